Background: an optimization exercise with open tools, aiming at small area, a short achievable clock period and few clock cycles. Do not read the settings as production practice.
RTL that was checked went through simulation tests only; none was proved equivalent to the original.
Runs are listed by start time; runs that overlapped did not see each other's results, and the first one shown may already differ from the original design.
The series may have gaps, and a smaller design here may also do less where the tests do not look.
For run 3, only the layout was checked, not whether the RTL still works.

[flow/run.sh]
#!/bin/bash
# synth_recipe.tcl (not shown) runs the flow's synth.tcl, then flattens the netlist and writes it again
# the make line also repeats each setting of config.mk as NAME=value (left out here)
make -C /OpenROAD-flow-scripts/flow DESIGN_CONFIG=/design/flow/config.mk WORK_HOME=/design/flow/orfs CLKGATE_MAP_FILE= SYNTH_SCRIPT=/design/flow/synth_recipe.tcl finish
[flow/config.mk]
export PLATFORM = sky130hd
export DESIGN_NAME = keyed_slot_table_top
export DESIGN_NICKNAME = keyed_slot_table_top
export VERILOG_FILES = /design/flow/design.v
export SDC_FILE = /design/flow/constraint.sdc
export NUM_CORES = 4
export LEC_CHECK = 0
export CAP_MARGIN = 20
export CORE_MARGIN = 2
export CORE_UTILIZATION = 40
export SLEW_MARGIN = 20
[flow/constraint.sdc]
create_clock -name core_clock -period 8.0 [get_ports {clk}]
set_input_delay 1.6000 -clock core_clock [delete_from_list [all_inputs] [get_ports {clk}]]
set_output_delay 1.6000 -clock core_clock [all_outputs]
set_load 0.01 [all_outputs]
[flow/design.v]
package ksl_pkg;
    localparam int CAPACITY   = 32;
    localparam int FLOOR_BITS = 6;
    localparam int TIME_BITS  = 32;
    localparam int OCC_BITS   = 6;
    localparam int ADDR_BITS  = (CAPACITY > 1) ? $clog2(CAPACITY) : 1;
    localparam int IDX_BITS   = $clog2(CAPACITY + 1);
    localparam int ENTRY_BITS = FLOOR_BITS + TIME_BITS;
    localparam int MEM_REQ_BITS = 1 + ADDR_BITS + ENTRY_BITS + ADDR_BITS;
    localparam int RESULT_BITS  = 2 + TIME_BITS + OCC_BITS + OCC_BITS + 1;
    localparam logic [OCC_BITS-1:0] SLOTS_RESET = OCC_BITS'(32);
    typedef enum logic {
        CMD_ADD    = 1'b0,
        CMD_REMOVE = 1'b1
    } command_t;
    typedef enum logic [1:0] {
        STAT_ADDED   = 2'd0,
        STAT_FULL    = 2'd1,
        STAT_REMOVED = 2'd2,
        STAT_DONE    = 2'd3
    } status_t;
    typedef enum logic {
        ST_IDLE,
        ST_SCAN
    } state_t;
    typedef struct packed {
        status_t               status;
        logic [TIME_BITS-1:0]  removed_time;
        logic [OCC_BITS-1:0]   occupancy;
        logic [OCC_BITS-1:0]   removed_count;
        logic                  last;
    } result_t;
    typedef struct packed {
        logic                  wr_en;
        logic [ADDR_BITS-1:0]  wr_addr;
        logic [ENTRY_BITS-1:0] wr_data;
        logic [ADDR_BITS-1:0]  rd_addr;
    } mem_req_t;
endpackage
module ksl_ram #(
    parameter int DEPTH = 32,
    parameter int WIDTH = 38
) (
    input  logic                                       clk,
    input  logic                                       wr_en,
    input  logic [((DEPTH > 1) ? $clog2(DEPTH) : 1)-1:0] wr_addr,
    input  logic [WIDTH-1:0]                           wr_data,
    input  logic [((DEPTH > 1) ? $clog2(DEPTH) : 1)-1:0] rd_addr,
    output logic [WIDTH-1:0]                           rd_data
);
    logic [WIDTH-1:0] mem [DEPTH];
    logic [WIDTH-1:0] rd_data_reg;
    always_ff @(posedge clk)
    begin
        if (wr_en)
        begin
            mem[wr_addr] <= wr_data;
        end
        rd_data_reg <= mem[rd_addr];
    end
    assign rd_data = rd_data_reg;
endmodule
import ksl_pkg::*;
module ksl_ctrl
(
    input  logic                  clk,
    input  logic                  rst_n,
    input  logic [IDX_BITS-1:0]   limit,
    input  logic                  in_valid,
    output logic                  in_stall,
    input  logic                  command,
    input  logic [FLOOR_BITS-1:0] key_floor,
    input  logic [TIME_BITS-1:0]  entry_time,
    output logic [MEM_REQ_BITS-1:0] mem_req_o,
    input  logic [ENTRY_BITS-1:0] mem_rd_data,
    output logic                  out_valid,
    input  logic                  out_stall,
    output logic [RESULT_BITS-1:0]  result_o
);
    ksl_pkg::mem_req_t              mem_req;
    ksl_pkg::state_t                state_reg, state_next;
    logic [IDX_BITS-1:0]   idx_reg, idx_next;
    ksl_pkg::command_t              cmd_reg, cmd_next;
    logic [FLOOR_BITS-1:0] key_reg, key_next;
    logic [TIME_BITS-1:0]  time_reg, time_next;
    logic [CAPACITY-1:0]   valid_reg, valid_next;
    logic [OCC_BITS-1:0]   count_reg, count_next;
    logic [OCC_BITS-1:0]   removed_reg, removed_next;
    logic                  out_valid_reg, out_valid_next;
    ksl_pkg::result_t               res_reg, res_next;
    logic                  out_free;
    logic                  at_end;
    logic [ADDR_BITS-1:0]  slot;
    logic [FLOOR_BITS-1:0] rd_floor;
    logic [TIME_BITS-1:0]  rd_time;
    assign slot     = idx_reg[ADDR_BITS-1:0];
    assign at_end   = (idx_reg == limit);
    assign out_free = !out_valid_reg || !out_stall;
    assign rd_floor = mem_rd_data[ENTRY_BITS-1:TIME_BITS];
    assign rd_time  = mem_rd_data[TIME_BITS-1:0];
    always_ff @(posedge clk or negedge rst_n)
    begin
        if (!rst_n)
        begin
            state_reg     <= ST_IDLE;
            idx_reg       <= '0;
            valid_reg     <= '0;
            count_reg     <= '0;
            removed_reg   <= '0;
            out_valid_reg <= 1'b0;
        end
        else
        begin
            state_reg     <= state_next;
            idx_reg       <= idx_next;
            valid_reg     <= valid_next;
            count_reg     <= count_next;
            removed_reg   <= removed_next;
            out_valid_reg <= out_valid_next;
        end
    end
    always_ff @(posedge clk)
    begin
        cmd_reg  <= cmd_next;
        key_reg  <= key_next;
        time_reg <= time_next;
        res_reg  <= res_next;
    end
    always_comb
    begin
        state_next     = state_reg;
        idx_next       = idx_reg;
        cmd_next       = cmd_reg;
        key_next       = key_reg;
        time_next      = time_reg;
        valid_next     = valid_reg;
        count_next     = count_reg;
        removed_next   = removed_reg;
        res_next       = res_reg;
        out_valid_next = out_valid_reg;
        in_stall       = 1'b1;
        mem_req.wr_en   = 1'b0;
        mem_req.wr_addr = slot;
        mem_req.wr_data = {key_reg, time_reg};
        if (out_valid_reg && !out_stall)
        begin
            out_valid_next = 1'b0;
        end
        unique case (state_reg)
            ST_IDLE:
            begin
                in_stall = 1'b0;
                if (in_valid)
                begin
                    cmd_next     = ksl_pkg::command_t'(command);
                    key_next     = key_floor;
                    time_next    = entry_time;
                    idx_next     = '0;
                    removed_next = '0;
                    state_next   = ST_SCAN;
                end
            end
            ST_SCAN:
            begin
                if (at_end)
                begin
                    if (out_free)
                    begin
                        res_next.status        = (cmd_reg == CMD_ADD) ? STAT_FULL : STAT_DONE;
                        res_next.removed_time  = '0;
                        res_next.occupancy     = count_reg;
                        res_next.removed_count = (cmd_reg == CMD_ADD) ? '0 : removed_reg;
                        res_next.last          = 1'b1;
                        out_valid_next         = 1'b1;
                        state_next             = ST_IDLE;
                    end
                end
                else if (cmd_reg == CMD_ADD)
                begin
                    if (!valid_reg[slot])
                    begin
                        if (out_free)
                        begin
                            mem_req.wr_en          = 1'b1;
                            valid_next[slot]       = 1'b1;
                            count_next             = count_reg + 1'b1;
                            res_next.status        = STAT_ADDED;
                            res_next.removed_time  = '0;
                            res_next.occupancy     = count_reg + 1'b1;
                            res_next.removed_count = '0;
                            res_next.last          = 1'b1;
                            out_valid_next         = 1'b1;
                            state_next             = ST_IDLE;
                        end
                    end
                    else
                    begin
                        idx_next = idx_reg + 1'b1;
                    end
                end
                else
                begin
                    if (valid_reg[slot] && (rd_floor == key_reg))
                    begin
                        if (out_free)
                        begin
                            valid_next[slot]       = 1'b0;
                            count_next             = count_reg - 1'b1;
                            removed_next           = removed_reg + 1'b1;
                            res_next.status        = STAT_REMOVED;
                            res_next.removed_time  = rd_time;
                            res_next.occupancy     = count_reg - 1'b1;
                            res_next.removed_count = '0;
                            res_next.last          = 1'b0;
                            out_valid_next         = 1'b1;
                            idx_next               = idx_reg + 1'b1;
                        end
                    end
                    else
                    begin
                        idx_next = idx_reg + 1'b1;
                    end
                end
            end
            default:
            begin
                state_next = ST_IDLE;
            end
        endcase
        mem_req.rd_addr = idx_next[ADDR_BITS-1:0];
    end
    assign out_valid = out_valid_reg;
    assign result_o  = res_reg;
    assign mem_req_o = mem_req;
endmodule
import ksl_pkg::*;
module keyed_slot_table_top
(
    input  logic                  clk,
    input  logic                  rst_n,
    input  logic                  in_valid,
    output logic                  in_stall,
    input  logic                  command,
    input  logic [FLOOR_BITS-1:0] key_floor,
    input  logic [TIME_BITS-1:0]  entry_time,
    output logic                  out_valid,
    input  logic                  out_stall,
    output logic [1:0]            status,
    output logic [TIME_BITS-1:0]  removed_time,
    output logic [OCC_BITS-1:0]   occupancy,
    output logic [OCC_BITS-1:0]   removed_count,
    output logic                  last,
    input  logic                  cfg_valid,
    output logic                  cfg_ready,
    input  logic [OCC_BITS-1:0]   cfg_data
);
    logic [OCC_BITS-1:0]   slots_reg;
    logic [IDX_BITS-1:0]   limit;
    ksl_pkg::mem_req_t              mem_req;
    logic [ENTRY_BITS-1:0] mem_rd_data;
    ksl_pkg::result_t               result;
    assign cfg_ready = 1'b1;
    always_ff @(posedge clk or negedge rst_n)
    begin
        if (!rst_n)
        begin
            slots_reg <= SLOTS_RESET;
        end
        else if (cfg_valid && cfg_ready)
        begin
            slots_reg <= cfg_data;
        end
    end
    assign limit = (slots_reg > OCC_BITS'(CAPACITY)) ? IDX_BITS'(CAPACITY)
                                                     : IDX_BITS'(slots_reg);
    ksl_ram #(
        .DEPTH (CAPACITY),
        .WIDTH (ENTRY_BITS)
    ) u_ram (
        .clk     (clk),
        .wr_en   (mem_req.wr_en),
        .wr_addr (mem_req.wr_addr),
        .wr_data (mem_req.wr_data),
        .rd_addr (mem_req.rd_addr),
        .rd_data (mem_rd_data)
    );
    ksl_ctrl u_ctrl (
        .clk         (clk),
        .rst_n       (rst_n),
        .limit       (limit),
        .in_valid    (in_valid),
        .in_stall    (in_stall),
        .command     (command),
        .key_floor   (key_floor),
        .entry_time  (entry_time),
        .mem_req_o   (mem_req),
        .mem_rd_data (mem_rd_data),
        .out_valid   (out_valid),
        .out_stall   (out_stall),
        .result_o    (result)
    );
    assign status        = result.status;
    assign removed_time  = result.removed_time;
    assign occupancy     = result.occupancy;
    assign removed_count = result.removed_count;
    assign last          = result.last;
endmodule
==> results by group, run 1 <==
Critical path
  – FF-to-FF path depth: 13
  – Cell chain of the critical path: mux4_2, a31o_1, and2_1, nor4_2, o211a_4, a21oi_1, a31o_4, inv_2, buf_4, o2111a_1, a211o_1, a21o_1, o221ai_1
  – Flop2flop setup slack: around 2 ns
  – Crit path from: u_ctrl.idx_reg[0]$_DFF_PN0_
  – Crit-path slowest cell: o211a_4
  – CP bufs+invs: 2
  – RR Endpoint: u_ram.rd_data_reg[3]$_DFF_P_
  – Data required, critical path: 8.65 ns
  – Worst-path fanout max: 75
  – Kind of cell with the highest combined delay on the critical path: compound AO/OA/AOI/OAI gates
  – Reg2reg start: u_ctrl.idx_reg[0]$_DFF_PN0_
  – Worst Setup Path Type: reg -> reg
  – Worst setup SP type: register
  – Max incr delay on CP: 0.96 ns
  – CP Capture Type: register
  – Worst setup endpoint: u_ram.rd_data_reg[3]$_DFF_P_
  – Worst path depth: 13
  – Crit path DAT: 6.65 ns

Timing
  – Setup TNS: 0 ns
  – Slew @ Worst Pin: 1.20 ns
  – Hold_ws: 0.480 ns
  – Slack of the critical path: 1.99 ns
  – Slew headroom: 19.8%
  – Max Slew Vio Count: 0
  – Period utilisation layout: approximately 75%
  – Final setup fails: 0
  – RSZ-0062 raised after global routing: no
  – Hold Vio Cnt, Final: 0
  – Fmax: roughly 170 MHz
  – Layout Skew: 0.0706 ns
  – Fin crit period: ~6 ns

Clock tree
  – CTS Buf Count: around 150
  – Clk latency of the worst-skew pair: 0.80 ns
  – Root buf cell: clkbuf_16
  – Buffer depth of the longest clock path: 3
  – CTS tree: built
  – Clock-pin slew on the worst setup and hold paths: 0.06 ns
  – Hold_buf cts: 0
  – H-tree depth: 4
  – Sink Count: 1398
  – Post-CTS Setup Bufs: 0
  – PostCTS Resize Cnt: 0

Die
  – Die Y: 399 um
  – Core footprint: between 150000 and 200000 um^2
  – Die ar.: roughly 160000 um^2
  – Die Span X: 399 um
  – # IOs: 100
  – Initial core utilization: 40.4%
  – Num rows: 144

Cells and area
  – Diodes inserted: 0
  – P&R area growth vs syn: 13.1%
  – Largest register FFs: 1216
  – Fillers: approximately 14000
  – Core Util, Final: 45.7%
  – Final Net Count: ~5000
  – Sequential cell area: between 40000 and 50000 um^2
  – Multi-input logic area: 19200 um^2
  – Share of cells above drive strength 1: under 10%

Drt
  – Via-per-instance ratio: 6.38
  – DR pass1 iterations: 6
  – WL final: between 200000 and 250000 um
  – DRT iter0 DRCs: 5748
  – DRC Markers: 0
  – Routed length per placed instance: 28.3 um
  – Metal1 wirelength: roughly 85000 um
  – Met3 WL: 20700 um
  – Met2 Wirelength: 89200 um
  – Uppermost layer routed: met5
  – ANT nets after route: 0
  – Vias: approximately 46000

Global routing
  – GRT overflow: 0
  – Antenna violations before repair: 6
  – Global-route wire length before repair: 294000 um
  – Number of global-route vias before repair: ~43000
  – Total GRT Usage: between 20% and 30%
  – Pin count of the biggest net entering global routing: 161

Place
  – IO buf count: 98
  – Pre-CTS setup slack: 1.86 ns
  – Gpl congestion: just under 0.8
  – DP HPWL: between 100000 and 150000 um

Synthesis
  – Multiplexer area fraction after synthesis: 2.16%
  – Post-synthesis simple-gate area fraction: a little under an eighth
  – Adder-cell area share of the yosys netlist: less than 1%
  – Sequential share of the synthesized area: 66.3%
  – Syn avg cell area: 12.3 um^2
  – XOR/XNOR Fraction of Synth Area: less than 1%
  – Number of synthesized register bits: 1398
  – Post-synth EDFFs: 1302
  – Mapped Area: just over 60000 um^2
  – Cell count after synthesis: 5078
  – Syn nets: approximately 5100
  – Synth unique cells: 71
  – Synth async-reset ratio: approximately 4.1%
  – Synth Flop Type: edfxtp_1
  – Largest family of logic cells by synthesized area: compound AO/OA/AOI/OAI gates
  – Compound-Gate Fraction of Synth Area: 15.9%
  – Yosys warns: 3

Min path
  – Tightest Hold Check Type: reg -> reg

Run
  – MaxCap Viol Count: 0

Outcome
  – Status: complete, no violations
## worst register-to-register path: stages (launching register included)
cell and delay [ns]:
dfrtp_4 0.89, mux4_2 0.63, a31o_1 0.24, and2_1 0.15, nor4_2 0.52, o211a_4 0.96
a21oi_1 0.19, a31o_4 0.41, inv_2 0.77, buf_4 0.48, o2111a_1 0.26, a211o_1 0.13
a21o_1 0.12, o221ai_1 0.11
## cell families after synthesis
| logic type | Yosys count |
|---|---|
| XOR/XNOR | 30 |
| other | 1 |
| multiplexers | 120 |
| flip-flops | 1398 |
| AND/OR/NAND/NOR | 1672 |
| adder cells (fa/ha/maj) | 9 |
| AO/OA/AOI/OAI | 1282 |
| buffers and inverters | 566 |
## layer usage
metal	vias up	global-route usage, %
li1	19600	-
met1	23100	35.3
met2	2521	37.2
met3	392	5.58
met4	4	9.25
met5	-	0
## cell type report
| type | instances | area share [%] |
|---|---|---|
| Clock buffer | 206 | 5.84 |
| Sequential cell | 1398 | 58.6 |
| Inverter | 91 | 0.516 |
| Timing Repair Buffer | 224 | 3.14 |
| Multi-Input combinational cell | 3114 | 27.3 |
| Clock inverter | 67 | 1.03 |
| Tap cell | 2044 | 3.63 |
## stage by stage
| stage | area, um^2 | cells |
|---|---|---|
| global route | 70500 | 7144 |
| floorplan | 62300 | 5078 |
| global placement | 65600 | 6864 |
| finish | 70500 | 7144 |
| CTS | 70400 | 7139 |
| detailed placement | 65600 | 6866 |
## worst min path at each step
stage | from | endpoint | cells after the start
after detailed placement | register | register | 2
after global placement | register | register | 2
after global routing | register | register | 2
after CTS | register | register | 2
final | register | register | 2
after floorplan | register | register | 2
## synthesized netlist by cell type (9+ instances only)
cell type	n	area share [%]
edfxtp_1	1302	63
nand2_1	1049	6.3
clkbuf_1	407	2.5
o22ai_1	381	3.8
nand3_1	344	2.8
a31oi_1	154	1.5
a211o_1	152	2.1
nor3_1	87	0.70
inv_1	82	0.49
o32ai_1	80	1.1
and3_1	78	0.78
a211oi_1	77	0.93
a31o_1	77	1.1
a311oi_1	76	1.1
mux2_1	76	1.4
o2111a_1	76	1.4
o311a_1	76	1.2
nor2_1	60	0.36
dfrtp_1	57	2.3
a21o_1	39	0.47
o221ai_1	39	0.55
dfxtp_1	38	1.2
buf_2	31	0.25
buf_1	28	0.17
mux2_2	27	0.49
o21ai_0	22	0.18
xnor2_1	19	0.27
mux2i_1	15	0.24
xor2_1	11	0.15
a21oi_1	10	0.080
and2_1	9	0.090
ha_1	9	0.18
## placed cells by master (no fill, tap or decap), drive strengths merged, types with 87 or more instances in the layout
cell type / Yosys / layout
a31oi: 154 / 154
clkbuf: 407 / 206
edfxtp: 1302 / 1302
nor3: 87 / 87
mux2: 104 / 104
a211o: 152 / 152
nand3: 344 / 344
inv: 88 / 95
nand2: 1049 / 1049
clkdlybuf4s50: 0 / 97
buf: 68 / 127
o22ai: 381 / 381
Testbench counts, summed over its fixed seeds: cycles 143,371.
Power of run 1 is not shown: the default activity estimate is doubtful for this run.
==> inputs of run 2 (changes only) <==
==> flow/design.v (replaced) <==
package ksl_pkg;
    localparam int CAPACITY   = 32;
    localparam int FLOOR_BITS = 6;
    localparam int TIME_BITS  = 32;
    localparam int OCC_BITS   = 6;
    localparam int ADDR_BITS  = (CAPACITY > 1) ? $clog2(CAPACITY) : 1;
    localparam int IDX_BITS   = $clog2(CAPACITY + 1);
    localparam int ENTRY_BITS = FLOOR_BITS + TIME_BITS;
    localparam int RESULT_BITS  = 2 + TIME_BITS + OCC_BITS + OCC_BITS + 1;
    localparam logic [OCC_BITS-1:0] SLOTS_RESET = OCC_BITS'(32);
    typedef enum logic {
        CMD_ADD    = 1'b0,
        CMD_REMOVE = 1'b1
    } command_t;
    typedef enum logic [1:0] {
        STAT_ADDED   = 2'd0,
        STAT_FULL    = 2'd1,
        STAT_REMOVED = 2'd2,
        STAT_DONE    = 2'd3
    } status_t;
    typedef struct packed {
        status_t               status;
        logic [TIME_BITS-1:0]  removed_time;
        logic [OCC_BITS-1:0]   occupancy;
        logic [OCC_BITS-1:0]   removed_count;
        logic                  last;
    } result_t;
endpackage
module ksl_ram #(
    parameter int DEPTH = 32,
    parameter int WIDTH = 38
) (
    input  logic                   clk,
    input  logic [DEPTH-1:0]       wr_en,
    input  logic [WIDTH-1:0]       wr_data,
    input  logic [DEPTH-1:0]       rd_sel,
    output logic [WIDTH-1:0]       rd_data,
    output logic [DEPTH*WIDTH-1:0] words_o
);
    logic [WIDTH-1:0] mem [DEPTH];
    always_ff @(posedge clk)
    begin
        for (int i = 0; i < DEPTH; i++)
        begin
            if (wr_en[i])
            begin
                mem[i] <= wr_data;
            end
        end
    end
    always_comb
    begin
        rd_data = '0;
        for (int i = 0; i < DEPTH; i++)
        begin
            rd_data = rd_data | (mem[i] & {WIDTH{rd_sel[i]}});
        end
    end
    genvar g;
    generate
        for (g = 0; g < DEPTH; g++)
        begin : g_words
            assign words_o[g*WIDTH +: WIDTH] = mem[g];
        end
    endgenerate
endmodule
import ksl_pkg::*;
module ksl_ctrl
(
    input  logic                      clk,
    input  logic                      rst_n,
    input  logic [CAPACITY-1:0]       slot_mask,
    input  logic                      in_valid,
    output logic                      in_stall,
    input  logic                      command,
    input  logic [FLOOR_BITS-1:0]     key_floor,
    input  logic [CAPACITY*FLOOR_BITS-1:0] keys,
    output logic [CAPACITY-1:0]       wr_en,
    output logic [CAPACITY-1:0]       rd_sel,
    input  logic [TIME_BITS-1:0]      rd_time,
    output logic                      out_valid,
    input  logic                      out_stall,
    output logic [RESULT_BITS-1:0]    result_o
);
    logic                  rv_reg;        
    logic                  rcmd_reg;      
    logic                  rfull_reg;     
    logic [CAPACITY-1:0]   match_reg;     
    logic [OCC_BITS-1:0]   rcnt_reg;      
    logic [CAPACITY-1:0]   valid_reg;
    logic [OCC_BITS-1:0]   count_reg;
    logic                  stall_reg;
    logic                  ov_reg;
    ksl_pkg::result_t      res_reg;
    logic                  kv_reg;
    logic [1:0]            k_status_reg;
    logic [OCC_BITS-1:0]   k_occ_reg;
    logic [OCC_BITS-1:0]   k_rc_reg;
    logic [CAPACITY-1:0]   free_vec, free_1h, pick_1h, cand;
    logic                  any_free, match_any, match_multi;
    assign free_vec = ~valid_reg & slot_mask;
    always_comb
    begin
        for (int i = 0; i < CAPACITY; i++)
        begin
            free_1h[i] = free_vec[i];
            pick_1h[i] = match_reg[i];
            for (int j = 0; j < i; j++)
            begin
                free_1h[i] = free_1h[i] & ~free_vec[j];
                pick_1h[i] = pick_1h[i] & ~match_reg[j];
            end
        end
    end
    assign any_free    = |free_vec;
    assign match_any   = |match_reg;
    assign match_multi = |(match_reg & ~pick_1h);
    always_comb
    begin
        for (int i = 0; i < CAPACITY; i++)
        begin
            cand[i] = valid_reg[i] & slot_mask[i]
                      & (keys[i*FLOOR_BITS +: FLOOR_BITS] == key_floor);
        end
    end
    logic                  out_free;
    logic                  accept, acc_add, acc_rem;
    logic                  complete, removal;
    logic                  kv_next, rv_next, more_next;
    ksl_pkg::result_t      core_res;
    assign out_free = !ov_reg || !out_stall;
    assign accept   = in_valid && !stall_reg;
    assign acc_add  = accept && !command;
    assign acc_rem  = accept && command;
    assign complete = rv_reg && !kv_reg && !match_any;
    assign removal  = rv_reg && !kv_reg && match_any && out_free;
    assign wr_en  = acc_add ? free_1h : '0;
    assign rd_sel = pick_1h;
    always_comb
    begin
        core_res.status        = ksl_pkg::status_t'({rcmd_reg, rcmd_reg ? !match_any : rfull_reg});
        core_res.removed_time  = rd_time;
        core_res.occupancy     = count_reg - {{(OCC_BITS-1){1'b0}}, match_any};
        core_res.removed_count = match_any ? '0 : rcnt_reg;
        core_res.last          = !match_any;
    end
    assign kv_next   = !out_free && (kv_reg || complete);
    assign rv_next   = accept || (rv_reg && !complete);
    assign more_next = accept ? (command && |cand)
                              : (removal ? match_multi : match_any);
    always_ff @(posedge clk or negedge rst_n)
    begin
        if (!rst_n)
        begin
            rv_reg    <= 1'b0;
            valid_reg <= '0;
            count_reg <= '0;
            stall_reg <= 1'b0;
            ov_reg    <= 1'b0;
            kv_reg    <= 1'b0;
        end
        else
        begin
            rv_reg    <= rv_next;
            valid_reg <= (valid_reg | wr_en) & ~(removal ? pick_1h : '0);
            count_reg <= count_reg + {{(OCC_BITS-1){1'b0}}, acc_add && any_free}
                                   - {{(OCC_BITS-1){1'b0}}, removal};
            stall_reg <= rv_next && (kv_next || more_next);
            if (out_free)
            begin
                ov_reg <= kv_reg || rv_reg;
            end
            kv_reg    <= kv_next;
        end
    end
    always_ff @(posedge clk)
    begin
        if (accept)
        begin
            rcmd_reg  <= command;
            rfull_reg <= !any_free;
            match_reg <= command ? cand : '0;
            rcnt_reg  <= '0;
        end
        else if (removal)
        begin
            match_reg <= match_reg & ~pick_1h;
            rcnt_reg  <= rcnt_reg + 1'b1;
        end
        if (out_free)
        begin
            if (kv_reg)
            begin
                res_reg.status        <= ksl_pkg::status_t'(k_status_reg);
                res_reg.removed_time  <= '0;
                res_reg.occupancy     <= k_occ_reg;
                res_reg.removed_count <= k_rc_reg;
                res_reg.last          <= 1'b1;
            end
            else
            begin
                res_reg <= core_res;
            end
        end
        if (!kv_reg)
        begin
            k_status_reg <= core_res.status;
            k_occ_reg    <= core_res.occupancy;
            k_rc_reg     <= core_res.removed_count;
        end
    end
    assign in_stall  = stall_reg;
    assign out_valid = ov_reg;
    assign result_o  = res_reg;
endmodule
import ksl_pkg::*;
module keyed_slot_table_top
(
    input  logic                  clk,
    input  logic                  rst_n,
    input  logic                  in_valid,
    output logic                  in_stall,
    input  logic                  command,
    input  logic [FLOOR_BITS-1:0] key_floor,
    input  logic [TIME_BITS-1:0]  entry_time,
    output logic                  out_valid,
    input  logic                  out_stall,
    output logic [1:0]            status,
    output logic [TIME_BITS-1:0]  removed_time,
    output logic [OCC_BITS-1:0]   occupancy,
    output logic [OCC_BITS-1:0]   removed_count,
    output logic                  last,
    input  logic                  cfg_valid,
    output logic                  cfg_ready,
    input  logic [OCC_BITS-1:0]   cfg_data
);
    logic [OCC_BITS-1:0]            slots_reg;
    logic [CAPACITY-1:0]            slot_mask;
    logic [CAPACITY-1:0]            wr_en;
    logic [CAPACITY-1:0]            rd_sel;
    logic [TIME_BITS-1:0]           rd_time;
    logic [CAPACITY*FLOOR_BITS-1:0] keys;
    logic [FLOOR_BITS-1:0]          key_rd_unused;
    logic [CAPACITY*TIME_BITS-1:0]  times_unused;
    ksl_pkg::result_t               result;
    assign cfg_ready = 1'b1;
    always_ff @(posedge clk or negedge rst_n)
    begin
        if (!rst_n)
        begin
            slots_reg <= SLOTS_RESET;
        end
        else if (cfg_valid && cfg_ready)
        begin
            slots_reg <= cfg_data;
        end
    end
    always_comb
    begin
        for (int i = 0; i < CAPACITY; i++)
        begin
            slot_mask[i] = (slots_reg > OCC_BITS'(i));
        end
    end
    ksl_ram #(
        .DEPTH (CAPACITY),
        .WIDTH (FLOOR_BITS)
    ) u_keys (
        .clk     (clk),
        .wr_en   (wr_en),
        .wr_data (key_floor),
        .rd_sel  ('0),
        .rd_data (key_rd_unused),
        .words_o (keys)
    );
    ksl_ram #(
        .DEPTH (CAPACITY),
        .WIDTH (TIME_BITS)
    ) u_times (
        .clk     (clk),
        .wr_en   (wr_en),
        .wr_data (entry_time),
        .rd_sel  (rd_sel),
        .rd_data (rd_time),
        .words_o (times_unused)
    );
    ksl_ctrl u_ctrl (
        .clk       (clk),
        .rst_n     (rst_n),
        .slot_mask (slot_mask),
        .in_valid  (in_valid),
        .in_stall  (in_stall),
        .command   (command),
        .key_floor (key_floor),
        .keys      (keys),
        .wr_en     (wr_en),
        .rd_sel    (rd_sel),
        .rd_time   (rd_time),
        .out_valid (out_valid),
        .out_stall (out_stall),
        .result_o  (result)
    );
    assign status        = result.status;
    assign removed_time  = result.removed_time;
    assign occupancy     = result.occupancy;
    assign removed_count = result.removed_count;
    assign last          = result.last;
endmodule
==> run 2 against run 1 <==
Against the previous run: via count is 33% lower; count of clock-buffer cells in the layout is 33 lower; critical endpoint is now u_times.mem[28][30]$_DFFE_PP_; flip-flop and latch count down 33.
==> results by group, run 2 <==
Place
  – Pre-CTS setup slack: 2.52 ns (+0.652 ns)
  – Gpl congestion: 0.842 (+6.2%)
  – IO buf count: 98 (unchanged)
  – DP HPWL: 82800 um (-21%)

Synthesis
  – Number of synthesized register bits: 1365 (-2.4%)
  – Cell taking the most area after synthesis: edfxtp_1
  – Synth async-reset ratio: 3.52% (-0.63 points)
  – Area contributors post-synth: edfxtp_1, xnor2_1, dfrtp_1, a22oi_1, a222oi_1
  – Sequential share of the synthesized area: 76.9% (+11 points)
  – Share of the synthesized area in the top cell type: 73.9% (+11 points)
  – Most frequent cell after synthesis: edfxtp_1
  – Yosys warns: 6 (+3)
  – Post-synth EDFFs: 1297 (-0.38%)
  – Synth Flop Type: edfxtp_1
  – Cell count after synthesis: 3212 (-37%)
  – Syn avg cell area: 16.4 um^2 (+34%)
  – Syn nets: 3277 (-36%)
  – Synth cell count leaders: edfxtp_1, nand2_1, xnor2_1
  – Mapped Area: 52700 um^2 (-15%)
  – Synth unique cells: 91 (+28%)

Timing
  – Slack of the critical path: 3.22 ns (+1.22 ns)
  – Fin crit period: 4.78 ns (-1.22 ns)
  – Fmax: 209 MHz (+26%)
  – RSZ-0062 raised after global routing: no
  – Setup TNS: 0 ns (unchanged)
  – Slew @ Worst Pin: 1.13 ns (-0.0739 ns)
  – Slew headroom: 24.7% (+4.9 points)
  – Period utilisation layout: 59.8% (-15 points)
  – Max Slew Vio Count: 0 (unchanged)
  – Hold_ws: 0.467 ns (-0.0136 ns)
  – Layout Skew: 0.0282 ns (-0.0424 ns)
  – Hold Vio Cnt, Final: 0 (unchanged)
  – Final setup fails: 0 (unchanged)

Critical path
  – Max incr delay on CP: 0.62 ns (-0.34 ns)
  – FF-to-FF path depth: 8 (-5)
  – Data required, critical path: 8.43 ns (-0.22 ns)
  – Cell chain of the critical path: clkdlybuf4s50_1, nand2b_1, buf_4, nor2_1, nand4_1, or3_1, or4_4, nor2_4, buf_4
  – Worst Setup Path Type: in -> reg
  – Crit-path slowest cell: or3_1
  – Worst-path fanout max: 32 (-57%)
  – Crit path DAT: 5.21 ns (-1.44 ns)
  – Crit path top cell by count: buf_4
  – CP Capture Type: register
  – Worst setup SP type: primary input
  – Flop2flop setup slack: 3.44 ns (+1.45 ns)

Die
  – # IOs: 100 (unchanged)
  – Num rows: 133 (-7.6%)
  – Die Span X: 367 um (-8.0%)
  – Core footprint: 131000 um^2 (-15%)
  – Die Y: 367 um (-8.0%)
  – Die ar.: 135000 um^2 (-15%)
  – Initial core utilization: 40.2% (-0.17 points)

Clock tree
  – Root buf cell: clkbuf_16
  – Sink Count: 1365 (-2.4%)
  – CTS Buf Count: 138 (-8.6%)
  – Hold_buf cts: 0 (unchanged)
  – Post-CTS Setup Bufs: 0 (unchanged)
  – CTS tree: built
  – Buffer depth of the longest clock path: 3 (unchanged)
  – H-tree depth: 4 (unchanged)
  – PostCTS Resize Cnt: 0 (unchanged)
  – Clock-pin slew on the worst setup and hold paths: 0.06 ns (about the same)
  – Clk latency of the worst-skew pair: 0.78 ns (-0.02 ns)

Cells and area
  – Commonest non-fill, non-tap cell in the layout: edfxtp_1
  – Fillers: 11300 (-17%)
  – Most frequent cells in the layout: edfxtp_1, nand2_1, xnor2_1
  – Final Net Count: 3427 (-32%)
  – Largest register FFs: 1024 (-16%)
  – P&R area growth vs syn: 15.0%
  – Diodes inserted: 0 (unchanged)
  – Share of cells above drive strength 1: 12.2% (+3.6 points)

Global routing
  – Met3 GRT Util: 4.24% (-1.3 points)
  – Met1 usage: 28.9% (-6.4 points)
  – Global-route wire length before repair: 202000 um (-32%)
  – Number of global-route vias before repair: 29400 (-31%)
  – Antenna violations before repair: 2 (-4)
  – Most Used Layer, Global Route: met2
  – Pin count of the biggest net entering global routing: 64 (-60%)
  – Met2 Use GR: 31.4% (-5.7 points)
  – Total GRT Usage: 20.2% (-4.6 points)
  – GRT overflow: 0 (unchanged)

Min path
  – Tightest Hold Check Type: reg -> reg
  – Hold-critical path depth: 2 (unchanged)

Drt
  – WL final: 138000 um (-32%)
  – ANT nets after route: 0 (unchanged)
  – DRT iter0 DRCs: 3436 (-40%)
  – DRC Markers: 0 (unchanged)
  – Via-per-instance ratio: 5.81 (-9.0%)
  – Vias: 30300 (-33%)
  – DR pass1 iterations: 7 (+1)
  – Routed length per placed instance: 26.4 um (-6.6%)

Run
  – MaxCap Viol Count: 0 (unchanged)

Outcome
  – Status: complete, no violations
==> run 2: cell types whose count changed in the layout (fill, tap and decap cells not counted), sizes merged, moves of 78 or more <==
cell    change
a211o     -151
a222oi    +100
a22oi     +143
a31o       -78
a31oi     -116
mux2       -98
nand2     -825
nand3     -253
nand4     +104
o22ai     -376
o32ai      -78
xnor2     +147
==> run 2: area by class of cell <==
class	count	area, um^2	area share (%)
multi-input cells	1601	11400	18.9
flip-flops and latches	1365	40600	66.9
clock inverters	75	832	1.37
inverters	41	154	0.254
clock buffers	173	3690	6.08
well taps	1755	2200	3.62
repair buffers	215	1800	2.97
==> run 2: logic make-up after synthesis <==
group | synth area share [%]
other | 0.00711
flip-flops | 76.9
AO/OA/AOI/OAI | 9.46
adder cells (fa/ha/maj) | 0.427
multiplexers | 0.166
XOR/XNOR | 3.42
AND/OR/NAND/NOR | 7.65
buffers and inverters | 1.97
==> run 2: routing by layer <==
layer	vias to the layer above	part of all wire, %
met5	-	0
met4	0	1.9
met3	178	8.5
met2	1340	46
met1	15500	43
li1	13300	-
==> run 2: final timing paths <==
path / from / endpoint
min reg2reg: u_ctrl.k_occ_reg[4]$_DFF_P_ / u_ctrl.k_occ_reg[4]$_DFF_P_
max reg2reg: slots_reg[2]$_DFFE_PN0P_ / u_times.mem[28][30]$_DFFE_PP_
max: in_valid / u_times.mem[28][30]$_DFFE_PP_
max in group asynchronous: rst_n / u_ctrl.kv_reg$_DFF_PN0_
min in group asynchronous: rst_n / slots_reg[0]$_DFFE_PN0P_
min: u_ctrl.k_occ_reg[4]$_DFF_P_ / u_ctrl.k_occ_reg[4]$_DFF_P_
==> run 2: per-stage QoR <==
stage | cell area [um^2] | util (%) | std cells
after global routing | 60700 | 46.3 | 5225
after global placement | 56200 | 42.8 | 4976
final | 60700 | 46.3 | 5225
after detailed placement | 56100 | 42.8 | 4976
after CTS | 60700 | 46.3 | 5224
after floorplan | 52700 | - | 3212
==> run 2: critical path: cells and delay by family <==
family | cells | cell delay (ns)
buffers and inverters | 3 | 1.13
AND/OR/NAND/NOR | 6 | 2.39
Testbench counts for the RTL of run 2, summed over its fixed seeds: cycles 5,719.
Power of run 2 is not shown: the default activity estimate is doubtful for this run.
==> inputs of run 3 (changes only) <==
--- a/flow/design.v
+++ b/flow/design.v
@@ -236,3 +236,2 @@
 );
-    logic [OCC_BITS-1:0]            slots_reg;
     logic [CAPACITY-1:0]            slot_mask;
@@ -250,3 +249,3 @@
         begin
-            slots_reg <= SLOTS_RESET;
+            slot_mask <= '1;
         end
@@ -254,10 +253,6 @@
         begin
-            slots_reg <= cfg_data;
-        end
-    end
-    always_comb
-    begin
-        for (int i = 0; i < CAPACITY; i++)
-        begin
-            slot_mask[i] = (slots_reg > OCC_BITS'(i));
+            for (int i = 0; i < CAPACITY; i++)
+            begin
+                slot_mask[i] <= (cfg_data > OCC_BITS'(i));
+            end
         end
--- a/flow/config.mk
+++ b/flow/config.mk
@@ -7,5 +7,7 @@
 export LEC_CHECK = 0
+export ABC_CLOCK_PERIOD_IN_PS = 3000
 export CAP_MARGIN = 20
 export CORE_MARGIN = 2
-export CORE_UTILIZATION = 40
+export CORE_UTILIZATION = 50
+export SETUP_SLACK_MARGIN = 5
 export SLEW_MARGIN = 20
==> run 3 against run 2 <==
Against the previous run: first-iteration DRC count rose by 110%; global-route usage up 14 points; clock skew up 0.020 ns; design area up 21%; count of clock-buffer cells in the layout is 8 higher; non-clock buffer count is 625 higher; wire length rose by 49%; die area fell by 19%; largest cell class unchanged.
==> results by group, run 3 <==
Timing
  – RSZ-0062 raised after global routing: yes
  – Max Slew Vio Count: 0 (unchanged)
  – Fmax: 281 MHz (+35%)
  – Slew @ Worst Pin: 1.07 ns (-0.0578 ns)
  – Period utilisation layout: 44.4% (-15 points)
  – Slew headroom: 28.6% (+3.9 points)
  – Fin crit period: 3.56 ns (-1.23 ns)
  – Setup TNS: 0 ns (unchanged)
  – Hold Vio Cnt, Final: 0 (unchanged)
  – Final setup fails: 0 (unchanged)
  – Layout Skew: 0.0482 ns (+0.0200 ns)

Synthesis
  – Synth cell count leaders: edfxtp_1, nand2_1, a22oi_1
  – Most frequent cell after synthesis: edfxtp_1
  – Area contributors post-synth: edfxtp_1, a22oi_1, dfrtp_1, xnor2_1, xor2_1
  – Mapped Area: 53400 um^2 (+1.2%)
  – Synth unique cells: 80 (-12%)
  – Syn avg cell area: 16.3 um^2 (-0.66%)
  – Share of the synthesized area in the top cell type: 73.0% (-0.89 points)
  – Yosys warns: 6 (unchanged)
  – Number of synthesized register bits: 1391 (+1.9%)
  – Synth async-reset ratio: 5.32% (+1.8 points)
  – Post-synth EDFFs: 1297 (unchanged)
  – Cell taking the most area after synthesis: edfxtp_1
  – Cell count after synthesis: 3273 (+1.9%)
  – Synth Flop Type: edfxtp_1
  – Sequential share of the synthesized area: 77.3% (+0.36 points)
  – Syn nets: 3338 (+1.9%)

Critical path
  – Crit path from: command
  – Crit path DAT: 4.04 ns (-1.17 ns)
  – Crit-path slowest cell: or4_4
  – Crit path top cell by count: buf_12
  – CP bufs+invs: 5 (+2)
  – Flop2flop setup slack: 4.62 ns (+1.18 ns)
  – Data required, critical path: 8.48 ns (+0.05 ns)
  – Reg2reg start: u_ctrl.match_reg[22]$_DFFE_PP_
  – RR Endpoint: u_ctrl.res_reg[33]$_SDFFCE_PP0N_
  – Worst-path fanout max: 5 (-84%)
  – Worst path depth: 12 (+3)
  – Kind of cell with the highest combined delay on the critical path: simple AND/OR/NAND/NOR gates
  – FF-to-FF path depth: 8 (unchanged)
  – Worst setup SP type: primary input
  – Cell chain of the critical path: buf_12, nor3b_4, nand4_1, or4_4, or2_4, buf_6, nor2_4, nand4_1, nor2_4, buf_12, buf_12, buf_16
  – Worst setup endpoint: u_times.mem[25][8]$_DFFE_PP_
  – Max incr delay on CP: 0.54 ns (-0.08 ns)
  – CP Capture Type: register
  – Worst Setup Path Type: in -> reg

Outcome
  – Status: complete, no violations

Clock tree
  – Root buf cell: clkbuf_16
  – Clk latency of the worst-skew pair: 0.79 ns (about the same)
  – Sink Count: 1391 (+1.9%)
  – Clock-pin slew on the worst setup and hold paths: 0.06 ns (about the same)
  – Hold_buf cts: 0 (unchanged)
  – CTS Buf Count: 141 (+2.2%)
  – CTS tree: built
  – H-tree depth: 4 (unchanged)
  – Buffer depth of the longest clock path: 3 (unchanged)

Drt
  – DR pass1 iterations: 7 (unchanged)
  – Via-per-instance ratio: 6.83 (+18%)
  – ANT nets after route: 0 (unchanged)
  – DRC Markers: 0 (unchanged)
  – DRT iter0 DRCs: 7156 (+110%)
  – Vias: 38000 (+25%)
  – WL final: 206000 um (+49%)
  – Routed length per placed instance: 37.1 um (+40%)

Global routing
  – Number of global-route vias before repair: 34400 (+17%)
  – Total GRT Usage: 33.9% (+14 points)
  – Global-route wire length before repair: 259000 um (+28%)
  – Antenna violations before repair: 4 (+2)
  – GRT overflow: 0 (unchanged)
  – Pin count of the biggest net entering global routing: 62 (-3.1%)

Place
  – DP HPWL: 91100 um (+10%)
  – Gpl congestion: 0.892 (+5.9%)
  – IO buf count: 98 (unchanged)

Die
  – Core footprint: 106000 um^2 (-19%)
  – Die Y: 331 um (-9.9%)
  – Die ar.: 109000 um^2 (-19%)
  – Initial core utilization: 50.6% (+10 points)
  – Die Span X: 331 um (-9.9%)
  – Num rows: 119 (-11%)
  – # IOs: 100 (unchanged)

Cells and area
  – Final Net Count: 4129 (+20%)
  – Largest register FFs: 1024 (unchanged)
  – Commonest non-fill, non-tap cell in the layout: edfxtp_1
  – Most frequent cells in the layout: edfxtp_1, buf_4, nand2_1
  – Core Util, Final: 69.6% (+23 points)
  – Share of cells above drive strength 1: 31.3% (+19 points)
  – P&R area growth vs syn: 37.6%

Run
  – MaxCap Viol Count: 0 (unchanged)

Min path
  – Tightest Hold Check Type: reg -> reg
[run 3: how the worst min path moves through the flow]
stage	cells after the start	endpoint	startpoint	slack, ns
after floorplan	2	u_ctrl.k_occ_reg[0]$_DFF_P_	u_ctrl.k_occ_reg[0]$_DFF_P_	0.43
after global placement	2	u_ctrl.k_rc_reg[3]$_DFF_P_	u_ctrl.k_rc_reg[3]$_DFF_P_	0.44
after detailed placement	2	u_ctrl.k_occ_reg[2]$_DFF_P_	u_ctrl.k_occ_reg[2]$_DFF_P_	0.46
after CTS	2	u_ctrl.k_occ_reg[2]$_DFF_P_	u_ctrl.k_occ_reg[2]$_DFF_P_	0.47
after global routing	2	u_ctrl.k_occ_reg[4]$_DFF_P_	u_ctrl.k_occ_reg[4]$_DFF_P_	0.50
final	2	u_ctrl.k_occ_reg[2]$_DFF_P_	u_ctrl.k_occ_reg[2]$_DFF_P_	0.47
[run 3: layer usage]
layer / track usage [%] / part of all wire [%]
met5: 0 / 0.020
met4: 17.5 / 8.1
met3: 7.97 / 14
met2: 52.3 / 45
met1: 45.1 / 34
[run 3: cell families after synthesis]
logic type      share of synthesized area (%)
buf+inv                                  1.80
mux                                    0.0797
fa+ha+maj                               0.424
xor+xnor                                 3.38
flops                                    77.3
other cells                           0.00703
simple gates                             6.31
compound gates                           10.7
[run 3: final cells by class]
| cell class | count | area, um^2 |
|---|---|---|
| timing repair buffer | 840 | 12700 |
| fill | 6311 | 32100 |
| clock buffer | 181 | 3800 |
| multi-input combinational | 1660 | 13200 |
| sequential | 1391 | 41200 |
| tap | 1391 | 1740 |
| inverter | 30 | 124 |
| antenna | 2 | 5.00 |
| clock inverter | 68 | 556 |
[run 3: worst register-to-register path: stages, from the launching register on]
cell and delay [ns]:
edfxtp_1 0.43, buf_12 0.21, or4_4 0.62, nor4b_4 0.29, bufbuf_16 0.36, a22oi_1 0.11
o21ai_1 0.69, a221oi_4 0.15, a41oi_2 0.30
[run 3: per-stage QoR]
stage / cells / hold slack, ns / worst slack (ns) / cell area [um^2]
floorplan: 3273 / 0.431 / 3.59 / 53900
global placement: 4692 / 0.442 / 2.06 / 56600
detailed placement: 4696 / 0.456 / 1.98 / 56700
CTS: 5365 / 0.471 / 4.50 / 69500
global route: 5561 / 0.500 / 4.42 / 73400
finish: 5563 / 0.466 / 4.44 / 73400
[run 3: timing repair]
| action | 4_1_cts | 5_1_grt |
|---|---|---|
| setup buffers | 291 | 134 |
| cloned | 129 | 61 |
| pin swaps | 107 | 138 |
| gates resized for setup | 724 | 337 |
| setup endpoints to repair | 1398 | 1166 |
Power of run 3 is not shown: the default activity estimate is doubtful for this run.
==> inputs of run 4 (changes only) <==
--- a/flow/design.v
+++ b/flow/design.v
@@ -30,3 +30,4 @@
     parameter int DEPTH = 32,
-    parameter int WIDTH = 38
+    parameter int WIDTH = 38,
+    parameter int GROUP = 8
 ) (
@@ -35,3 +36,4 @@
     input  logic [WIDTH-1:0]       wr_data,
-    input  logic [DEPTH-1:0]       rd_sel,
+    input  logic [DEPTH-1:0]       rd_local,    
+    input  logic [DEPTH/GROUP-1:0] rd_group,    
     output logic [WIDTH-1:0]       rd_data,
@@ -39,3 +41,5 @@
 );
+    localparam int NG = DEPTH / GROUP;
     logic [WIDTH-1:0] mem [DEPTH];
+    logic [WIDTH-1:0] grp_data [NG];
     always_ff @(posedge clk)
@@ -52,13 +56,21 @@
     begin
+        for (int g = 0; g < NG; g++)
+        begin
+            grp_data[g] = '0;
+            for (int j = 0; j < GROUP; j++)
+            begin
+                grp_data[g] = grp_data[g] | (mem[g*GROUP+j] & {WIDTH{rd_local[g*GROUP+j]}});
+            end
+        end
         rd_data = '0;
-        for (int i = 0; i < DEPTH; i++)
+        for (int g = 0; g < NG; g++)
         begin
-            rd_data = rd_data | (mem[i] & {WIDTH{rd_sel[i]}});
+            rd_data = rd_data | (grp_data[g] & {WIDTH{rd_group[g]}});
         end
     end
-    genvar g;
+    genvar w;
     generate
-        for (g = 0; g < DEPTH; g++)
+        for (w = 0; w < DEPTH; w++)
         begin : g_words
-            assign words_o[g*WIDTH +: WIDTH] = mem[g];
+            assign words_o[w*WIDTH +: WIDTH] = mem[w];
         end
@@ -76,5 +88,9 @@
     input  logic [FLOOR_BITS-1:0]     key_floor,
+    input  logic [TIME_BITS-1:0]      entry_time,
     input  logic [CAPACITY*FLOOR_BITS-1:0] keys,
     output logic [CAPACITY-1:0]       wr_en,
-    output logic [CAPACITY-1:0]       rd_sel,
+    output logic [FLOOR_BITS-1:0]     wr_key,
+    output logic [TIME_BITS-1:0]      wr_time,
+    output logic [CAPACITY-1:0]       rd_local,
+    output logic [CAPACITY/8-1:0]     rd_group,
     input  logic [TIME_BITS-1:0]      rd_time,
@@ -84,2 +100,8 @@
 );
+    localparam int GROUP = 8;
+    localparam int NG    = CAPACITY / GROUP;
+    logic                  av_reg;
+    logic                  acmd_reg;
+    logic [FLOOR_BITS-1:0] akey_reg;
+    logic [TIME_BITS-1:0]  atime_reg;
     logic                  rv_reg;        
@@ -98,3 +120,5 @@
     logic [OCC_BITS-1:0]   k_rc_reg;
-    logic [CAPACITY-1:0]   free_vec, free_1h, pick_1h, cand;
+    logic [CAPACITY-1:0]   free_vec, free_1h, cand;
+    logic [CAPACITY-1:0]   loc_1h, pick_1h;
+    logic [NG-1:0]         grp_any, grp_1h;
     logic                  any_free, match_any, match_multi;
@@ -106,3 +130,2 @@
             free_1h[i] = free_vec[i];
-            pick_1h[i] = match_reg[i];
             for (int j = 0; j < i; j++)
@@ -110,3 +133,2 @@
                 free_1h[i] = free_1h[i] & ~free_vec[j];
-                pick_1h[i] = pick_1h[i] & ~match_reg[j];
             end
@@ -114,4 +136,31 @@
     end
+    always_comb
+    begin
+        for (int g = 0; g < NG; g++)
+        begin
+            grp_any[g] = |match_reg[g*GROUP +: GROUP];
+            for (int j = 0; j < GROUP; j++)
+            begin
+                loc_1h[g*GROUP+j] = match_reg[g*GROUP+j];
+                for (int k = 0; k < j; k++)
+                begin
+                    loc_1h[g*GROUP+j] = loc_1h[g*GROUP+j] & ~match_reg[g*GROUP+k];
+                end
+            end
+        end
+        for (int g = 0; g < NG; g++)
+        begin
+            grp_1h[g] = grp_any[g];
+            for (int h = 0; h < g; h++)
+            begin
+                grp_1h[g] = grp_1h[g] & ~grp_any[h];
+            end
+        end
+        for (int i = 0; i < CAPACITY; i++)
+        begin
+            pick_1h[i] = loc_1h[i] & grp_1h[i/GROUP];
+        end
+    end
     assign any_free    = |free_vec;
-    assign match_any   = |match_reg;
+    assign match_any   = |grp_any;
     assign match_multi = |(match_reg & ~pick_1h);
@@ -122,3 +171,3 @@
             cand[i] = valid_reg[i] & slot_mask[i]
-                      & (keys[i*FLOOR_BITS +: FLOOR_BITS] == key_floor);
+                      & (keys[i*FLOOR_BITS +: FLOOR_BITS] == akey_reg);
         end
@@ -126,14 +175,19 @@
     logic                  out_free;
-    logic                  accept, acc_add, acc_rem;
-    logic                  complete, removal;
-    logic                  kv_next, rv_next, more_next;
+    logic                  accept, issue, issue_add, complete, removal;
+    logic                  kv_next, av_next, rv_next, more_next;
+    logic [OCC_BITS-1:0]   count_inc, count_dec;
     ksl_pkg::result_t      core_res;
-    assign out_free = !ov_reg || !out_stall;
-    assign accept   = in_valid && !stall_reg;
-    assign acc_add  = accept && !command;
-    assign acc_rem  = accept && command;
-    assign complete = rv_reg && !kv_reg && !match_any;
-    assign removal  = rv_reg && !kv_reg && match_any && out_free;
-    assign wr_en  = acc_add ? free_1h : '0;
-    assign rd_sel = pick_1h;
+    assign out_free  = !ov_reg || !out_stall;
+    assign accept    = in_valid && !stall_reg;
+    assign complete  = rv_reg && !kv_reg && !match_any;
+    assign removal   = rv_reg && !kv_reg && match_any && out_free;
+    assign issue     = av_reg && (!rv_reg || complete);
+    assign issue_add = issue && !acmd_reg && any_free;
+    assign wr_en    = free_1h;
+    assign wr_key   = akey_reg;
+    assign wr_time  = atime_reg;
+    assign rd_local = loc_1h;
+    assign rd_group = grp_1h;
+    assign count_inc = count_reg + 1'b1;
+    assign count_dec = count_reg - 1'b1;
     always_comb
@@ -142,3 +196,3 @@
         core_res.removed_time  = rd_time;
-        core_res.occupancy     = count_reg - {{(OCC_BITS-1){1'b0}}, match_any};
+        core_res.occupancy     = match_any ? count_dec : count_reg;
         core_res.removed_count = match_any ? '0 : rcnt_reg;
@@ -147,5 +201,6 @@
     assign kv_next   = !out_free && (kv_reg || complete);
-    assign rv_next   = accept || (rv_reg && !complete);
-    assign more_next = accept ? (command && |cand)
-                              : (removal ? match_multi : match_any);
+    assign av_next   = accept || (av_reg && !issue);
+    assign rv_next   = issue || (rv_reg && !complete);
+    assign more_next = issue ? (acmd_reg && |cand)
+                             : (removal ? match_multi : match_any);
     always_ff @(posedge clk or negedge rst_n)
@@ -154,2 +209,3 @@
         begin
+            av_reg    <= 1'b0;
             rv_reg    <= 1'b0;
@@ -163,7 +219,14 @@
         begin
+            av_reg    <= av_next;
             rv_reg    <= rv_next;
-            valid_reg <= (valid_reg | wr_en) & ~(removal ? pick_1h : '0);
-            count_reg <= count_reg + {{(OCC_BITS-1){1'b0}}, acc_add && any_free}
-                                   - {{(OCC_BITS-1){1'b0}}, removal};
-            stall_reg <= rv_next && (kv_next || more_next);
+            valid_reg <= (valid_reg | (issue_add ? free_1h : '0)) & ~(removal ? pick_1h : '0);
+            if (issue_add)
+            begin
+                count_reg <= count_inc;
+            end
+            else if (removal)
+            begin
+                count_reg <= count_dec;
+            end
+            stall_reg <= av_next && rv_next && (kv_next || more_next);
             if (out_free)
@@ -177,7 +240,13 @@
     begin
-        if (accept)
+        if (!stall_reg)
+        begin
+            acmd_reg  <= command;
+            akey_reg  <= key_floor;
+            atime_reg <= entry_time;
+        end
+        if (issue)
         begin
-            rcmd_reg  <= command;
+            rcmd_reg  <= acmd_reg;
             rfull_reg <= !any_free;
-            match_reg <= command ? cand : '0;
+            match_reg <= acmd_reg ? cand : '0;
             rcnt_reg  <= '0;
@@ -238,3 +307,6 @@
     logic [CAPACITY-1:0]            wr_en;
-    logic [CAPACITY-1:0]            rd_sel;
+    logic [CAPACITY-1:0]            rd_local;
+    logic [CAPACITY/8-1:0]          rd_group;
+    logic [FLOOR_BITS-1:0]          wr_key;
+    logic [TIME_BITS-1:0]           wr_time;
     logic [TIME_BITS-1:0]           rd_time;
@@ -265,4 +337,5 @@
         .wr_en   (wr_en),
-        .wr_data (key_floor),
-        .rd_sel  ('0),
+        .wr_data  (wr_key),
+        .rd_local ('0),
+        .rd_group ('0),
         .rd_data (key_rd_unused),
@@ -276,4 +349,5 @@
         .wr_en   (wr_en),
-        .wr_data (entry_time),
-        .rd_sel  (rd_sel),
+        .wr_data  (wr_time),
+        .rd_local (rd_local),
+        .rd_group (rd_group),
         .rd_data (rd_time),
@@ -289,5 +363,9 @@
         .key_floor (key_floor),
+        .entry_time(entry_time),
         .keys      (keys),
         .wr_en     (wr_en),
-        .rd_sel    (rd_sel),
+        .wr_key    (wr_key),
+        .wr_time   (wr_time),
+        .rd_local  (rd_local),
+        .rd_group  (rd_group),
         .rd_time   (rd_time),
--- a/flow/config.mk
+++ b/flow/config.mk
@@ -10,4 +10,4 @@
 export CORE_MARGIN = 2
-export CORE_UTILIZATION = 50
-export SETUP_SLACK_MARGIN = 5
+export CORE_UTILIZATION = 45
+export SETUP_SLACK_MARGIN = 4.8
 export SLEW_MARGIN = 20
==> run 4 against run 3 <==
Against the previous run: via count decreased by 16%; register-to-register slack improved by 0.18 ns; global-route usage decreased by 10 points; worst setup slack improved by 0.36 ns; critical path depth decreased by 4; non-clock buffer count decreased by 603.
==> results by group, run 4 <==
Synthesis
  – Cell taking the most area after synthesis: edfxtp_1
  – Compound-Gate Fraction of Synth Area: 10.6% (-0.084 points)
  – Post-synthesis simple-gate area fraction: 6.12% (-0.19 points)
  – Share of the synthesized area in the top cell type: 73.8% (+0.78 points)
  – Adder-cell area share of the yosys netlist: 0.106% (-0.32 points)
  – Yosys warns: 8 (+2)
  – Synth cell count leaders: edfxtp_1, nand2_1, clkbuf_1
  – Largest family of logic cells by synthesized area: compound AO/OA/AOI/OAI gates
  – Number of synthesized register bits: 1431 (+2.9%)
  – Synth Flop Type: edfxtp_1
  – Post-synth EDFFs: 1336 (+3.0%)
  – Synth async-reset ratio: 5.24% (-0.079 points)
  – Cell count after synthesis: 3371 (+3.0%)
  – XOR/XNOR Fraction of Synth Area: 3.32% (-0.064 points)
  – Synth unique cells: 76 (-5.0%)
  – Syn avg cell area: 16.1 um^2 (-1.0%)
  – Mapped Area: 54400 um^2 (+1.9%)
  – Area contributors post-synth: edfxtp_1, a22oi_1, a221oi_1, dfrtp_1, nand2_1
  – Syn nets: 3424 (+2.6%)
  – Sequential share of the synthesized area: 78.0% (+0.75 points)
  – Most frequent cell after synthesis: edfxtp_1
  – Multiplexer area fraction after synthesis: 0.0391% (-0.041 points)

Die
  – Core footprint: 120000 um^2 (+14%)
  – Die ar.: 124000 um^2 (+13%)
  – Die Span X: 352 um (+6.3%)
  – Initial core utilization: 45.3% (-5.2 points)
  – Die Y: 352 um (+6.3%)
  – Num rows: 127 (+6.7%)
  – # IOs: 100 (unchanged)

Global routing
  – Pin count of the biggest net entering global routing: 76 (+23%)
  – Antenna violations before repair: 1 (-3)
  – Global-route wire length before repair: 211000 um (-19%)
  – Total GRT Usage: 23.5% (-10 points)
  – GRT overflow: 0 (unchanged)
  – Number of global-route vias before repair: 30600 (-11%)

Drt
  – WL final: 146000 um (-29%)
  – Vias: 31800 (-16%)
  – Via-per-instance ratio: 6.03 (-12%)
  – DRT iter0 DRCs: 4129 (-42%)
  – DR pass1 iterations: 6 (-1)
  – DRC Markers: 0 (unchanged)
  – Routed length per placed instance: 27.7 um (-25%)
  – ANT nets after route: 0 (unchanged)

Cells and area
  – Multi-input logic area: 11600 um^2 (-12%)
  – Largest register FFs: 1024 (unchanged)
  – Most frequent cells in the layout: edfxtp_1, nand2_1, a22oi_1
  – Fillers: 9681 (+53%)
  – Finished Cell Area: 63300 um^2 (-14%)
  – Share of cells above drive strength 1: 13.1% (-18 points)
  – Commonest non-fill, non-tap cell in the layout: edfxtp_1
  – Final Net Count: 3596 (-13%)
  – P&R area growth vs syn: 16.5%
  – Sequential cell area: 42400 um^2 (+2.9%)
  – Final Instance Count excl. Fillers: 5274 (-5.2%)

Clock tree
  – Clk latency of the worst-skew pair: 0.74 ns (-0.05 ns)
  – Clock-pin slew on the worst setup and hold paths: 0.06 ns (about the same)
  – Buffer depth of the longest clock path: 3 (unchanged)
  – H-tree depth: 4 (unchanged)
  – CTS tree: built
  – Sink Count: 1431 (+2.9%)
  – Root buf cell: clkbuf_16
  – CTS Buf Count: 146 (+3.5%)
  – Hold_buf cts: 0 (unchanged)

Timing
  – Final setup fails: 0 (unchanged)
  – Hold Vio Cnt, Final: 0 (unchanged)
  – Fin crit period: 3.20 ns (-0.356 ns)
  – Slew @ Worst Pin: 1.12 ns (+0.0452 ns)
  – Max Slew Vio Count: 0 (unchanged)
  – Period utilisation layout: 40.0% (-4.5 points)
  – RSZ-0062 raised after global routing: yes
  – Slew headroom: 25.6% (-3.0 points)
  – Layout Skew: 0.0211 ns (-0.0271 ns)
  – Fmax: 313 MHz (+11%)
  – Setup TNS: 0 ns (unchanged)

Place
  – Inst Count DP: 4956 (+5.5%)
  – Gpl congestion: 0.849 (-4.8%)
  – Post-DP Area: 57600 um^2 (+1.7%)
  – DP HPWL: 80000 um (-12%)
  – IO buf count: 98 (unchanged)

Critical path
  – Max incr delay on CP: 0.61 ns (+0.07 ns)
  – Data required, critical path: 8.48 ns (about the same)
  – CP Capture Type: register
  – Crit path DAT: 3.67 ns (-0.37 ns)
  – Kind of cell with the highest combined delay on the critical path: simple AND/OR/NAND/NOR gates
  – Crit-path slowest cell: or4_4
  – Cell chain of the critical path: buf_6, or4_4, nor4b_4, buf_4, or2_4, a31oi_1, nor3_1, nor2_1
  – CP bufs+invs: 2 (-3)
  – Worst-path fanout max: 40 (+35)
  – Worst Setup Path Type: reg -> reg
  – Worst setup SP type: register

Min path
  – Tightest Hold Check Type: reg -> reg

Run
  – MaxCap Viol Count: 0 (unchanged)

Outcome
  – Status: complete, no violations
[run 4: cell count changes in the layout (fill, tap and decap cells not counted), sizes merged, moves of 23 or more]
| cell | change |
|---|---|
| buf | -572 |
| a31oi | +57 |
| clkbuf | -49 |
| a22oi | -46 |
| dlygate4sd2 | +46 |
| nand2 | +46 |
| a221oi | +45 |
| o211ai | +45 |
| nor2 | +42 |
| edfxtp | +39 |
| a22o | -37 |
| a222oi | +34 |
| clkdlybuf4s15 | -28 |
| a221o | -23 |
[run 4: per-stage QoR]
| step | utilization (%) | hold slack (ns) | worst slack (ns) |
|---|---|---|---|
| detailed placement | 48.0 | 0.455 | 3.77 |
| floorplan | - | 0.424 | 4.65 |
| global route | 52.8 | 0.487 | 4.72 |
| finish | 52.8 | 0.464 | 4.80 |
| CTS | 52.4 | 0.470 | 4.77 |
| global placement | 48.0 | 0.445 | 3.82 |
[run 4: cell type report]
| cell class | instances | share of cell area [%] |
|---|---|---|
| Multi-Input combinational cell | 1700 | 18.4 |
| Timing Repair Buffer | 237 | 3.75 |
| Clock buffer | 188 | 6.23 |
| Clock inverter | 78 | 1.32 |
| Sequential cell | 1431 | 67.0 |
| Timing Repair inverter | 1 | 0.0119 |
| Inverter | 26 | 0.160 |
| Antenna cell | 1 | 0.00395 |
| Tap cell | 1612 | 3.18 |
[run 4: logic make-up after synthesis]
logic type / after synthesis
buf+inv: 242
mux: 2
flops: 1431
xor+xnor: 206
compound gates: 789
simple gates: 695
fa+ha+maj: 5
other cells: 1
[run 4: path summary, 6_finish.rpt]
path                                           startpoint                          endpoint  slack (ns)  cells after the start
max in group asynchronous                           rst_n           u_ctrl.kv_reg$_DFF_PN0_        6.55                      1
setup reg to reg           u_ctrl.match_reg[17]$_DFFE_PP_  u_ctrl.res_reg[27]$_SDFFCE_PP0N_        4.80                      8
setup / recovery           u_ctrl.match_reg[17]$_DFFE_PP_  u_ctrl.res_reg[27]$_SDFFCE_PP0N_        4.80                      8
hold / removal                u_ctrl.k_occ_reg[4]$_DFF_P_       u_ctrl.k_occ_reg[4]$_DFF_P_        0.46                      2
min in group asynchronous                           rst_n    u_ctrl.valid_reg[26]$_DFF_PN0_        0.93                      1
hold reg to reg               u_ctrl.k_occ_reg[4]$_DFF_P_       u_ctrl.k_occ_reg[4]$_DFF_P_        0.46                      2
[run 4: worst reg2reg max path: stages, from the launching register on]
cell and delay, ns:
edfxtp_1 0.37, buf_6 0.24, or4_4 0.61, nor4b_4 0.29, buf_4 0.21, or2_4 0.59, a31oi_1 0.16, nor3_1 0.40
nor2_1 0.08
[run 4: per-layer routing]
layer  up-vias  GRT usage (%)  share of wire, %
met5         -              0                 0
met4         0           7.63               2.7
met3       220           3.60               7.7
met2      1410           37.2                47
met1     16400           33.6                43
li1      13800              -                 -
[run 4: repair_timing]
item,4_1_cts,5_1_grt
resized for setup,121,28
cloned,3,0
setup endpoints to repair,833,559
pin swaps,14,5
setup buffers,26,4
Testbench counts for the RTL of run 4, summed over its fixed seeds: cycles 5,727.
Power of run 4 is not shown: the default activity estimate is doubtful for this run.
==> inputs of run 5 (changes only) <==
--- a/flow/config.mk
+++ b/flow/config.mk
@@ -11,3 +11,5 @@
 export CORE_UTILIZATION = 45
-export SETUP_SLACK_MARGIN = 4.8
+export CTS_CLUSTER_DIAMETER = 80
+export CTS_CLUSTER_SIZE = 24
+export SETUP_SLACK_MARGIN = 5
 export SLEW_MARGIN = 20
==> run 5 against run 4 <==
Against the previous run: critical endpoint is now u_ctrl.res_reg[17]$_SDFFCE_PP0N_; first-iteration DRC count grew 11%; clock skew grew 0.0092 ns; critical path depth shrank 1; worst hold slack gained 0.0046 ns; register-to-register slack gained 0.16 ns; via count grew 1.5%; non-clock buffer count grew 80; area after synthesis is the same; global-route usage grew 0.89 points.
==> results by group, run 5 <==
Outcome
  – Status: complete, no violations

Cells and area
  – Share of cells above drive strength 1: 14.5% (+1.4 points)
  – Fillers: 9782 (+1.0%)
  – Most frequent cells in the layout: edfxtp_1, nand2_1, a22oi_1
  – Commonest non-fill, non-tap cell in the layout: edfxtp_1
  – Largest register FFs: 1024 (unchanged)
  – P&R area growth vs syn: 14.4%
  – Multi-input logic area: 12000 um^2 (+2.8%)
  – Final Net Count: 3603 (+0.19%)
  – Sequential cell area: 42400 um^2 (unchanged)

Synthesis
  – Area contributors post-synth: edfxtp_1, a22oi_1, a221oi_1, dfrtp_1, nand2_1
  – Share of the synthesized area in the top cell type: 73.8% (unchanged)
  – Synth unique cells: 76 (unchanged)
  – Cell count after synthesis: 3371 (unchanged)
  – Sequential share of the synthesized area: 78.0% (unchanged)
  – Synth Flop Type: edfxtp_1
  – Syn avg cell area: 16.1 um^2 (unchanged)
  – Syn nets: 3424 (unchanged)
  – Most frequent cell after synthesis: edfxtp_1
  – Mapped Area: 54400 um^2 (unchanged)
  – Cell taking the most area after synthesis: edfxtp_1
  – Yosys warns: 8 (unchanged)
  – Post-synth EDFFs: 1336 (unchanged)
  – Synth cell count leaders: edfxtp_1, nand2_1, clkbuf_1
  – Number of synthesized register bits: 1431 (unchanged)
  – Synth async-reset ratio: 5.24% (unchanged)

Global routing
  – Total GRT Usage: 24.4% (+0.89 points)
  – Global-route wire length before repair: 218000 um (+3.7%)
  – Number of global-route vias before repair: 30400 (-0.84%)
  – Antenna violations before repair: 5 (+4)
  – Pin count of the biggest net entering global routing: 76 (unchanged)
  – GRT overflow: 0 (unchanged)

Critical path
  – Data required, critical path: 8.53 ns (+0.05 ns)
  – Flop2flop setup slack: 4.96 ns (+0.16 ns)
  – Worst setup endpoint: u_ctrl.res_reg[17]$_SDFFCE_PP0N_
  – Worst setup SP type: register
  – CP Capture Type: register
  – Crit path DAT: 3.57 ns (-0.10 ns)
  – FF-to-FF path depth: 7 (-1)
  – Crit path from: u_ctrl.match_reg[1]$_DFFE_PP_
  – Worst-path fanout max: 32 (-20%)
  – Worst Setup Path Type: reg -> reg
  – Reg2reg start: u_ctrl.match_reg[1]$_DFFE_PP_
  – RR Endpoint: u_ctrl.res_reg[17]$_SDFFCE_PP0N_

Drt
  – Via-per-instance ratio: 6.22 (+3.1%)
  – Routed length per placed instance: 29.9 um (+7.8%)
  – ANT nets after route: 0 (unchanged)
  – Vias: 32300 (+1.5%)
  – DRC Markers: 0 (unchanged)
  – DR pass1 iterations: 8 (+2)
  – WL final: 155000 um (+6.1%)
  – Met2 Wirelength: 73000 um (+6.5%)
  – Metal1 wirelength: 65300 um (+4.6%)
  – DRT iter0 DRCs: 4586 (+11%)
  – Uppermost layer routed: met5
  – Met3 WL: 12500 um (+10%)

Clock tree
  – Root buf cell: clkbuf_16
  – CTS tree: built
  – Sink Count: 1431 (unchanged)
  – H-tree depth: 3 (-1)
  – Hold_buf cts: 0 (unchanged)
  – Clock-pin slew on the worst setup and hold paths: 0.10 ns (+0.04 ns)
  – CTS Buf Count: 72 (-51%)
  – Clk latency of the worst-skew pair: 0.68 ns (-0.06 ns)
  – Buffer depth of the longest clock path: 3 (unchanged)

Die
  – Num rows: 127 (unchanged)
  – Die Span X: 352 um (unchanged)
  – Initial core utilization: 45.3% (unchanged)
  – Die ar.: 124000 um^2 (unchanged)
  – Die Y: 352 um (unchanged)
  – # IOs: 100 (unchanged)
  – Core footprint: 120000 um^2 (unchanged)

Timing
  – Fin crit period: 3.04 ns (-0.160 ns)
  – Setup TNS: 0 ns (unchanged)
  – Period utilisation layout: 38.0% (-2.0 points)
  – Slew headroom: 24.6% (-0.92 points)
  – Layout Skew: 0.0303 ns (+0.00923 ns)
  – RSZ-0062 raised after global routing: yes
  – Slew @ Worst Pin: 1.13 ns (+0.0138 ns)
  – Fmax: 329 MHz (+5.3%)
  – Final setup fails: 0 (unchanged)
  – Max Slew Vio Count: 0 (unchanged)
  – Hold Vio Cnt, Final: 0 (unchanged)

Place
  – DP HPWL: 81800 um (+2.3%)
  – Gpl congestion: 0.864 (+1.8%)
  – IO buf count: 98 (unchanged)

Min path
  – Tightest Hold Check Type: reg -> reg

Run
  – MaxCap Viol Count: 0 (unchanged)
==> run 5: cell counts after synthesis <==
Identical to the previous run, type by type.
==> run 5: stage by stage <==
step	util [%]	hold WS, ns	instances	setup slack, ns	cell area, um^2
2_1_floorplan	-	0.424	3371	4.78	54700
3_3_place_gp	48.0	0.448	4952	3.94	57600
3_5_place_dp	48.1	0.457	4955	3.86	57700
4_1_cts	51.1	0.479	5136	4.92	61300
5_1_grt	51.9	0.504	5192	4.92	62200
6_report	51.9	0.468	5193	4.96	62200
==> run 5: per-layer routing <==
metal  vias to the layer above  global-route usage, %
li1                      13800                      -
met1                     16800                   35.4
met2                      1611                   39.0
met3                       177                   3.12
met4                         4                   6.73
met5                         -                      0
==> run 5: cells by family after synthesis <==
group | synth area share [%]
xor gates and xnor gates | 3.32
other | 0.00689
AOI/OAI and AO/OA | 10.6
DFF | 78.0
buffers and inverters | 1.76
adders and majority gates | 0.106
muxes | 0.0391
and+or+nand+nor | 6.12
==> run 5: worst min path at each step <==
stage / from / cells past startpoint / slack (ns) / endpoint
detailed placement: u_ctrl.k_rc_reg[2]$_DFF_P_ / 2 / 0.46 / u_ctrl.k_rc_reg[2]$_DFF_P_
global placement: u_ctrl.k_rc_reg[4]$_DFF_P_ / 2 / 0.45 / u_ctrl.k_rc_reg[4]$_DFF_P_
floorplan: u_ctrl.acmd_reg$_DFFE_PN_ / 0 / 0.42 / u_ctrl.rcmd_reg$_DFFE_PP_
global route: u_ctrl.k_occ_reg[2]$_DFF_P_ / 2 / 0.50 / u_ctrl.k_occ_reg[2]$_DFF_P_
CTS: u_ctrl.k_rc_reg[2]$_DFF_P_ / 2 / 0.48 / u_ctrl.k_rc_reg[2]$_DFF_P_
finish: u_ctrl.k_rc_reg[2]$_DFF_P_ / 2 / 0.47 / u_ctrl.k_rc_reg[2]$_DFF_P_
==> run 5: what timing repair did <==
action                     CTS  global route
hold endpoints to repair     0             0
gates resized for setup    273            77
pin swaps                   35            39
cloned                      12             8
setup endpoints to repair  904           577
setup buffers               65            31
==> run 5: worst max-delay path: stages (launching register included) <==
cell and delay (ns):
edfxtp_1 0.41, or4_4 0.62, or2_2 0.38, a21o_2 0.29
buf_12 0.20, o211ai_1 0.77, nor3_1 0.09, nor2_1 0.13
==> run 5: final cells by class <==
| cell class | count | area share [%] |
|---|---|---|
| Sequential cell | 1431 | 68.2 |
| Multi-Input combinational cell | 1701 | 19.2 |
| Timing Repair Buffer | 317 | 5.78 |
| Tap cell | 1612 | 3.24 |
| Clock buffer | 92 | 3.10 |
| Clock inverter | 12 | 0.284 |
| Inverter | 26 | 0.163 |
| Timing Repair inverter | 1 | 0.0121 |
| Antenna cell | 1 | 0.00402 |
Power of run 5 is not shown: the default activity estimate is doubtful for this run.
==> inputs of run 6 (changes only) <==
--- a/flow/design.v
+++ b/flow/design.v
@@ -185,3 +185,3 @@
     assign issue_add = issue && !acmd_reg && any_free;
-    assign wr_en    = free_1h;
+    assign wr_en    = ~valid_reg;
     assign wr_key   = akey_reg;
@@ -305,2 +305,3 @@
 );
+    logic [OCC_BITS-1:0]            slots_reg;
     logic [CAPACITY-1:0]            slot_mask;
@@ -321,3 +322,3 @@
         begin
-            slot_mask <= '1;
+            slots_reg <= SLOTS_RESET;
         end
@@ -325,6 +326,10 @@
         begin
-            for (int i = 0; i < CAPACITY; i++)
-            begin
-                slot_mask[i] <= (cfg_data > OCC_BITS'(i));
-            end
+            slots_reg <= cfg_data;
+        end
+    end
+    always_comb
+    begin
+        for (int i = 0; i < CAPACITY; i++)
+        begin
+            slot_mask[i] = (slots_reg > OCC_BITS'(i));
         end
==> run 6 against run 5 <==
Against the previous run: still clean on timing, DRC and antenna; global-route usage is 2.8 points lower; worst hold slack improved by 0.013 ns; utilization down 0.45 points; design area down 2.4%; largest cell class unchanged; highest routed layer is now met4.
==> results by group, run 6 <==
Timing
  – RSZ-0062 raised after global routing: yes
  – Period utilisation layout: 38.6% (+0.58 points)
  – Hold_ws: 0.481 ns (+0.0129 ns)
  – Setup TNS: 0 ns (unchanged)
  – Fin crit period: 3.09 ns (+0.0466 ns)
  – Final setup fails: 0 (unchanged)
  – Layout Skew: 0.0414 ns (+0.0111 ns)
  – Max Slew Vio Count: 0 (unchanged)
  – Hold Vio Cnt, Final: 0 (unchanged)
  – Slack of the critical path: 4.91 ns (-0.0466 ns)
  – Slew headroom: 23.0% (-1.6 points)
  – Fmax: 324 MHz (-1.5%)
  – Slew @ Worst Pin: 1.15 ns (+0.0242 ns)

Critical path
  – FF-to-FF path depth: 8 (+1)
  – Crit-path slowest cell: or4_4
  – Cell chain of the critical path: or4_4, o21ai_4, o2111ai_4, a211o_1, nor4_4, nand4_4, or4_4, a22oi_2
  – Max incr delay on CP: 0.65 ns (-0.12 ns)
  – Data required, critical path: 8.59 ns (+0.06 ns)
  – Worst Setup Path Type: reg -> reg
  – Crit path DAT: 3.68 ns (+0.11 ns)
  – Worst setup SP type: register
  – Crit path top cell by count: or4_4
  – CP Capture Type: register
  – Worst-path fanout max: 6 (-81%)

Synthesis
  – Multiplexer area fraction after synthesis: 0.166% (+0.13 points)
  – Cell taking the most area after synthesis: edfxtp_1
  – Cell count after synthesis: 3369 (-0.059%)
  – Syn avg cell area: 15.9 um^2 (-1.3%)
  – Post-synth EDFFs: 1336 (unchanged)
  – Number of synthesized register bits: 1405 (-1.8%)
  – Compound-Gate Fraction of Synth Area: 10.4% (-0.22 points)
  – XOR/XNOR Fraction of Synth Area: 3.40% (+0.079 points)
  – Sequential share of the synthesized area: 77.8% (-0.20 points)
  – Yosys warns: 8 (unchanged)
  – Synth cell count leaders: edfxtp_1, nand2_1, a22oi_1
  – Share of the synthesized area in the top cell type: 74.8% (+1.0 points)
  – Syn nets: 3422 (-0.058%)
  – Synth async-reset ratio: 3.49% (-1.8 points)
  – Area contributors post-synth: edfxtp_1, a22oi_1, xnor2_1, dfrtp_1, a221oi_1
  – Mapped Area: 53600 um^2 (-1.4%)
  – Most frequent cell after synthesis: edfxtp_1
  – Post-synthesis simple-gate area fraction: 6.23% (+0.11 points)
  – Adder-cell area share of the yosys netlist: 0.126% (+0.020 points)
  – Synth unique cells: 80 (+5.3%)
  – Largest family of logic cells by synthesized area: compound AO/OA/AOI/OAI gates
  – Synth Flop Type: edfxtp_1

Die
  – Die ar.: 122000 um^2 (-1.4%)
  – Num rows: 126 (-0.79%)
  – Core footprint: 118000 um^2 (-1.6%)
  – # IOs: 100 (unchanged)
  – Die Span X: 349 um (-0.68%)
  – Initial core utilization: 45.4% (+0.091 points)
  – Die Y: 349 um (-0.68%)

Outcome
  – Status: complete, no violations

Clock tree
  – H-tree depth: 3 (unchanged)
  – CTS Buf Count: 71 (-1.4%)
  – Buffer depth of the longest clock path: 3 (unchanged)
  – Clock-pin slew on the worst setup and hold paths: 0.10 ns (about the same)
  – CTS tree: built
  – Sink Count: 1405 (-1.8%)
  – Clk latency of the worst-skew pair: 0.68 ns (about the same)
  – Root buf cell: clkbuf_16

Cells and area
  – Commonest non-fill, non-tap cell in the layout: edfxtp_1
  – Largest register FFs: 1024 (unchanged)
  – Most frequent cells in the layout: edfxtp_1, nand2_1, a22oi_1
  – Final Net Count: 3560 (-1.2%)
  – P&R area growth vs syn: 13.2%
  – Share of cells above drive strength 1: 13.2% (-1.3 points)
  – Finished Cell Area: 60700 um^2 (-2.4%)

Drt
  – DR pass1 iterations: 8 (unchanged)
  – ANT nets after route: 0 (unchanged)
  – DRC Markers: 0 (unchanged)
  – Uppermost layer routed: met4
  – WL final: 139000 um (-10%)
  – Routed length per placed instance: 27.4 um (-8.3%)
  – Via-per-instance ratio: 6.05 (-2.7%)
  – Vias: 30700 (-5.0%)
  – DRT iter0 DRCs: 3923 (-14%)
  – Met2 Wirelength: 62600 um (-14%)
  – Met3 WL: 11600 um (-7.1%)
  – Metal1 wirelength: 62300 um (-4.5%)

Global routing
  – Number of global-route vias before repair: 28300 (-6.7%)
  – GRT overflow: 0 (unchanged)
  – Global-route wire length before repair: 196000 um (-10%)
  – Pin count of the biggest net entering global routing: 75 (-1.3%)
  – Total GRT Usage: 21.6% (-2.8 points)
  – Antenna violations before repair: 2 (-3)

Place
  – Gpl congestion: 0.858 (-0.74%)
  – IO buf count: 98 (unchanged)
  – Post-DP Area: 56400 um^2 (-2.2%)
  – Pre-CTS setup slack: 3.47 ns (-0.386 ns)
  – DP HPWL: 79000 um (-3.5%)

Min path
  – Hold-critical path depth: 1 (-1)
  – Tightest Hold Check Type: reg -> reg

Run
  – MaxCap Viol Count: 0 (unchanged)
[run 6: cell families after synthesis]
kind of cell,Yosys count
flops,1405
compound gates,780
buf+inv,256
mux,8
xor+xnor,208
other cells,1
fa+ha+maj,6
simple gates,705
[run 6: cell type report]
| type | instances | area [um^2] |
|---|---|---|
| fill | 9551 | 57400 |
| sequential | 1405 | 41800 |
| multi-input combinational | 1708 | 12000 |
| timing repair buffer | 280 | 2840 |
| tap | 1536 | 1920 |
| clock buffer | 82 | 1870 |
| inverter | 41 | 160 |
| clock inverter | 14 | 156 |
| antenna | 2 | 5.00 |
[run 6: routing by layer]
metal,track usage [%],vias up
met1,33.8,15700
met2,32.0,1342
li1,-,13600
met5,0,-
met4,4.38,0
met3,3.48,129
[run 6: through the flow]
step / cells / utilization, %
after floorplan: 3369 / -
after CTS: 4998 / 50.3
after detailed placement: 4873 / 47.8
final: 5068 / 51.4
after global placement: 4872 / 47.8
after global routing: 5066 / 51.4
[run 6: worst paths after layout]
check                                               start                             end  slack, ns
setup / recovery                 slots_reg[4]$_DFFE_PN0P_  u_ctrl.valid_reg[29]$_DFF_PN0_       4.91
hold / removal             u_ctrl.k_status_reg[1]$_DFF_P_  u_ctrl.k_status_reg[1]$_DFF_P_       0.48
setup reg to reg                 slots_reg[4]$_DFFE_PN0P_  u_ctrl.valid_reg[29]$_DFF_PN0_       4.91
hold reg to reg            u_ctrl.k_status_reg[1]$_DFF_P_  u_ctrl.k_status_reg[1]$_DFF_P_       0.48
max in group asynchronous                           rst_n      u_ctrl.stall_reg$_DFF_PN0_       6.39
min in group asynchronous                           rst_n        slots_reg[4]$_DFFE_PN0P_       1.06
[run 6: critical path, delay by kind of cell, from the launching register on]
kind | cells | cell delay (ns)
simple gates | 4 | 1.61
flops | 1 | 0.54
compound gates | 4 | 0.84
[run 6: repair_timing]
| action | CTS | global route |
|---|---|---|
| setup buffers | 27 | 37 |
| setup endpoints to repair | 220 | 124 |
| pin swaps | 17 | 27 |
| resized for setup | 216 | 103 |
| cloned | 2 | 9 |
| hold buffers | 0 | 0 |
Testbench counts for the RTL of run 6, summed over its fixed seeds: cycles 5,727.
Power of run 6 is not shown: the default activity estimate is doubtful for this run.
==> inputs of run 7 (changes only) <==
--- a/flow/config.mk
+++ b/flow/config.mk
@@ -7,2 +7,3 @@
 export LEC_CHECK = 0
+export ABC_AREA = 1
 export ABC_CLOCK_PERIOD_IN_PS = 3000
@@ -12,3 +13,3 @@
 export CTS_CLUSTER_DIAMETER = 80
-export CTS_CLUSTER_SIZE = 24
+export CTS_CLUSTER_SIZE = 28
 export SETUP_SLACK_MARGIN = 5
==> run 7 against run 6 <==
Against the previous run: still clean on timing, DRC and antenna; worst setup slack gained 0.0037 ns; global-route usage grew 2.5 points; sequential share of layout area fell by 0.99 points.
==> results by group, run 7 <==
Synthesis
  – Number of synthesized register bits: 1405 (unchanged)
  – Synth Flop Type: edfxtp_1
  – Area contributors post-synth: edfxtp_1, nand2_1, inv_1, dfrtp_1, nand4_1
  – Mapped Area: 55700 um^2 (+3.9%)
  – Synth async-reset ratio: 3.49% (unchanged)
  – Cell count after synthesis: 4459 (+32%)
  – Syn nets: 4512 (+32%)
  – Post-synth EDFFs: 1336 (unchanged)
  – Syn avg cell area: 12.5 um^2 (-21%)
  – Synth cell count leaders: edfxtp_1, nand2_1, inv_1
  – Cell taking the most area after synthesis: edfxtp_1
  – Synth unique cells: 57 (-29%)
  – Yosys warns: 8 (unchanged)
  – Most frequent cell after synthesis: edfxtp_1
  – Sequential share of the synthesized area: 74.9% (-2.9 points)
  – Share of the synthesized area in the top cell type: 72.0% (-2.8 points)

Run
  – MaxCap Viol Count: 0 (unchanged)

Place
  – Gpl congestion: 0.853 (-0.57%)
  – DP HPWL: 89200 um (+13%)
  – IO buf count: 98 (unchanged)

Cells and area
  – Diodes inserted: 0 (-2)
  – Commonest non-fill, non-tap cell in the layout: edfxtp_1
  – Largest register FFs: 1024 (unchanged)
  – P&R area growth vs syn: 10.5%
  – Most frequent cells in the layout: edfxtp_1, nand2_1, inv_1
  – Share of cells above drive strength 1: 8.54% (-4.7 points)
  – Final Net Count: 4647 (+31%)

Critical path
  – Data required, critical path: 6.40 ns (-2.19 ns)
  – Flop2flop setup slack: 5.11 ns (+0.20 ns)
  – Crit-path slowest cell: edfxtp_1
  – Cell chain of the critical path: buf_2
  – Worst-path fanout max: 1 (-5)
  – Crit path DAT: 1.48 ns (-2.20 ns)
  – CP bufs+invs: 1 (+1)
  – Max incr delay on CP: 0.56 ns (-0.09 ns)
  – FF-to-FF path depth: 12 (+4)
  – Crit path from: u_ctrl.res_reg[15]$_SDFFCE_PP0N_
  – RR Endpoint: u_ctrl.res_reg[40]$_SDFFCE_PP0N_
  – Worst setup SP type: register
  – Worst Setup Path Type: reg -> out
  – Reg2reg start: u_ctrl.match_reg[25]$_DFFE_PP_
  – Kind of cell with the highest combined delay on the critical path: flip-flops
  – CP Capture Type: output port

Global routing
  – Global-route wire length before repair: 223000 um (+14%)
  – GRT overflow: 0 (unchanged)
  – Pin count of the biggest net entering global routing: 64 (-15%)
  – Antenna violations before repair: 6 (+4)
  – Total GRT Usage: 24.1% (+2.5 points)
  – Number of global-route vias before repair: 32600 (+15%)

Clock tree
  – Clock-pin slew on the worst setup and hold paths: 0.10 ns (about the same)
  – Sink Count: 1405 (unchanged)
  – Root buf cell: clkbuf_16
  – Hold_buf cts: 0 (unchanged)
  – H-tree depth: 3 (unchanged)
  – CTS Buf Count: 68 (-4.2%)
  – Buffer depth of the longest clock path: 3 (unchanged)
  – CTS tree: built
  – Clk latency of the worst-skew pair: 0.72 ns (+0.04 ns)

Drt
  – DRT iter0 DRCs: 4422 (+13%)
  – Vias: 34800 (+14%)
  – DRC Markers: 0 (unchanged)
  – WL final: 154000 um (+11%)
  – Routed length per placed instance: 24.5 um (-10%)
  – Via-per-instance ratio: 5.57 (-8.1%)
  – DR pass1 iterations: 6 (-2)
  – ANT nets after route: 0 (unchanged)

Min path
  – Tightest Hold Check Type: reg -> reg
  – Hold-critical path depth: 2 (+1)
  – Worst Hold Path EP: u_ctrl.k_status_reg[0]$_DFF_P_
  – Critical hold path startpoint: u_ctrl.k_status_reg[0]$_DFF_P_

Timing
  – Slew headroom: 22.1% (-0.94 points)
  – Final setup fails: 0 (unchanged)
  – Slew @ Worst Pin: 1.16 ns (+0.00193 ns)
  – Max Slew Vio Count: 0 (unchanged)
  – Setup TNS: 0 ns (unchanged)
  – Hold Vio Cnt, Final: 0 (unchanged)
  – Hold_ws: 0.469 ns (-0.0119 ns)
  – Fmax: 324 MHz (+0.12%)
  – RSZ-0062 raised after global routing: yes
  – Layout Skew: 0.0533 ns (+0.0119 ns)
  – Period utilisation layout: 38.5% (-0.046 points)
  – Fin crit period: 3.08 ns (-0.00367 ns)

Die
  – Die ar.: 127000 um^2 (+3.9%)
  – Initial core utilization: 45.2% (-0.23 points)
  – # IOs: 100 (unchanged)
  – Die Span X: 356 um (+1.9%)
  – Num rows: 129 (+2.4%)
  – Die Y: 356 um (+1.9%)
  – Core footprint: 123000 um^2 (+4.4%)

Outcome
  – Status: complete, no violations
-- run 7: layout make-up --
class                      instances  area, um^2
tap                             1637        2050
sequential                      1405       41800
clock buffer                      77        1800
timing repair inverter             1        7.51
fill                           10700       61700
timing repair buffer             234        2080
multi-input combinational       2540       12200
inverter                         344        1320
clock inverter                    22         344
-- run 7: worst max-delay path by stage --
stage / cells past startpoint / slack, ns / endpoint
CTS: 1 / 4.91 / removed_time[0]
finish: 1 / 4.92 / removed_time[2]
global route: 1 / 4.90 / removed_time[0]
detailed placement: 6 / 3.43 / u_ctrl.match_reg[10]$_DFFE_PP_
global placement: 6 / 3.57 / u_ctrl.match_reg[26]$_DFFE_PP_
floorplan: 6 / 5.01 / u_ctrl.match_reg[0]$_DFFE_PP_
-- run 7: through the flow --
step                cells  instance area, um^2  utilization, %  setup WS, ns
floorplan            4459                55800               -          5.01
global placement     6126                58900            47.8          3.57
detailed placement   6128                59000            47.8          3.43
CTS                  6250                61400            49.8          4.91
global route         6260                61600            49.9          4.90
finish               6260                61600            49.9          4.92
-- run 7: logic make-up after synthesis --
logic type / share of synthesized area, %
flip-flops: 74.9
other: 0.00673
AO/OA/AOI/OAI: 5.20
AND/OR/NAND/NOR: 15.5
adder cells (fa/ha/maj): 0.0673
XOR/XNOR: 0.691
buffers and inverters: 3.67
-- run 7: repair_timing --
item | 4_1_cts | 5_1_grt
endpoints found under the setup margin | 187 | 95
pin swaps | 8 | 6
resized for setup | 159 | 39
gates cloned | 4 | 0
setup buffers | 19 | 7
-- run 7: routing by layer --
metal,up-vias,track usage (%),wire (um)
met2,1542,37.7,70000
li1,15900,-,-
met1,17200,35.4,66300
met5,-,0.491,86
met3,170,4.02,13500
met4,2,5.79,3570
Power of run 7 is not shown: the default activity estimate is doubtful for this run.
==> inputs of run 8 (changes only) <==
--- a/flow/design.v
+++ b/flow/design.v
@@ -111,2 +111,3 @@
     logic [OCC_BITS-1:0]   rcnt_reg;      
+    logic [CAPACITY/8-1:0] grp_reg;       
     logic [CAPACITY-1:0]   valid_reg;
@@ -122,3 +123,2 @@
     logic [CAPACITY-1:0]   loc_1h, pick_1h;
-    logic [NG-1:0]         grp_any, grp_1h;
     logic                  any_free, match_any, match_multi;
@@ -136,2 +136,4 @@
     end
+    logic [CAPACITY-1:0]   match_rest;
+    logic [NG-1:0]         grp_cand, grp_rest, grp_cand_1h, grp_rest_1h;
     always_comb
@@ -140,3 +142,2 @@
         begin
-            grp_any[g] = |match_reg[g*GROUP +: GROUP];
             for (int j = 0; j < GROUP; j++)
@@ -150,18 +151,26 @@
         end
+        for (int i = 0; i < CAPACITY; i++)
+        begin
+            pick_1h[i] = loc_1h[i] & grp_reg[i/GROUP];
+        end
+        match_rest = match_reg & ~pick_1h;
         for (int g = 0; g < NG; g++)
         begin
-            grp_1h[g] = grp_any[g];
+            grp_cand[g] = |cand[g*GROUP +: GROUP];
+            grp_rest[g] = |match_rest[g*GROUP +: GROUP];
+        end
+        for (int g = 0; g < NG; g++)
+        begin
+            grp_cand_1h[g] = grp_cand[g];
+            grp_rest_1h[g] = grp_rest[g];
             for (int h = 0; h < g; h++)
             begin
-                grp_1h[g] = grp_1h[g] & ~grp_any[h];
+                grp_cand_1h[g] = grp_cand_1h[g] & ~grp_cand[h];
+                grp_rest_1h[g] = grp_rest_1h[g] & ~grp_rest[h];
             end
         end
-        for (int i = 0; i < CAPACITY; i++)
-        begin
-            pick_1h[i] = loc_1h[i] & grp_1h[i/GROUP];
-        end
     end
     assign any_free    = |free_vec;
-    assign match_any   = |grp_any;
-    assign match_multi = |(match_reg & ~pick_1h);
+    assign match_any   = |grp_reg;
+    assign match_multi = |grp_rest;
     always_comb
@@ -189,3 +198,3 @@
     assign rd_local = loc_1h;
-    assign rd_group = grp_1h;
+    assign rd_group = grp_reg;
     assign count_inc = count_reg + 1'b1;
@@ -203,3 +212,3 @@
     assign rv_next   = issue || (rv_reg && !complete);
-    assign more_next = issue ? (acmd_reg && |cand)
+    assign more_next = issue ? (acmd_reg && |grp_cand)
                              : (removal ? match_multi : match_any);
@@ -251,2 +260,3 @@
             match_reg <= acmd_reg ? cand : '0;
+            grp_reg   <= acmd_reg ? grp_cand_1h : '0;
             rcnt_reg  <= '0;
@@ -255,3 +265,4 @@
         begin
-            match_reg <= match_reg & ~pick_1h;
+            match_reg <= match_rest;
+            grp_reg   <= grp_rest_1h;
             rcnt_reg  <= rcnt_reg + 1'b1;
--- a/flow/config.mk
+++ b/flow/config.mk
@@ -7,3 +7,2 @@
 export LEC_CHECK = 0
-export ABC_AREA = 1
 export ABC_CLOCK_PERIOD_IN_PS = 3000
@@ -11,3 +10,3 @@
 export CORE_MARGIN = 2
-export CORE_UTILIZATION = 45
+export CORE_UTILIZATION = 55
 export CTS_CLUSTER_DIAMETER = 80
@@ -16 +15,2 @@
 export SLEW_MARGIN = 20
+export TNS_END_PERCENT = 5
==> run 8 against run 7 <==
Against the previous run: cell count shrank 24%; flip-flop and latch count grew 4; largest cell class unchanged; utilization grew 11 points; design area shrank 4.5%; maximum frequency shrank 3.9%; critical endpoint is now u_ctrl.res_reg[37]$_SDFFCE_PP0N_; first-iteration DRC count shrank 6.4%; critical path type is now reg -> reg; non-clock buffer count shrank 7; still clean on timing, DRC and antenna.
==> results by group, run 8 <==
Timing
  – Final setup fails: 0 (unchanged)
  – Fin crit period: 3.21 ns (+0.126 ns)
  – Fmax: 312 MHz (-3.9%)
  – Max Slew Vio Count: 0 (unchanged)
  – Slew headroom: 28.9% (+6.8 points)
  – Setup TNS: 0 ns (unchanged)
  – RSZ-0062 raised after global routing: yes
  – Hold Vio Cnt, Final: 0 (unchanged)
  – Period utilisation layout: 40.1% (+1.6 points)
  – Layout Skew: 0.0240 ns (-0.0293 ns)
  – Slew @ Worst Pin: 1.07 ns (-0.0895 ns)

Place
  – Gpl congestion: 0.852 (about the same)
  – Post-DP Area: 56300 um^2 (-4.6%)
  – DP HPWL: 75900 um (-15%)
  – IO buf count: 98 (unchanged)

Clock tree
  – Hold_buf cts: 0 (unchanged)
  – CTS Buf Count: 58 (-15%)
  – Root buf cell: clkbuf_16
  – Clock-pin slew on the worst setup and hold paths: 0.12 ns (+0.02 ns)
  – CTS tree: built
  – Sink Count: 1409 (+0.28%)
  – Clk latency of the worst-skew pair: 0.70 ns (-0.02 ns)
  – H-tree depth: 2 (-1)
  – Buffer depth of the longest clock path: 3 (unchanged)

Critical path
  – Worst path depth: 7 (+6)
  – Max incr delay on CP: 0.63 ns (+0.07 ns)
  – Crit path DAT: 3.75 ns (+2.27 ns)
  – Crit path top cell by count: a21oi_1
  – Crit-path slowest cell: and3_4
  – CP bufs+invs: 0 (-1)
  – Data required, critical path: 8.54 ns (+2.14 ns)
  – FF-to-FF path depth: 7 (-5)
  – Cell chain of the critical path: or3_1, nor3_1, and3_4, a222oi_1, a21oi_1, a21oi_1, a21oi_1
  – CP Capture Type: register
  – Worst-path fanout max: 34 (+33)
  – Worst Setup Path Type: reg -> reg
  – Worst setup SP type: register
  – Kind of cell with the highest combined delay on the critical path: simple AND/OR/NAND/NOR gates

Drt
  – DRT iter0 DRCs: 4141 (-6.4%)
  – DR pass1 iterations: 9 (+3)
  – WL final: 131000 um (-15%)
  – DRC Markers: 0 (unchanged)
  – ANT nets after route: 0 (unchanged)
  – Vias: 30500 (-12%)
  – Via-per-instance ratio: 6.43 (+15%)
  – Routed length per placed instance: 27.6 um (+12%)

Synthesis
  – Most frequent cell after synthesis: edfxtp_1
  – Share of the synthesized area in the top cell type: 74.7% (+2.7 points)
  – Synth cell count leaders: edfxtp_1, nand2_1, clkbuf_1
  – Syn nets: 3431 (-24%)
  – Cell count after synthesis: 3378 (-24%)
  – XOR/XNOR Fraction of Synth Area: 3.35% (+2.7 points)
  – Sequential share of the synthesized area: 77.7% (+2.8 points)
  – Syn avg cell area: 16.0 um^2 (+28%)
  – Area contributors post-synth: edfxtp_1, a22oi_1, xnor2_1, nand2_1, dfrtp_1
  – Synth async-reset ratio: 3.48% (-0.0099 points)
  – Multiplexer area fraction after synthesis: 0.144% (+0.14 points)
  – Number of synthesized register bits: 1409 (+0.28%)
  – Post-synth EDFFs: 1340 (+0.30%)
  – Mapped Area: 53900 um^2 (-3.3%)
  – Adder-cell area share of the yosys netlist: 0.107% (+0.039 points)
  – Synth Flop Type: edfxtp_1
  – Compound-Gate Fraction of Synth Area: 11.3% (+6.1 points)
  – Post-synthesis simple-gate area fraction: 5.48% (-10 points)
  – Cell taking the most area after synthesis: edfxtp_1
  – Synth unique cells: 87 (+53%)
  – Yosys warns: 8 (unchanged)
  – Largest family of logic cells by synthesized area: compound AO/OA/AOI/OAI gates

Die
  – Initial core utilization: 55.7% (+10 points)
  – Die Span X: 317 um (-11%)
  – Die Y: 317 um (-11%)
  – Num rows: 114 (-12%)
  – Core footprint: 96900 um^2 (-21%)
  – Die ar.: 101000 um^2 (-21%)
  – # IOs: 100 (unchanged)

Run
  – MaxCap Viol Count: 0 (unchanged)

Global routing
  – Pin count of the biggest net entering global routing: 72 (+13%)
  – Total GRT Usage: 25.8% (+1.7 points)
  – Met1 usage: 37.7% (+2.3 points)
  – Global-route wire length before repair: 191000 um (-14%)
  – GRT overflow: 0 (unchanged)
  – Most Used Layer, Global Route: met2
  – Number of global-route vias before repair: 29500 (-9.4%)
  – Met3 GRT Util: 3.76% (-0.26 points)
  – Met2 Use GR: 41.5% (+3.9 points)
  – Antenna violations before repair: 0 (-6)

Cells and area
  – Share of cells above drive strength 1: 7.61% (-0.93 points)
  – Diodes inserted: 0 (unchanged)
  – P&R area growth vs syn: 9.10%
  – Most frequent cells in the layout: edfxtp_1, nand2_1, a22oi_1
  – Final Net Count: 3495 (-25%)
  – Commonest non-fill, non-tap cell in the layout: edfxtp_1
  – Largest register FFs: 1024 (unchanged)
  – Finished Cell Area: 58800 um^2 (-4.5%)

Min path
  – Hold-critical path depth: 2 (unchanged)
  – Tightest Hold Check Type: reg -> reg

Outcome
  – Status: complete, no violations
==> run 8: repair_timing <==
| item | CTS | global route |
|---|---|---|
| resized for setup | 72 | 40 |
| pin swaps | 2 | 2 |
| setup endpoints to repair | 169 | 160 |
| setup buffers | 5 | 16 |
==> run 8: layer usage <==
metal  vias up  part of all wire, %
met5         -                    0
met3       163                  7.9
li1      13500                    -
met2      1318                   47
met4         0                  2.0
met1     15500                   43
==> run 8: area by class of cell <==
class	instances	area, um^2
fillers	7219	38000
repair buffers	227	2260
well taps	1276	1600
inverters	46	173
clock buffers	75	1550
flip-flops and latches	1409	41900
clock inverters	10	129
multi-input cells	1700	11200
==> run 8: path summary, 6_finish.rpt <==
kind	start	endpoint	slack [ns]
setup / recovery	u_ctrl.match_reg[2]$_DFFE_PP_	u_ctrl.res_reg[37]$_SDFFCE_PP0N_	4.79
min in group asynchronous	rst_n	u_ctrl.valid_reg[24]$_DFF_PN0_	1.02
setup reg to reg	u_ctrl.match_reg[2]$_DFFE_PP_	u_ctrl.res_reg[37]$_SDFFCE_PP0N_	4.79
max in group asynchronous	rst_n	slots_reg[3]$_DFFE_PN0P_	6.38
hold / removal	u_ctrl.k_occ_reg[5]$_DFF_P_	u_ctrl.k_occ_reg[5]$_DFF_P_	0.48
hold reg to reg	u_ctrl.k_occ_reg[5]$_DFF_P_	u_ctrl.k_occ_reg[5]$_DFF_P_	0.48
==> run 8: logic make-up after synthesis <==
logic type / after synthesis
flip-flops: 1409
AO/OA/AOI/OAI: 849
AND/OR/NAND/NOR: 632
buffers and inverters: 269
XOR/XNOR: 206
multiplexers: 7
adder cells (fa/ha/maj): 5
other: 1
==> run 8: worst register-to-register path, delay by kind of cell (launching register included) <==
family / cells / cell delay, ns
AND/OR/NAND/NOR: 3 / 1.47
AO/OA/AOI/OAI: 4 / 1.06
flip-flops: 1 / 0.51
==> run 8: stage by stage <==
step	setup WS, ns	util [%]	hold slack [ns]	instances
2_1_floorplan	5.04	-	0.431	3378
3_3_place_gp	4.02	58.1	0.451	4605
3_5_place_dp	3.99	58.1	0.456	4605
4_1_cts	4.79	59.9	0.482	4695
5_1_grt	4.77	60.7	0.507	4743
6_report	4.79	60.7	0.480	4743
Testbench counts for the RTL of run 8, summed over its fixed seeds: cycles 5,727.
Power of run 8 is not shown: the default activity estimate is doubtful for this run.
==> inputs of run 9 (changes only) <==
--- a/flow/config.mk
+++ b/flow/config.mk
@@ -10,3 +10,3 @@
 export CORE_MARGIN = 2
-export CORE_UTILIZATION = 55
+export CORE_UTILIZATION = 45
 export CTS_CLUSTER_DIAMETER = 80
@@ -15,2 +15 @@
 export SLEW_MARGIN = 20
-export TNS_END_PERCENT = 5
==> run 9 against run 8 <==
Against the previous run: via count down 2.0%; global-route usage down 5.4 points; wire length down 2.8%; flip-flop and latch count unchanged; synthesized cell count unchanged; still clean; critical endpoint is now removed_time[28]; worst setup slack better by 0.094 ns; die area up 22%.
==> results by group, run 9 <==
Timing
  – Hold Vio Cnt, Final: 0 (unchanged)
  – Fin crit period: 3.11 ns (-0.0941 ns)
  – RSZ-0062 raised after global routing: yes
  – Slew headroom: 24.1% (-4.8 points)
  – Setup TNS: 0 ns (unchanged)
  – Final setup fails: 0 (unchanged)
  – Period utilisation layout: 38.9% (-1.2 points)
  – Max Slew Vio Count: 0 (unchanged)
  – Slew @ Worst Pin: 1.14 ns (+0.0717 ns)
  – Layout Skew: 0.0584 ns (+0.0344 ns)
  – Fmax: 321 MHz (+3.0%)

Synthesis
  – Synth unique cells: 87 (unchanged)
  – Yosys warns: 8 (unchanged)
  – Number of synthesized register bits: 1409 (unchanged)
  – Share of the synthesized area in the top cell type: 74.7% (unchanged)
  – Cell count after synthesis: 3378 (unchanged)
  – Syn nets: 3431 (unchanged)
  – Synth async-reset ratio: 3.48% (unchanged)
  – Mapped Area: 53900 um^2 (unchanged)
  – Syn avg cell area: 16.0 um^2 (unchanged)
  – Post-synth EDFFs: 1340 (unchanged)
  – Area contributors post-synth: edfxtp_1, a22oi_1, xnor2_1, nand2_1, dfrtp_1
  – Synth cell count leaders: edfxtp_1, nand2_1, clkbuf_1
  – Sequential share of the synthesized area: 77.7% (unchanged)
  – Cell taking the most area after synthesis: edfxtp_1
  – Synth Flop Type: edfxtp_1
  – Most frequent cell after synthesis: edfxtp_1

Drt
  – Via-per-instance ratio: 5.89 (-8.4%)
  – Routed length per placed instance: 25.0 um (-9.2%)
  – Uppermost layer routed: met4
  – DRC Markers: 0 (unchanged)
  – DRT iter0 DRCs: 3407 (-18%)
  – ANT nets after route: 0 (unchanged)
  – Metal1 wirelength: 56200 um (+0.77%)
  – DR pass1 iterations: 6 (-3)
  – Vias: 29900 (-2.0%)
  – Met2 Wirelength: 60000 um (-3.2%)
  – WL final: 127000 um (-2.8%)
  – Met3 WL: 8550 um (-17%)

Critical path
  – Data required, critical path: 6.40 ns (-2.14 ns)
  – Worst-path fanout max: 1 (-97%)
  – CP Capture Type: output port
  – Kind of cell with the highest combined delay on the critical path: flip-flops
  – Worst setup SP type: register
  – Crit path DAT: 1.51 ns (-2.24 ns)
  – Worst Setup Path Type: reg -> out
  – Max incr delay on CP: 0.56 ns (-0.07 ns)
  – Crit-path slowest cell: edfxtp_1
  – CP bufs+invs: 1 (+1)
  – Cell chain of the critical path: buf_2

Cells and area
  – Most frequent cells in the layout: edfxtp_1, nand2_1, o21ai_0, a22oi_1, xnor2_1
  – Finished Cell Area: 59300 um^2 (+0.79%)
  – Share of cells above drive strength 1: 9.56% (+1.9 points)
  – Final Instance Count excl. Fillers: 5075 (+7.0%)
  – Final Net Count: 3501 (+0.17%)
  – Commonest non-fill, non-tap cell in the layout: edfxtp_1
  – P&R area growth vs syn: 9.96%
  – Largest register FFs: 1024 (unchanged)

Global routing
  – Total GRT Usage: 20.4% (-5.4 points)
  – GRT overflow: 0 (unchanged)
  – Pin count of the biggest net entering global routing: 72 (unchanged)
  – Number of global-route vias before repair: 28700 (-2.6%)
  – Global-route wire length before repair: 188000 um (-1.9%)
  – Antenna violations before repair: 1 (+1)

Clock tree
  – CTS tree: built
  – Root buf cell: clkbuf_16
  – Clock-pin slew on the worst setup and hold paths: 0.11 ns (about the same)
  – Sink Count: 1409 (unchanged)
  – Clk latency of the worst-skew pair: 0.76 ns (+0.06 ns)
  – Buffer depth of the longest clock path: 3 (unchanged)
  – H-tree depth: 2 (unchanged)
  – CTS Buf Count: 60 (+3.4%)

Die
  – Core footprint: 118000 um^2 (+22%)
  – Die ar.: 123000 um^2 (+22%)
  – Num rows: 126 (+11%)
  – # IOs: 100 (unchanged)
  – Die Y: 350 um (+10%)
  – Initial core utilization: 45.5% (-10 points)
  – Die Span X: 350 um (+10%)

Place
  – DP HPWL: 74200 um (-2.3%)
  – Post-DP Area: 56700 um^2 (+0.74%)
  – Gpl congestion: 0.851 (-0.13%)
  – IO buf count: 98 (unchanged)
  – Inst Count DP: 4932 (+7.1%)

Run
  – MaxCap Viol Count: 0 (unchanged)

Min path
  – Tightest Hold Check Type: reg -> reg

Outcome
  – Status: complete, no violations
==> run 9: cell types whose count changed in the layout (fill, tap and decap cells not counted), sizes merged, moves of 3 or more <==
cell           before  now
dlygate4sd2        39    0
clkinv             11   19
clkdlybuf4s15       3   10
buf               128  166
clkdlybuf4s50      54   48
inv                44   41
==> run 9: logic make-up after synthesis <==
family / share of synthesized area [%]
other: 0.00696
AOI/OAI and AO/OA: 11.3
adders and majority gates: 0.107
muxes: 0.144
and+or+nand+nor: 5.48
xor gates and xnor gates: 3.35
DFF: 77.7
buffers and inverters: 1.95
==> run 9: metal layers <==
metal | vias up | global-route usage [%]
met5 | - | 0
met4 | 0 | 4.47
met3 | 113 | 2.88
met2 | 963 | 33.0
met1 | 15300 | 29.5
li1 | 13500 | -
==> run 9: metrics by stage <==
step                      util (%)  hold WS, ns  worst slack (ns)
after CTS                     49.4        0.478              4.86
after floorplan                  -        0.431              5.04
after global placement        47.8        0.451              4.03
after global routing          50.1        0.507              4.84
final                         50.1        0.477              4.89
after detailed placement      47.9        0.456              4.03
==> run 9: layout make-up <==
class / count / area, um^2
Inverter: 46 / 178
Fill cell: 9794 / 59100
Multi-Input combinational cell: 1700 / 11200
Tap cell: 1600 / 2000
Timing Repair Buffer: 231 / 2180
Sequential cell: 1409 / 41900
Antenna cell: 1 / 2.50
Clock buffer: 72 / 1570
Clock inverter: 16 / 248
==> run 9: path summary, 6_finish.rpt <==
| kind | from | end | slack, ns | depth (start not counted) |
|---|---|---|---|---|
| max | u_ctrl.res_reg[41]$_SDFFCE_PP0N_ | removed_time[28] | 4.89 | 1 |
| min | u_ctrl.k_occ_reg[2]$_DFF_P_ | u_ctrl.k_occ_reg[2]$_DFF_P_ | 0.48 | 2 |
| max reg2reg | slots_reg[0]$_DFFE_PN0P_ | u_ctrl.stall_reg$_DFF_PN0_ | 5.06 | 7 |
| min reg2reg | u_ctrl.k_occ_reg[2]$_DFF_P_ | u_ctrl.k_occ_reg[2]$_DFF_P_ | 0.48 | 2 |
| max in group asynchronous | rst_n | slots_reg[3]$_DFFE_PN0P_ | 6.45 | 2 |
| min in group asynchronous | rst_n | u_ctrl.valid_reg[29]$_DFF_PN0_ | 0.99 | 2 |
==> run 9: what timing repair did <==
item | 4_1_cts | 5_1_grt
resized for setup | 196 | 56
setup buffers | 7 | 17
endpoints found under the hold margin | 0 | 0
pin swaps | 2 | 8
endpoints found under the setup margin | 181 | 132
hold buffers | 0 | 0
Power of run 9 is not shown: the default activity estimate is doubtful for this run.
==> inputs of run 10 (changes only) <==
--- a/flow/config.mk
+++ b/flow/config.mk
@@ -13,2 +13,3 @@
 export CTS_CLUSTER_SIZE = 28
+export PLACE_DENSITY = 0.75
 export SETUP_SLACK_MARGIN = 5
==> run 10 against run 9 <==
Against the previous run: maximum frequency increased by 2.7%; area after synthesis unchanged; non-clock buffer count decreased by 6; still clean on timing, DRC and antenna; sequential share of layout area increased by 0.28 points; die area unchanged; clock skew decreased by 0.025 ns; cell count decreased by 0.16%; flip-flop and latch count unchanged; worst hold slack improved by 0.0041 ns; count of clock-buffer cells in the layout increased by 2; design area decreased by 0.41%; register-to-register slack improved by 0.02 ns.
==> results by group, run 10 <==
Synthesis
  – Area contributors post-synth: edfxtp_1, a22oi_1, xnor2_1, nand2_1, dfrtp_1
  – XOR/XNOR Fraction of Synth Area: 3.35% (unchanged)
  – Multiplexer area fraction after synthesis: 0.144% (unchanged)
  – Sequential share of the synthesized area: 77.7% (unchanged)
  – Syn avg cell area: 16.0 um^2 (unchanged)
  – Synth Flop Type: edfxtp_1
  – Post-synth EDFFs: 1340 (unchanged)
  – Cell taking the most area after synthesis: edfxtp_1
  – Most frequent cell after synthesis: edfxtp_1
  – Synth cell count leaders: edfxtp_1, nand2_1, clkbuf_1
  – Largest family of logic cells by synthesized area: compound AO/OA/AOI/OAI gates
  – Cell count after synthesis: 3378 (unchanged)
  – Adder-cell area share of the yosys netlist: 0.107% (unchanged)
  – Compound-Gate Fraction of Synth Area: 11.3% (unchanged)
  – Share of the synthesized area in the top cell type: 74.7% (unchanged)
  – Number of synthesized register bits: 1409 (unchanged)
  – Mapped Area: 53900 um^2 (unchanged)
  – Syn nets: 3431 (unchanged)
  – Yosys warns: 8 (unchanged)
  – Synth unique cells: 87 (unchanged)
  – Post-synthesis simple-gate area fraction: 5.48% (unchanged)
  – Synth async-reset ratio: 3.48% (unchanged)

Clock tree
  – Buffer depth of the longest clock path: 3 (unchanged)
  – Root buf cell: clkbuf_16
  – CTS Buf Count: 58 (-3.3%)
  – CTS tree: built
  – Hold_buf cts: 0 (unchanged)
  – Sink Count: 1409 (unchanged)
  – Clk latency of the worst-skew pair: 0.70 ns (-0.06 ns)
  – H-tree depth: 2 (unchanged)
  – Clock-pin slew on the worst setup and hold paths: 0.11 ns (about the same)

Critical path
  – Max incr delay on CP: 0.53 ns (-0.03 ns)
  – Crit path DAT: 1.43 ns (-0.08 ns)
  – FF-to-FF path depth: 8 (+1)
  – CP bufs+invs: 1 (unchanged)
  – Worst path depth: 1 (unchanged)
  – Cell chain of the critical path: buf_2
  – Kind of cell with the highest combined delay on the critical path: flip-flops
  – CP Capture Type: output port
  – Worst Setup Path Type: reg -> out
  – Data required, critical path: 6.40 ns (about the same)
  – Crit-path slowest cell: edfxtp_1
  – Worst-path fanout max: 1 (unchanged)
  – Worst setup SP type: register

Timing
  – Max Slew Vio Count: 0 (unchanged)
  – Hold Vio Cnt, Final: 0 (unchanged)
  – Final setup fails: 0 (unchanged)
  – Fmax: 330 MHz (+2.7%)
  – Setup TNS: 0 ns (unchanged)
  – Slew @ Worst Pin: 1.17 ns (+0.0330 ns)
  – Slew headroom: 21.9% (-2.2 points)
  – Period utilisation layout: 37.9% (-1.0 points)
  – Layout Skew: 0.0334 ns (-0.0250 ns)
  – RSZ-0062 raised after global routing: yes
  – Fin crit period: 3.03 ns (-0.0823 ns)

Drt
  – Via-per-instance ratio: 6.07 (+3.2%)
  – ANT nets after route: 0 (unchanged)
  – DRT iter0 DRCs: 4621 (+36%)
  – Vias: 30800 (+3.0%)
  – Routed length per placed instance: 24.7 um (-1.5%)
  – DRC Markers: 0 (unchanged)
  – WL final: 125000 um (-1.6%)
  – DR pass1 iterations: 10 (+4)

Die
  – Die Y: 350 um (unchanged)
  – Core footprint: 118000 um^2 (unchanged)
  – # IOs: 100 (unchanged)
  – Die ar.: 123000 um^2 (unchanged)
  – Num rows: 126 (unchanged)
  – Die Span X: 350 um (unchanged)
  – Initial core utilization: 45.5% (unchanged)

Outcome
  – Status: complete, no violations

Global routing
  – GRT overflow: 0 (unchanged)
  – Global-route wire length before repair: 185000 um (-1.4%)
  – Total GRT Usage: 19.9% (-0.52 points)
  – Pin count of the biggest net entering global routing: 72 (unchanged)
  – Number of global-route vias before repair: 29600 (+2.9%)
  – Antenna violations before repair: 0 (-1)

Cells and area
  – Most frequent cells in the layout: edfxtp_1, nand2_1, a22oi_1
  – P&R area growth vs syn: 9.51%
  – Largest register FFs: 1024 (unchanged)
  – Commonest non-fill, non-tap cell in the layout: edfxtp_1
  – Final Net Count: 3494 (-0.20%)
  – Diodes inserted: 0 (-1)
  – Share of cells above drive strength 1: 8.71% (-0.85 points)
  – Fillers: 9455 (-3.5%)

Place
  – Gpl congestion: 0.874 (+2.7%)
  – DP HPWL: 73100 um (-1.4%)
  – IO buf count: 98 (unchanged)

Run
  – MaxCap Viol Count: 0 (unchanged)

Min path
  – Tightest Hold Check Type: reg -> reg
  – Hold-critical path depth: 2 (unchanged)
run 10: through the flow:
step / util (%) / worst slack, ns / instances / cell area [um^2] / hold slack, ns
CTS: 49.4 / 4.94 / 5036 / 58500 / 0.485
finish: 49.9 / 4.97 / 5067 / 59000 / 0.482
global placement: 47.9 / 4.08 / 4938 / 56700 / 0.449
floorplan: - / 5.04 / 3378 / 53900 / 0.431
detailed placement: 47.9 / 4.08 / 4938 / 56700 / 0.462
global route: 49.9 / 4.90 / 5067 / 59000 / 0.501
run 10: routing by layer:
layer | vias to the layer above | track usage (%) | part of all wire [%] | routed length, um
li1 | 13500 | - | - | -
met1 | 15500 | 27.3 | 40 | 49900
met2 | 1593 | 32.7 | 48 | 60100
met3 | 179 | 3.62 | 9.8 | 12200
met4 | 0 | 5.32 | 2.2 | 2700
met5 | - | 0 | 0 | 0
run 10: path summary, 6_finish.rpt:
path	slack, ns	startpoint	endpoint
min reg2reg	0.48	u_ctrl.k_occ_reg[1]$_DFF_P_	u_ctrl.k_occ_reg[1]$_DFF_P_
min in group asynchronous	1.00	rst_n	slots_reg[2]$_DFFE_PN0P_
max	4.97	u_ctrl.res_reg[14]$_SDFFCE_PP0N_	removed_time[1]
min	0.48	u_ctrl.k_occ_reg[1]$_DFF_P_	u_ctrl.k_occ_reg[1]$_DFF_P_
max reg2reg	5.08	slots_reg[1]$_DFFE_PN0P_	u_ctrl.stall_reg$_DFF_PN0_
max in group asynchronous	6.48	rst_n	slots_reg[1]$_DFFE_PN0P_
run 10: layout make-up:
| type | instances | area, um^2 | share of cell area, % |
|---|---|---|---|
| multi-input combinational | 1701 | 11200 | 19.0 |
| inverter | 46 | 173 | 0.293 |
| clock buffer | 74 | 1510 | 2.56 |
| sequential | 1409 | 41900 | 71.0 |
| timing repair buffer | 225 | 2090 | 3.55 |
| tap | 1600 | 2000 | 3.39 |
| clock inverter | 12 | 143 | 0.242 |
run 10: logic make-up after synthesis:
| group | Yosys count |
|---|---|
| flip-flops | 1409 |
| buffers and inverters | 269 |
| adder cells (fa/ha/maj) | 5 |
| other | 1 |
| AND/OR/NAND/NOR | 632 |
| multiplexers | 7 |
| XOR/XNOR | 206 |
| AO/OA/AOI/OAI | 849 |
run 10: what timing repair did:
item	CTS	global route
setup buffers	11	11
gates cloned	1	0
pin swaps	3	7
endpoints found under the setup margin	169	86
gates resized for setup	183	48
hold endpoints to repair	0	0
Power of run 10 is not shown: the default activity estimate is doubtful for this run.
==> inputs of run 11 (changes only) <==
--- a/flow/config.mk
+++ b/flow/config.mk
@@ -10,6 +10,5 @@
 export CORE_MARGIN = 2
-export CORE_UTILIZATION = 45
+export CORE_UTILIZATION = 55
 export CTS_CLUSTER_DIAMETER = 80
 export CTS_CLUSTER_SIZE = 28
-export PLACE_DENSITY = 0.75
 export SETUP_SLACK_MARGIN = 5
==> run 11 against run 10 <==
Against the previous run: wire length rose by 6.3%; critical endpoint is now removed_time[28]; global-route usage rose by 6.0 points; cell count fell by 6.1%; largest cell class unchanged.
==> results by group, run 11 <==
Synthesis
  – Cell count after synthesis: 3378 (unchanged)
  – Adder-cell area share of the yosys netlist: 0.107% (unchanged)
  – Compound-Gate Fraction of Synth Area: 11.3% (unchanged)
  – Syn nets: 3431 (unchanged)
  – Mapped Area: 53900 um^2 (unchanged)
  – Cell taking the most area after synthesis: edfxtp_1
  – Post-synthesis simple-gate area fraction: 5.48% (unchanged)
  – Synth Flop Type: edfxtp_1
  – Syn avg cell area: 16.0 um^2 (unchanged)
  – Synth async-reset ratio: 3.48% (unchanged)
  – Number of synthesized register bits: 1409 (unchanged)
  – Most frequent cell after synthesis: edfxtp_1
  – XOR/XNOR Fraction of Synth Area: 3.35% (unchanged)
  – Largest family of logic cells by synthesized area: compound AO/OA/AOI/OAI gates
  – Post-synth EDFFs: 1340 (unchanged)
  – Share of the synthesized area in the top cell type: 74.7% (unchanged)
  – Multiplexer area fraction after synthesis: 0.144% (unchanged)
  – Yosys warns: 8 (unchanged)
  – Synth unique cells: 87 (unchanged)
  – Area contributors post-synth: edfxtp_1, a22oi_1, xnor2_1, nand2_1, dfrtp_1
  – Sequential share of the synthesized area: 77.7% (unchanged)
  – Synth cell count leaders: edfxtp_1, nand2_1, clkbuf_1

Global routing
  – Global-route wire length before repair: 192000 um (+3.6%)
  – Total GRT Usage: 25.8% (+6.0 points)
  – Pin count of the biggest net entering global routing: 72 (unchanged)
  – Number of global-route vias before repair: 29600 (+0.088%)
  – Antenna violations before repair: 0 (unchanged)
  – GRT overflow: 0 (unchanged)

Timing
  – Fmax: 328 MHz (-0.43%)
  – Period utilisation layout: 38.1% (+0.16 points)
  – Setup TNS: 0 ns (unchanged)
  – Slew headroom: 28.6% (+6.7 points)
  – Slew @ Worst Pin: 1.07 ns (-0.100 ns)
  – Layout Skew: 0.0228 ns (-0.0107 ns)
  – Hold Vio Cnt, Final: 0 (unchanged)
  – Slack of the critical path: 4.96 ns (-0.0132 ns)
  – Max Slew Vio Count: 0 (unchanged)
  – Final setup fails: 0 (unchanged)
  – Fin crit period: 3.04 ns (+0.0132 ns)
  – RSZ-0062 raised after global routing: yes

Place
  – Pre-CTS setup slack: 3.99 ns (-0.0924 ns)
  – DP HPWL: 75900 um (+3.8%)
  – Inst Count DP: 4605 (-6.7%)
  – Post-DP Area: 56300 um^2 (-0.79%)
  – Gpl congestion: 0.852 (-2.5%)
  – IO buf count: 98 (unchanged)

Critical path
  – Worst setup SP type: register
  – Worst Setup Path Type: reg -> out
  – Max incr delay on CP: 0.54 ns (about the same)
  – CP Capture Type: output port
  – Worst-path fanout max: 1 (unchanged)
  – CP bufs+invs: 1 (unchanged)
  – Data required, critical path: 6.40 ns (about the same)
  – Kind of cell with the highest combined delay on the critical path: flip-flops
  – Crit-path slowest cell: edfxtp_1
  – FF-to-FF path depth: 7 (-1)
  – Cell chain of the critical path: buf_2
  – Worst path depth: 1 (unchanged)
  – Crit path DAT: 1.44 ns (about the same)

Cells and area
  – Largest register FFs: 1024 (unchanged)
  – P&R area growth vs syn: 9.53% (about the same)
  – Commonest non-fill, non-tap cell in the layout: edfxtp_1
  – Share of cells above drive strength 1: 8.94% (+0.23 points)
  – Most frequent cells in the layout: edfxtp_1, nand2_1, a22oi_1
  – Final Net Count: 3506 (+0.34%)
  – Fillers: 7166 (-24%)
  – Finished Cell Area: 59000 um^2 (about the same)
  – Final Instance Count excl. Fillers: 4756 (-6.1%)

Clock tree
  – Sink Count: 1409 (unchanged)
  – Root buf cell: clkbuf_16
  – CTS Buf Count: 58 (unchanged)
  – Hold_buf cts: 0 (unchanged)
  – Clock-pin slew on the worst setup and hold paths: 0.10 ns (about the same)
  – Clk latency of the worst-skew pair: 0.71 ns (about the same)
  – CTS tree: built
  – Buffer depth of the longest clock path: 3 (unchanged)
  – H-tree depth: 2 (unchanged)

Die
  – Core footprint: 96900 um^2 (-18%)
  – # IOs: 100 (unchanged)
  – Die Y: 317 um (-9.4%)
  – Num rows: 114 (-9.5%)
  – Initial core utilization: 55.7% (+10 points)
  – Die Span X: 317 um (-9.4%)
  – Die ar.: 101000 um^2 (-18%)

Drt
  – WL final: 133000 um (+6.3%)
  – DRC Markers: 0 (unchanged)
  – Vias: 30700 (-0.29%)
  – DRT iter0 DRCs: 4152 (-10%)
  – ANT nets after route: 0 (unchanged)
  – Via-per-instance ratio: 6.45 (+6.2%)
  – DR pass1 iterations: 10 (unchanged)
  – Routed length per placed instance: 27.9 um (+13%)

Min path
  – Tightest Hold Check Type: reg -> reg
  – Hold-critical path depth: 2 (unchanged)

Run
  – MaxCap Viol Count: 0 (unchanged)

Outcome
  – Status: complete, no violations
[run 11: path summary, 6_finish.rpt]
path                       slack, ns                          endpoint                        startpoint
setup / recovery                4.96                  removed_time[28]  u_ctrl.res_reg[41]$_SDFFCE_PP0N_
hold / removal                  0.48       u_ctrl.k_occ_reg[5]$_DFF_P_       u_ctrl.k_occ_reg[5]$_DFF_P_
setup reg to reg                5.05  u_ctrl.res_reg[39]$_SDFFCE_PP0N_     u_ctrl.match_reg[0]$_DFFE_PP_
hold reg to reg                 0.48       u_ctrl.k_occ_reg[5]$_DFF_P_       u_ctrl.k_occ_reg[5]$_DFF_P_
max in group asynchronous       6.37          slots_reg[3]$_DFFE_PN0P_                             rst_n
min in group asynchronous       1.02    u_ctrl.valid_reg[24]$_DFF_PN0_                             rst_n
[run 11: per-stage QoR]
step	util, %	hold WS (ns)
after floorplan	-	0.431
after global placement	58.1	0.451
after detailed placement	58.1	0.456
after CTS	60.0	0.482
after global routing	61.0	0.507
final	61.0	0.481
[run 11: cell families (layout without fill, tap and decap cells)]
| group | after synthesis | count (layout) |
|---|---|---|
| compound gates | 849 | 849 |
| xor+xnor | 206 | 206 |
| fa+ha+maj | 5 | 5 |
| buf+inv | 269 | 364 |
| flops | 1409 | 1409 |
| mux | 7 | 7 |
| other cells | 1 | 3 |
| simple gates | 632 | 637 |
[run 11: final cells by class]
class / instances / area, um^2 / share of cell area, %
sequential: 1409 / 41900 / 70.9
multi-input combinational: 1705 / 11400 / 19.2
timing repair buffer: 233 / 2350 / 3.98
tap: 1276 / 1600 / 2.70
clock buffer: 75 / 1550 / 2.62
inverter: 46 / 173 / 0.292
clock inverter: 10 / 129 / 0.218
antenna: 2 / 5.00 / 0.00848
[run 11: per-layer routing]
metal / part of all wire, % / track usage, % / up-vias
met2: 47 / 41.7 / 1401
li1: - / - / 13500
met1: 42 / 37.8 / 15600
met3: 8.2 / 3.78 / 181
met4: 2.2 / 5.82 / 0
met5: 0 / 0 / -
[run 11: repair_timing]
item	CTS	global route
setup endpoints to repair	169	112
cloned	0	6
resized for setup	179	55
setup buffers	12	14
pin swaps	3	14
Power of run 11 is not shown: the default activity estimate is doubtful for this run.
==> inputs of run 12 (changes only) <==
--- a/flow/config.mk
+++ b/flow/config.mk
@@ -13,2 +13,3 @@
 export CTS_CLUSTER_SIZE = 28
+export PLACE_DENSITY = 0.75
 export SETUP_SLACK_MARGIN = 5
==> run 12 against run 11 <==
Against the previous run: first-iteration DRC count increased by 10%; count of clock-buffer cells in the layout decreased by 3; via count decreased by 0.66%; register-to-register slack got worse by 0.03 ns; wire length decreased by 8.9%; critical path depth unchanged; worst setup slack improved by 0.0068 ns; utilization decreased by 0.33 points; die area unchanged; cell count decreased by 0.40%; highest routed layer unchanged; synthesized cell count unchanged; clock skew increased by 0.020 ns.
==> results by group, run 12 <==
Global routing
  – Global-route wire length before repair: 180000 um (-5.8%)
  – GRT overflow: 0 (unchanged)
  – Pin count of the biggest net entering global routing: 72 (unchanged)
  – Total GRT Usage: 23.9% (-2.0 points)
  – Antenna violations before repair: 0 (unchanged)
  – Number of global-route vias before repair: 29300 (-1.1%)

Die
  – Num rows: 114 (unchanged)
  – # IOs: 100 (unchanged)
  – Die ar.: 101000 um^2 (unchanged)
  – Die Y: 317 um (unchanged)
  – Die Span X: 317 um (unchanged)
  – Initial core utilization: 55.7% (unchanged)
  – Core footprint: 96900 um^2 (unchanged)

Timing
  – Layout Skew: 0.0427 ns (+0.0200 ns)
  – Fmax: 329 MHz (+0.22%)
  – Final setup fails: 0 (unchanged)
  – Hold_ws: 0.473 ns (-0.00739 ns)
  – Slew @ Worst Pin: 1.15 ns (+0.0833 ns)
  – RSZ-0062 raised after global routing: yes
  – Setup TNS: 0 ns (unchanged)
  – Slew headroom: 23.0% (-5.6 points)
  – Hold Vio Cnt, Final: 0 (unchanged)
  – Period utilisation layout: 38.0% (-0.085 points)
  – Max Slew Vio Count: 0 (unchanged)
  – Fin crit period: 3.04 ns (-0.00683 ns)

Synthesis
  – Synth async-reset ratio: 3.48% (unchanged)
  – Syn nets: 3431 (unchanged)
  – Share of the synthesized area in the top cell type: 74.7% (unchanged)
  – Most frequent cell after synthesis: edfxtp_1
  – Yosys warns: 8 (unchanged)
  – Mapped Area: 53900 um^2 (unchanged)
  – Synth cell count leaders: edfxtp_1, nand2_1, clkbuf_1
  – Synth Flop Type: edfxtp_1
  – Cell count after synthesis: 3378 (unchanged)
  – Post-synth EDFFs: 1340 (unchanged)
  – Syn avg cell area: 16.0 um^2 (unchanged)
  – Number of synthesized register bits: 1409 (unchanged)
  – Sequential share of the synthesized area: 77.7% (unchanged)
  – Synth unique cells: 87 (unchanged)
  – Cell taking the most area after synthesis: edfxtp_1
  – Area contributors post-synth: edfxtp_1, a22oi_1, xnor2_1, nand2_1, dfrtp_1

Clock tree
  – CTS Buf Count: 57 (-1.7%)
  – Root buf cell: clkbuf_16
  – Sink Count: 1409 (unchanged)
  – Buffer depth of the longest clock path: 3 (unchanged)
  – Hold_buf cts: 0 (unchanged)
  – H-tree depth: 2 (unchanged)
  – CTS tree: built
  – Clk latency of the worst-skew pair: 0.72 ns (about the same)
  – Clock-pin slew on the worst setup and hold paths: 0.10 ns (about the same)

Critical path
  – Flop2flop setup slack: 5.02 ns (-0.03 ns)
  – CP Capture Type: output port
  – FF-to-FF path depth: 11 (+4)
  – Crit path from: u_ctrl.res_reg[41]$_SDFFCE_PP0N_
  – CP bufs+invs: 1 (unchanged)
  – Worst setup SP type: register
  – Crit path DAT: 1.44 ns (about the same)
  – Reg2reg start: slots_reg[2]$_DFFE_PN0P_
  – Worst Setup Path Type: reg -> out
  – Cell chain of the critical path: buf_2
  – Kind of cell with the highest combined delay on the critical path: flip-flops
  – Data required, critical path: 6.40 ns (about the same)
  – Max incr delay on CP: 0.54 ns (about the same)
  – Worst-path fanout max: 1 (unchanged)
  – Crit-path slowest cell: edfxtp_1
  – RR Endpoint: u_ctrl.valid_reg[18]$_DFF_PN0_

Cells and area
  – Most frequent cells in the layout: edfxtp_1, nand2_1, o21ai_0, a22oi_1, xnor2_1
  – Diodes inserted: 0 (-2)
  – Share of cells above drive strength 1: 8.32% (-0.62 points)
  – Largest register FFs: 1024 (unchanged)
  – Final Instance Count excl. Fillers: 4737 (-0.40%)
  – Final Net Count: 3492 (-0.40%)
  – P&R area growth vs syn: 8.93%
  – Commonest non-fill, non-tap cell in the layout: edfxtp_1
  – Fillers: 6820 (-4.8%)
  – Core Util, Final: 60.6% (-0.33 points)

Min path
  – Critical hold path startpoint: u_ctrl.k_occ_reg[2]$_DFF_P_
  – Hold-critical path depth: 2 (unchanged)
  – Worst Hold Path EP: u_ctrl.k_occ_reg[2]$_DFF_P_
  – Tightest Hold Check Type: reg -> reg

Place
  – Inst Count DP: 4608 (+0.065%)
  – IO buf count: 98 (unchanged)
  – DP HPWL: 70700 um (-6.8%)
  – Gpl congestion: 0.891 (+4.6%)

Drt
  – Vias: 30500 (-0.66%)
  – Routed length per placed instance: 25.5 um (-8.6%)
  – DRT iter0 DRCs: 4577 (+10%)
  – WL final: 121000 um (-8.9%)
  – ANT nets after route: 0 (unchanged)
  – Via-per-instance ratio: 6.43 (-0.26%)
  – DR pass1 iterations: 7 (-3)
  – DRC Markers: 0 (unchanged)

Outcome
  – Status: complete, no violations

Run
  – MaxCap Viol Count: 0 (unchanged)
## run 12: cell counts after synthesis
No cell type changed its count.
## run 12: timing repair
action	in CTS	in global routing
pin swaps	3	11
setup buffers	14	11
resized for setup	144	59
endpoints found under the setup margin	184	124
## run 12: layout make-up
| class | count | area (um^2) | area share, % |
|---|---|---|---|
| tap | 1276 | 1600 | 2.72 |
| clock buffer | 72 | 1490 | 2.54 |
| inverter | 46 | 173 | 0.294 |
| clock inverter | 9 | 178 | 0.303 |
| multi-input combinational | 1700 | 11200 | 19.1 |
| sequential | 1409 | 41900 | 71.3 |
| timing repair buffer | 225 | 2150 | 3.66 |
## run 12: how the worst max path moves through the flow
stage / depth (start not counted) / slack (ns) / end
after floorplan: 5 / 5.04 / u_ctrl.grp_reg[0]$_DFFE_PP_
after global placement: 6 / 4.09 / u_ctrl.rcnt_reg[5]$_SDFFE_PP0P_
after detailed placement: 6 / 4.12 / u_ctrl.rcnt_reg[5]$_SDFFE_PP0P_
after CTS: 1 / 4.96 / removed_time[28]
after global routing: 9 / 4.90 / u_ctrl.stall_reg$_DFF_PN0_
final: 1 / 4.96 / removed_time[28]
## run 12: kinds of logic (layout without fill, tap and decap cells)
group,Yosys count,after routing,share of synthesized area [%]
AOI/OAI and AO/OA,849,849,11.3
xor gates and xnor gates,206,206,3.35
adders and majority gates,5,5,0.107
buffers and inverters,269,352,1.95
DFF,1409,1409,77.7
muxes,7,7,0.144
other,1,1,0.00696
and+or+nand+nor,632,632,5.48
## run 12: stage by stage
step / setup WS (ns) / cell area [um^2]
4_1_cts: 4.96 / 58100
3_3_place_gp: 4.09 / 56300
5_1_grt: 4.90 / 58700
6_report: 4.96 / 58700
3_5_place_dp: 4.12 / 56300
2_1_floorplan: 5.04 / 53900
## run 12: worst min-delay path: stages (launching register included)
cell and delay, ns:
dfxtp_1 0.32, nand2_1 0.04, o21ai_0 0.08
## run 12: routing by layer
| layer | GRT usage, % | vias up | wire length, um |
|---|---|---|---|
| li1 | - | 13400 | - |
| met2 | 39.3 | 1545 | 59400 |
| met1 | 33.9 | 15400 | 48100 |
| met4 | 5.81 | 0 | 2030 |
| met5 | 0 | - | 0 |
| met3 | 3.54 | 141 | 11400 |
Power of run 12 is not shown: the default activity estimate is doubtful for this run.
==> inputs of run 13 (changes only) <==
--- a/flow/config.mk
+++ b/flow/config.mk
@@ -11,4 +11,4 @@
 export CORE_UTILIZATION = 55
-export CTS_CLUSTER_DIAMETER = 80
-export CTS_CLUSTER_SIZE = 28
+export CTS_CLUSTER_DIAMETER = 70
+export CTS_CLUSTER_SIZE = 30
 export PLACE_DENSITY = 0.75
==> run 13 against run 12 <==
Against the previous run: count of clock-buffer cells in the layout is 1 lower; synthesized cell count stayed put; design area is 0.19% higher; first-iteration DRC count is 2.5% lower; critical path depth stayed put; area after synthesis stayed put; maximum frequency is 0.17% higher; worst setup slack better by 0.0051 ns; register-to-register slack worse by 0.02 ns; wire length is 0.26% higher.
==> results by group, run 13 <==
Global routing
  – Number of global-route vias before repair: 29400 (+0.39%)
  – Pin count of the biggest net entering global routing: 72 (unchanged)
  – Total GRT Usage: 23.8% (-0.031 points)
  – Antenna violations before repair: 3 (+3)
  – GRT overflow: 0 (unchanged)
  – Global-route wire length before repair: 181000 um (about the same)

Critical path
  – FF-to-FF path depth: 9 (-2)
  – Reg2reg start: slots_reg[2]$_DFFE_PN0P_
  – Worst-path fanout max: 1 (unchanged)
  – Data required, critical path: 6.40 ns (about the same)
  – CP bufs+invs: 1 (unchanged)
  – Crit-path slowest cell: edfxtp_1
  – CP Capture Type: output port
  – Cell chain of the critical path: buf_2
  – Crit path DAT: 1.43 ns (about the same)
  – Kind of cell with the highest combined delay on the critical path: flip-flops
  – Max incr delay on CP: 0.54 ns (about the same)
  – Flop2flop setup slack: 5.00 ns (-0.02 ns)
  – Worst Setup Path Type: reg -> out
  – RR Endpoint: u_ctrl.count_reg[2]$_DFFE_PN0P_
  – Worst setup SP type: register

Clock tree
  – CTS tree: built
  – Sink Count: 1409 (unchanged)
  – CTS Buf Count: 57 (unchanged)
  – Hold_buf cts: 0 (unchanged)
  – H-tree depth: 2 (unchanged)
  – Root buf cell: clkbuf_16
  – Buffer depth of the longest clock path: 3 (unchanged)
  – Clk latency of the worst-skew pair: 0.69 ns (-0.03 ns)
  – Clock-pin slew on the worst setup and hold paths: 0.11 ns (about the same)

Synthesis
  – Yosys warns: 8 (unchanged)
  – Cell count after synthesis: 3378 (unchanged)
  – Share of the synthesized area in the top cell type: 74.7% (unchanged)
  – Most frequent cell after synthesis: edfxtp_1
  – Number of synthesized register bits: 1409 (unchanged)
  – Post-synth EDFFs: 1340 (unchanged)
  – Synth cell count leaders: edfxtp_1, nand2_1, clkbuf_1
  – Syn nets: 3431 (unchanged)
  – Area contributors post-synth: edfxtp_1, a22oi_1, xnor2_1, nand2_1, dfrtp_1
  – Synth async-reset ratio: 3.48% (unchanged)
  – Syn avg cell area: 16.0 um^2 (unchanged)
  – Cell taking the most area after synthesis: edfxtp_1
  – Synth unique cells: 87 (unchanged)
  – Synth Flop Type: edfxtp_1
  – Sequential share of the synthesized area: 77.7% (unchanged)
  – Mapped Area: 53900 um^2 (unchanged)

Run
  – MaxCap Viol Count: 0 (unchanged)

Drt
  – WL final: 121000 um (+0.26%)
  – Via-per-instance ratio: 6.41 (-0.33%)
  – ANT nets after route: 0 (unchanged)
  – DR pass1 iterations: 7 (unchanged)
  – DRT iter0 DRCs: 4461 (-2.5%)
  – Vias: 30400 (-0.12%)
  – Routed length per placed instance: 25.6 um (about the same)
  – DRC Markers: 0 (unchanged)

Cells and area
  – Most frequent cells in the layout: edfxtp_1, nand2_1, o21ai_0, a22oi_1, xnor2_1
  – Largest register FFs: 1024 (unchanged)
  – Fillers: 6814 (-0.088%)
  – Final Net Count: 3493 (+0.029%)
  – Commonest non-fill, non-tap cell in the layout: edfxtp_1
  – P&R area growth vs syn: 9.13%
  – Share of cells above drive strength 1: 8.65% (+0.32 points)

Min path
  – Worst Hold Path EP: u_ctrl.k_occ_reg[2]$_DFF_P_
  – Hold-critical path depth: 2 (unchanged)
  – Tightest Hold Check Type: reg -> reg
  – Critical hold path startpoint: u_ctrl.k_occ_reg[2]$_DFF_P_

Timing
  – Max Slew Vio Count: 0 (unchanged)
  – Hold Vio Cnt, Final: 0 (unchanged)
  – Period utilisation layout: 37.9% (-0.064 points)
  – Fin crit period: 3.03 ns (-0.00514 ns)
  – Slew @ Worst Pin: 1.14 ns (-0.0139 ns)
  – Final setup fails: 0 (unchanged)
  – Slew headroom: 23.9% (+0.93 points)
  – Setup TNS: 0 ns (unchanged)
  – RSZ-0062 raised after global routing: yes
  – Fmax: 330 MHz (+0.17%)
  – Layout Skew: 0.0322 ns (-0.0105 ns)
  – Hold_ws: 0.473 ns (-0.000690 ns)

Place
  – IO buf count: 98 (unchanged)
  – DP HPWL: 70700 um (unchanged)
  – Gpl congestion: 0.891 (unchanged)

Die
  – Die Y: 317 um (unchanged)
  – # IOs: 100 (unchanged)
  – Die ar.: 101000 um^2 (unchanged)
  – Die Span X: 317 um (unchanged)
  – Initial core utilization: 55.7% (unchanged)
  – Num rows: 114 (unchanged)
  – Core footprint: 96900 um^2 (unchanged)

Outcome
  – Status: complete, no violations
-- run 13: cell count changes in the layout (fill, tap and decap cells not counted), sizes merged --
cell	before	now
bufinv	2	1
dlygate4sd2	14	15
diode	0	1
clkdlybuf4s15	18	16
buf	143	144
clkinv	17	22
inv	35	40
-- run 13: cell families (layout without fill, tap and decap cells) --
group / count (synthesis) / after routing / synth area share (%)
adders and majority gates: 5 / 5 / 0.107
other: 1 / 2 / 0.00696
and+or+nand+nor: 632 / 632 / 5.48
AOI/OAI and AO/OA: 849 / 849 / 11.3
buffers and inverters: 269 / 361 / 1.95
muxes: 7 / 7 / 0.144
DFF: 1409 / 1409 / 77.7
xor gates and xnor gates: 206 / 206 / 3.35
-- run 13: layout make-up --
type | count | area [um^2] | area share [%]
sequential | 1409 | 41900 | 71.2
multi-input combinational | 1700 | 11200 | 19.1
tap | 1276 | 1600 | 2.71
clock inverter | 18 | 245 | 0.417
antenna | 1 | 2.50 | 0.00425
inverter | 46 | 173 | 0.294
clock buffer | 71 | 1510 | 2.57
timing repair buffer | 226 | 2170 | 3.69
-- run 13: layer usage --
| layer | vias to the layer above | GRT usage [%] | routed length (um) |
|---|---|---|---|
| met5 | - | 0 | 0 |
| met4 | 0 | 6.13 | 2450 |
| met1 | 15400 | 34.1 | 48900 |
| met3 | 173 | 3.28 | 10900 |
| li1 | 13500 | - | - |
| met2 | 1464 | 39.0 | 59100 |
-- run 13: per-stage QoR --
stage	utilization [%]	std cells	setup WS [ns]	instance area (um^2)
2_1_floorplan	-	3378	5.04	53900
3_3_place_gp	58.1	4608	4.09	56300
3_5_place_dp	58.1	4608	4.12	56300
4_1_cts	60.0	4710	4.82	58200
5_1_grt	60.7	4746	4.90	58800
6_report	60.7	4747	4.97	58800
-- run 13: worst max path at each step --
stage                                startpoint                               to  cells after the start
2_1_floorplan                         out_stall      u_ctrl.grp_reg[0]$_DFFE_PP_                      5
3_3_place_gp                          out_stall  u_ctrl.rcnt_reg[5]$_SDFFE_PP0P_                      6
3_5_place_dp                          out_stall  u_ctrl.rcnt_reg[5]$_SDFFE_PP0P_                      6
4_1_cts            u_ctrl.akey_reg[4]$_DFFE_PN_       u_ctrl.stall_reg$_DFF_PN0_                      9
5_1_grt            u_ctrl.akey_reg[4]$_DFFE_PN_       u_ctrl.stall_reg$_DFF_PN0_                      9
6_report       u_ctrl.res_reg[33]$_SDFFCE_PP0N_                 removed_time[20]                      1
-- run 13: what timing repair did --
action	CTS	global route
gates resized for setup	140	61
pin swaps	4	10
setup endpoints to repair	183	126
setup buffers	13	12
Power of run 13 is not shown: the default activity estimate is doubtful for this run.

separate check: timing with driven ports:
Ports are ideal in the flow. The routed layouts listed here were re-timed in OpenROAD.
Step 1 (the two cells are an assumption about what drives the block):
set clk [get_ports {clk}]
set_driving_cell -lib_cell sky130_fd_sc_hd__clkbuf_16 $clk
set_driving_cell -lib_cell sky130_fd_sc_hd__buf_2 [delete_from_list [all_inputs] $clk]
Step 2 moves the port delays by t, midway between the first and last clock arrival at a register: inputs arrive t later, outputs are due t later. That takes back most of the time a late clock gives input paths.
Three values: ideal, step 1, step 2; two values: the first two.
run | shift t [ns] | slack for setup (ns) | latest minus earliest clock arrival (ns) | worst register clock-pin slew, ns
run 1 | 0.863 | 1.994 / 1.994 / 1.800 | 0.079 / 0.079 | 0.07 / 0.07
run 2 | 0.833 | 3.218 / 3.264 / 2.431 | 0.032 / 0.032 | 0.06 / 0.06
run 3 | 0.841 | 4.444 / 4.473 / 3.631 | 0.050 / 0.051 | 0.07 / 0.07
run 4 | 0.804 | 4.801 / 4.759 / 4.178 | 0.028 / 0.028 | 0.07 / 0.07
run 5 | 0.746 | 4.961 / 4.902 / 4.318 | 0.040 / 0.040 | 0.11 / 0.11
run 6 | 0.729 | 4.915 / 4.915 / 4.383 | 0.044 / 0.044 | 0.11 / 0.11
run 7 | 0.776 | 4.918 / 4.840 / 4.478 | 0.057 / 0.057 | 0.11 / 0.11
run 8 | 0.766 | 4.793 / 4.770 / 4.207 | 0.024 / 0.024 | 0.12 / 0.12
run 9 | 0.798 | 4.887 / 4.817 / 4.343 | 0.062 / 0.063 | 0.11 / 0.11
run 10 | 0.751 | 4.969 / 4.899 / 4.287 | 0.035 / 0.034 | 0.12 / 0.12
run 11 | 0.770 | 4.956 / 4.881 / 4.363 | 0.024 / 0.025 | 0.12 / 0.12
run 12 | 0.760 | 4.963 / 4.897 / 4.322 | 0.049 / 0.049 | 0.11 / 0.11
run 13 | 0.749 | 4.968 / 4.900 / 4.358 | 0.038 / 0.038 | 0.11 / 0.11
After both steps setup and hold are still met in every run listed. For run 3, which loses most, drivers alone change the setup slack by +0.029 ns; drivers and shift together by -0.813 ns.
